Background: an optimization exercise with open tools, aiming at small area, a short achievable clock period and few clock cycles. Do not read the settings as production practice.
At most, simulation tests tie the RTL to the original design; equivalence was not proved.
Runs are listed by start time; runs that overlapped did not see each other's results, and the first one shown may already differ from the original design.
Not every run is shown, and edits may drop behaviour that the tests do not exercise.
For runs 2 and 3, only the layout was checked, not whether the RTL still works.
Power is estimated from default activity; no workload was simulated.

`flow/constraint.sdc`:
```
create_clock -name core_clock -period 7.0 [get_ports {clock}]
set_input_delay 1.4000 -clock core_clock [delete_from_list [all_inputs] [get_ports {clock}]]
set_output_delay 1.4000 -clock core_clock [all_outputs]
set_load 0.01 [all_outputs]
```
`flow/design.v`:
```
`default_nettype none
package mpu_pkg;
	typedef logic [4-1:0] id_t;
	typedef logic [$clog2(64):0] mpu_address_t;
	typedef logic [$clog2(64)-1:0] mem_index_t;
	typedef enum logic [2:0] {
		IDLE,    
		CHECK,   
		RCVID,   
		LOOKUP,  
		STORE    
	} store_state_t;
endpackage
`default_nettype wire
`default_nettype none
package isa_pkg;
	typedef struct packed {
		logic [5:0]  opcode;
		logic [4:0]  dst;
		logic [4:0]  src1;
		logic [4:0]  src2;
		logic [10:0] imm;
	} instr_t;
	typedef struct packed {
		logic [32-($clog2(64)+1)-1:0] pad;
		logic [$clog2(64):0] length;  
	} length_hdr_t;
	typedef struct packed {
		logic [32-4-1:0] pad;
		logic [4-1:0] id;  
	} id_hdr_t;
	typedef union packed {
		instr_t      instr;
		length_hdr_t length_hdr;
		id_hdr_t     id_hdr;
	} store_word_u;
endpackage
`default_nettype wire
`default_nettype none
module mpu_top (
	input  wire         clock,
	input  wire         reset,
	input  wire         store_req,
	input  wire  [31:0] store_word,
	output logic        store_accept,
	output logic        store_wait,
	output logic        instr_valid,
	output logic [31:0] instr,
	output logic [3:0]  instr_thread_id,
	output logic        instr_last,
	input  wire         instr_ready
);
	localparam int DEPTH = 64;
	localparam int AW    = $clog2(DEPTH);
	localparam int NQ    = 8;
	localparam int QW    = $clog2(NQ);
	logic          st_len;   
	logic          st_id;    
	logic          st_str;   
	logic [AW:0]   len_q;    
	logic [AW:0]   remain;   
	logic [AW:0]   free;     
	logic [QW:0]   nprog;    
	logic          fit_now;
	logic          len_xfer;
	logic          id_xfer;
	logic          w_xfer;
	logic          w_end;
	logic          rel_q;
	logic [AW:0]   rel_len_q;
	assign len_xfer = st_len && store_accept;
	assign id_xfer  = st_id && store_req;
	assign w_xfer   = st_str && store_req;
	assign w_end    = w_xfer && (remain == 1);
	assign fit_now = ({1'b0, store_word[AW:0]} <= {1'b0, free}) && (nprog < NQ);
	always_ff @(posedge clock) begin
		if (reset) begin
			st_len       <= 1'b1;
			st_id        <= 1'b0;
			st_str       <= 1'b0;
			store_accept <= 1'b0;
			store_wait   <= 1'b0;
		end else begin
			if (len_xfer) begin
				st_len <= 1'b0;
				st_id  <= 1'b1;
			end
			if (id_xfer) begin
				st_id  <= 1'b0;
				st_str <= 1'b1;
			end
			if (w_end) begin
				st_str <= 1'b0;
				st_len <= 1'b1;
			end
			if (st_len) begin
				store_accept <= store_accept || (store_req && fit_now);
				store_wait   <= !store_accept && store_req && !fit_now;
			end else begin
				store_accept <= !w_end;
				store_wait   <= 1'b0;
			end
		end
	end
	always_ff @(posedge clock) begin
		if (st_len) begin
			len_q <= store_word[AW:0];
		end
		if (len_xfer) begin
			remain <= len_q;
		end else if (w_xfer) begin
			remain <= remain - 1'b1;
		end
	end
	always_ff @(posedge clock) begin
		if (reset) begin
			free  <= (AW+1)'(DEPTH);
			nprog <= '0;
		end else begin
			free  <= free - (len_xfer ? len_q : '0) + (rel_q ? rel_len_q : '0);
			nprog <= nprog + (QW+1)'(len_xfer) - (QW+1)'(rel_q);
		end
	end
	logic [31:0]   mem   [DEPTH];
	logic          mlast [DEPTH];
	logic [AW-1:0] wp;
	logic [AW-1:0] rp;
	logic [AW:0]   mcnt;   
	logic          mne;    
	logic [3:0]    idq   [NQ];
	logic [QW-1:0] iwp;
	logic [QW-1:0] irp;
	logic          load;
	logic          hs;
	logic [AW:0]   ocnt;   
	always_ff @(posedge clock) begin
		if (st_str) begin
			mem[wp]   <= store_word;
			mlast[wp] <= (remain == 1);
		end
		if (st_id) begin
			idq[iwp] <= store_word[3:0];
		end
	end
	assign load = mne && (!instr_valid || instr_ready);
	assign hs   = instr_valid && instr_ready;
	always_ff @(posedge clock) begin
		if (reset) begin
			wp          <= '0;
			rp          <= '0;
			iwp         <= '0;
			irp         <= '0;
			mcnt        <= '0;
			mne         <= 1'b0;
			instr_valid <= 1'b0;
			ocnt        <= (AW+1)'(1);
			rel_q       <= 1'b0;
		end else begin
			if (w_xfer) begin
				wp <= wp + 1'b1;
			end
			if (id_xfer) begin
				iwp <= iwp + 1'b1;
			end
			if (load) begin
				rp <= rp + 1'b1;
				if (mlast[rp]) begin
					irp <= irp + 1'b1;
				end
			end
			mcnt <= mcnt + (AW+1)'(w_xfer) - (AW+1)'(load);
			mne  <= w_xfer || (load ? (mcnt > 1) : mne);
			instr_valid <= load || (instr_valid && !instr_ready);
			if (hs) begin
				ocnt <= instr_last ? (AW+1)'(1) : ocnt + 1'b1;
			end
			rel_q <= hs && instr_last;
		end
	end
	always_ff @(posedge clock) begin
		rel_len_q <= ocnt;
		if (load) begin
			instr           <= mem[rp];
			instr_last      <= mlast[rp];
			instr_thread_id <= idq[irp];
		end
	end
endmodule
`default_nettype wire
```
`flow/config.mk`:
```
export PLATFORM = sky130hd
export DESIGN_NAME = mpu_top
export DESIGN_NICKNAME = mpu_top
export VERILOG_FILES = /design/flow/design.v
export SDC_FILE = /design/flow/constraint.sdc
export NUM_CORES = 4
export LEC_CHECK = 0
export CAP_MARGIN = 20
export CORE_MARGIN = 2
export CORE_UTILIZATION = 50
export SLEW_MARGIN = 20
```
`flow/run.sh`:
```
#!/bin/bash
# synth_recipe.tcl (not shown) runs the flow's synth.tcl, then flattens the netlist and writes it again
# the make line also repeats each setting of config.mk as NAME=value (left out here)
make -C /OpenROAD-flow-scripts/flow DESIGN_CONFIG=/design/flow/config.mk WORK_HOME=/design/flow/orfs CLKGATE_MAP_FILE= SYNTH_SCRIPT=/design/flow/synth_recipe.tcl finish
```
==> results.txt, run 1 <==
setup-violating endpoint count in the final report=0; core footprint=~170000 um^2; ratio of final minimum period to clock period=0.617; number of buffers inserted by post-CTS setup repair=0; number of flops mapped to enable cells by yosys=about 2200; cell family with the largest share of critical-path delay=flip-flops; Final Hold Violating Endpoints=0; sequential share of the synthesized area=0.775; maximum number of buffers from clock root to sink=3; Post-Synthesis Mean Instance Area=roughly 23 um^2; CP Class=flip-flop to flip-flop; total congestion overflow=0; Worst EP required=7.54 ns; number of register bits inferred by synthesis=between 2000 and 2500; vias after detailed routing=40169; die extent in x=roughly 420 um; global-route wire length before repair=~310000 um; Leakage Power=around 30 nW; die area=between 150000 and 200000 um^2; Net count, final=about 4000; Row Count=between 150 and 200; count of buffers from port buffering=75; Primary FF master, synth=sky130_fd_sc_hd__edfxtp_1; maximum number of pins on one net before global-route repair=between 100 and 150; maximum achievable frequency=232 MHz; met3 wirelength from detailed routing=about 16000 um; accumulated negative setup slack=0 ns; initial standard-cell utilization of the core=0.504; number of clock sinks=about 2300; Antenna Violating Nets Remaining=0; arrival time at the worst endpoint=just under 5 ns; cell-by-cell listing of the critical path=buf_12 > buf_4 > mux4_2 > mux4_2 > nor2b_1 > a211oi_1 > a21oi_1; slowest cell on the critical path=sky130_fd_sc_hd__dfxtp_4; I/O pin count=76; library cell occupying the most area in the post-synthesis netlist=sky130_fd_sc_hd__edfxtp_1; RePlAce Congestion=approximately 0.76; Tmin final=4.32 ns; count of distinct cell types in the synthesized netlist=between 50 and 60; All-Layer GR Usage=0.251; initial antenna violation count=12; routed length per placed instance=33.7 um; slowest stage delay, CP=approximately 1.1 ns; share of cells above drive strength 1=0.290; CP most frequent cell=sky130_fd_sc_hd__mux4_2; power per unit of standard cell area=about 280 nW/um^2; worst min path class=flip-flop to flip-flop; DP Cell Count=6023; largest voltage drop on the vdd net=between 200 and 300 uV; final standard cell utilization of the core=0.570; max-slew violation count=0; maximum fanout along the worst path=36; H-Tree Level Count=4; DRT met1 WL=~91000 um; DP HPWL=about 120000 um; count leader, synth=sky130_fd_sc_hd__edfxtp_1; Max transition margin=0.278; y dimension of the die=420 um; crit start category=flip-flop; insertion delay to the later sink of the worst-skew pair=0.86 ns; worst-margin pin slew=~1.1 ns; mapped cell area=slightly below 90000 um^2; DR iter-0 viols=5175; number of instances in the synthesized netlist=about 3700; worst-case clock skew=roughly 0.031 ns; outcome=finished clean; CP Capture Type=flip-flop; Clock Tree Root=sky130_fd_sc_hd__clkbuf_16; max layer used=met4; final cell count without fillers=between 6000 and 7000; Max Cap Viol=0; number of gates resized after cts=0; Via-to-Cell Ratio=6.23; RSZ-0062 raised after global routing=no; placed cell areas=slightly above 90000 um^2; top post-synthesis cells by area=sky130_fd_sc_hd__edfxtp_1 76%, sky130_fd_sc_hd__mux4_2 17%, sky130_fd_sc_hd__dfxtp_1 1.5%; commonest cells in the synthesized netlist=2195 x sky130_fd_sc_hd__edfxtp_1, 646 x sky130_fd_sc_hd__mux4_2, 112 x sky130_fd_sc_hd__nor2_1; hold buffer count at cts=0; Synth top area share=0.760; clock slew seen by the registers of the worst setup and hold paths=0.06 ns; final cell area excluding filler cells=approximately 98000 um^2; met2 wire length=roughly 110000 um; share of flip-flops with an asynchronous set or reset after synthesis=0; Routed WL=between 200000 and 250000 um; nets in the synthesized netlist=3794; vias in the first global route=between 40000 and 50000; First-pass DRT Iterations=5; number of buffers added by the clock tree synthesis step=approximately 220; drc violations=0; Synth Warn #=1; PnR Total Power=about 28 mW; area added between synthesis and finish=13.1%; CTS tree=built; Buf/Inv on CP=2
## layer usage
| layer | vias up | GRT usage |
|---|---|---|
| met5 | - | 0 |
| met2 | 1465 | 0.403 |
| li1 | 16212 | - |
| met3 | 271 | 0.0428 |
| met1 | 22221 | 0.363 |
| met4 | 0 | 0.0590 |
## power by group
group          total, mW  internal (mW)  switching, mW
Clock               11.7           6.60           5.07
Combinational       1.17          0.502          0.670
Sequential          15.0           14.9         0.0729
## placed cells by master, fill, tap and decap left out, types with 11 or more instances in the layout
cell type and count:
sky130_fd_sc_hd__dfxtp_1 58, sky130_fd_sc_hd__o21ai_0 11, sky130_fd_sc_hd__a211oi_1 39, sky130_fd_sc_hd__clkbuf_16 228
sky130_fd_sc_hd__clkdlybuf4s50_1 42, sky130_fd_sc_hd__a21oi_1 58, sky130_fd_sc_hd__edfxtp_1 2195, sky130_fd_sc_hd__ha_1 40
sky130_fd_sc_hd__xnor2_1 15, sky130_fd_sc_hd__nand2_1 40, sky130_fd_sc_hd__clkinv_1 55, sky130_fd_sc_hd__buf_12 13
sky130_fd_sc_hd__xor2_1 21, sky130_fd_sc_hd__clkbuf_1 47, sky130_fd_sc_hd__bufinv_16 16, sky130_fd_sc_hd__nand2b_1 12
sky130_fd_sc_hd__mux2i_1 62, sky130_fd_sc_hd__buf_4 126, sky130_fd_sc_hd__nand3_1 12, sky130_fd_sc_hd__mux4_2 646
sky130_fd_sc_hd__buf_2 11, sky130_fd_sc_hd__clkinv_2 54, sky130_fd_sc_hd__inv_1 44, sky130_fd_sc_hd__nor2b_1 55
sky130_fd_sc_hd__nor2_1 50, sky130_fd_sc_hd__nor2_4 62
## area by class of cell
class | count | area, um^2
fill | 12566 | 73900
sequential | 2259 | 67200
multi-input combinational | 1217 | 19000
clock buffer | 280 | 5950
tap | 2310 | 2890
timing repair buffer | 192 | 1680
clock inverter | 142 | 1180
inverter | 46 | 173
antenna | 4 | 10.0
## worst reg2reg max path: stages (launching register included)
cell and delay, ns:
sky130_fd_sc_hd__dfxtp_4 1.06, sky130_fd_sc_hd__buf_12 0.42, sky130_fd_sc_hd__buf_4 0.45, sky130_fd_sc_hd__mux4_2 0.57, sky130_fd_sc_hd__mux4_2 0.46, sky130_fd_sc_hd__nor2b_1 0.15
sky130_fd_sc_hd__a211oi_1 0.81, sky130_fd_sc_hd__a21oi_1 0.09
## sequential cells by signal, summed over array words and instances, names as in the netlist, 7 cells and up, named ones only
register / flops
len_q: 7
mem: 2048
mcnt: 7
idq: 32
remain: 7
rel_len_q: 7
instr: 32
ocnt: 7
mlast: 64
free: 7
## worst paths after layout
| check | startpoint | end | slack (ns) | cells after the start |
|---|---|---|---|---|
| min reg2reg | ocnt[6] | rel_len_q[6] | 0.37 | 0 |
| max reg2reg | rp[0] | instr[6] | 2.68 | 7 |
| min | ocnt[6] | rel_len_q[6] | 0.37 | 0 |
| max | rp[0] | instr[6] | 2.68 | 7 |
## cell families after synthesis
| family | count (synthesis) | synth area share |
|---|---|---|
| muxes | 715 | 0.176 |
| AOI/OAI and AO/OA | 141 | 0.0103 |
| DFF | 2259 | 0.775 |
| and+or+nand+nor | 277 | 0.0156 |
| adders and majority gates | 48 | 0.00762 |
| xor gates and xnor gates | 36 | 0.00364 |
| buffers and inverters | 234 | 0.0117 |
## stage by stage
| stage | setup slack, ns | hold WS [ns] |
|---|---|---|
| after floorplan | 2.64 | 0.349 |
| after global placement | 2.27 | 0.362 |
| after global routing | 2.45 | 0.380 |
| after detailed placement | 2.36 | 0.361 |
| after CTS | 2.62 | 0.371 |
| final | 2.68 | 0.370 |
Testbench counts, summed over its fixed seeds: cycles 13,419.
==> run 2: changes to the inputs <==
--- a/flow/design.v
+++ b/flow/design.v
@@ -54,4 +54,5 @@
 	localparam int AW    = $clog2(DEPTH);
 	localparam int NQ    = 8;
+	localparam int SLOTS = DEPTH - 1;
 	localparam int QW    = $clog2(NQ);
 	logic          st_len;   
@@ -122,8 +123,7 @@
 		end
 	end
-	logic [31:0]   mem   [DEPTH];
-	logic          mlast [DEPTH];
+	logic [31:0]   mem   [SLOTS];
+	logic          mlast [SLOTS];
 	logic [AW-1:0] wp;
-	logic [AW-1:0] rp;
 	logic [AW:0]   mcnt;   
 	logic          mne;    
@@ -134,4 +134,21 @@
 	logic          hs;
 	logic [AW:0]   ocnt;   
+	logic [AW-1:0] rp;
+	logic [SLOTS-1:0] rsel;  
+	logic [31:0]   rd_word;
+	logic          rd_last;
+	always_comb begin
+		for (int k = 0; k < SLOTS; k++) begin
+			rsel[k] = (rp == k);
+		end
+	end
+	always_comb begin
+		rd_word = '0;
+		rd_last = 1'b0;
+		for (int k = 0; k < SLOTS; k++) begin
+			rd_word = rd_word | (mem[k] & {32{rsel[k]}});
+			rd_last = rd_last | (mlast[k] & rsel[k]);
+		end
+	end
 	always_ff @(posedge clock) begin
 		if (st_str) begin
@@ -158,5 +175,5 @@
 		end else begin
 			if (w_xfer) begin
-				wp <= wp + 1'b1;
+				wp <= (wp == AW'(SLOTS - 1)) ? '0 : wp + 1'b1;
 			end
 			if (id_xfer) begin
@@ -164,6 +181,6 @@
 			end
 			if (load) begin
-				rp <= rp + 1'b1;
-				if (mlast[rp]) begin
+				rp <= (rp == AW'(SLOTS - 1)) ? '0 : rp + 1'b1;
+				if (rd_last) begin
 					irp <= irp + 1'b1;
 				end
@@ -181,6 +198,6 @@
 		rel_len_q <= ocnt;
 		if (load) begin
-			instr           <= mem[rp];
-			instr_last      <= mlast[rp];
+			instr           <= rd_word;
+			instr_last      <= rd_last;
 			instr_thread_id <= idq[irp];
 		end
--- a/flow/config.mk
+++ b/flow/config.mk
@@ -9,3 +9,4 @@
 export CORE_MARGIN = 2
 export CORE_UTILIZATION = 50
+export SETUP_SLACK_MARGIN = 4.3
 export SLEW_MARGIN = 20
==> run 2 against run 1 <==
Net effect: still clean on timing, DRC and antenna; synthesized area shrank 6.6%; fmax is 35% higher; via count up 33%; design area shrank 0.52%; setup slack improved by 1.1 ns; critical endpoint is now instr[2].
==> results.txt, run 2 <==
Routed WL=340000 um (+56%); number of instances in the synthesized netlist=4460 (+20%); First-pass DRT Iterations=8 (+3); Leakage Power=31.3 nW (+6.4%); mapped cell area=81000 um^2 (-6.6%); nets in the synthesized netlist=4548 (+20%); hold buffer count at cts=0 (unchanged); setup-violating endpoint count in the final report=0 (unchanged); DP HPWL=165000 um (+39%); Net Sw Frac=0.214 (+0.00559); power per unit of standard cell area=276 nW/um^2 (-2.9%); largest voltage drop on the vdd net=270 uV (+2.8%); proportion of power drawn by combinational gates=0.035 (-0.007); I/O pin count=76 (unchanged); All-Layer GR Usage=0.405 (+0.154); clock slew seen by the registers of the worst setup and hold paths=0.06 ns (about the same); outcome=finished clean; DP Cell Count=6634 (+10%); Post-Synthesis Mean Instance Area=18.2 um^2 (-22%); area used by multi-input combinational logic=15700 um^2 (-17%); Buf/Inv on CP=1 (-1); Net count, final=5085 (+26%); sequential standard cell area=66100 um^2 (-1.6%); Reg2Reg Depth=13 (+6); share of cells above drive strength 1=0.223 (-0.0670); slowest stage delay, CP=0.68 ns (-0.38 ns); worst-margin pin slew=1.16 ns (+0.0791 ns); Worst Hold Margin=0.368 ns (-0.00202 ns); final cell count without fillers=7340 (+14%); die area=165000 um^2 (-6.5%); crit path setup slack, layout=3.80 ns (+1.12 ns); Hold Crit Endpoint=rel_len_q[6]; maximum fanout along the worst path=1 (-97%); library cell occupying the most area in the post-synthesis netlist=sky130_fd_sc_hd__edfxtp_1; share of flip-flops with an asynchronous set or reset after synthesis=0 (unchanged); vias after detailed routing=53551 (+33%); core footprint=161000 um^2 (-6.5%); slowest cell on the critical path=sky130_fd_sc_hd__edfxtp_1; worst slack after detailed placement=2.52 ns (+0.156 ns); minimum setup slack among reg-to-reg paths=4.19 ns (+1.51 ns); count of distinct cell types in the synthesized netlist=66 (+29%); Worst EP required=5.60 ns (-1.94 ns); Row Count=147 (-3.3%); startpoint of the worst register-to-register path=rp[0]; CP Class=flip-flop to output pin; area added between synthesis and finish=20.5%; crit start category=flip-flop; cell-by-cell listing of the critical path=buf_2; switching power=5.77 mW (-0.81%); number of register bits inferred by synthesis=2220 (-1.7%); Top Registers=mem (2016), mlast (63); final cell area excluding filler cells=97500 um^2 (-0.52%); accumulated negative setup slack=0 ns (unchanged); Antenna Violating Nets Remaining=0 (unchanged); maximum number of pins on one net before global-route repair=74 (-34%); Primary FF master, synth=sky130_fd_sc_hd__edfxtp_1; share of power burned in the clock network=0.418 (about the same); global-route wire length before repair=439000 um (+43%); flip-flop count of the largest register after layout=2016 (-1.6%); Most flops, register=mem; arrival time at the worst endpoint=1.80 ns (-3.06 ns); RePlAce Congestion=0.853 (+12%); ratio of final minimum period to clock period=0.457 (-0.160); drc violations=0 (unchanged); number of clock sinks=2220 (-1.7%); H-Tree Level Count=4 (unchanged); Final Hold Violating Endpoints=0 (unchanged); CTS tree=built; total congestion overflow=0 (unchanged); Tmin final=3.20 ns (-1.12 ns); cell family with the largest share of critical-path delay=flip-flops; Clock Tree Root=sky130_fd_sc_hd__clkbuf_16; sequential share of the synthesized area=0.816 (+0.0411); Synth Warn #=1 (unchanged); maximum number of buffers from clock root to sink=3 (unchanged); RSZ-0062 raised after global routing=yes; number of filler instances in the final layout=11634 (-7.4%); count leader, synth=sky130_fd_sc_hd__edfxtp_1; max-slew violation count=0 (unchanged); count of buffers from port buffering=75 (unchanged); y dimension of the die=406 um (-3.3%); PnR Total Power=26.9 mW (-3.4%); die extent in x=406 um (-3.3%); commonest cells in the synthesized netlist=2162 x sky130_fd_sc_hd__edfxtp_1, 816 x sky130_fd_sc_hd__a22oi_1, 189 x sky130_fd_sc_hd__nor2_1; initial antenna violation count=17 (+5); Max Cap Viol=0 (unchanged); worst-case clock skew=0.0454 ns (+0.0139 ns); number of flops mapped to enable cells by yosys=2162 (-1.5%); insertion delay to the later sink of the worst-skew pair=0.90 ns (+0.04 ns); placed cell areas=85500 um^2 (-5.9%); Synth top area share=0.802 (+0.0416); routed length per placed instance=46.3 um (+37%); final standard cell utilization of the core=0.607 (+0.0365); Via-to-Cell Ratio=7.30 (+17%); count of cells along the worst hold path=0 (unchanged); DR iter-0 viols=11302 (+120%); sequential fraction of design power=0.548 (+0.009); Max transition margin=0.226 (-0.0528); initial standard-cell utilization of the core=0.504 (-0.000582); maximum achievable frequency=312 MHz (+35%); worst hold path startpoint=ocnt[6]; Cell Int Power=21.1 mW (-4.1%); commonest cells after routing, fill and taps aside=2162 x sky130_fd_sc_hd__edfxtp_1, 786 x sky130_fd_sc_hd__a22oi_1, 260 x sky130_fd_sc_hd__buf_4, 222 x sky130_fd_sc_hd__clkbuf_16, 137 x sky130_fd_sc_hd__nand4_1; reg-to-reg endpoint=instr[2]; CP Capture Type=output pin; commonest non-fill, non-tap cell in the layout=sky130_fd_sc_hd__edfxtp_1; worst min path class=flip-flop to flip-flop; number of buffers added by the clock tree synthesis step=213 (-4.9%); vias in the first global route=48700 (+20%); top post-synthesis cells by area=sky130_fd_sc_hd__edfxtp_1 80%, sky130_fd_sc_hd__a22oi_1 7.6%, sky130_fd_sc_hd__dfxtp_1 1.4%
-- run 2: per-layer routing --
metal  vias up  GRT usage  part of all wire
met4        14      0.250             0.080
li1      19613          -                 -
met1     26993      0.531              0.32
met3      1366      0.134              0.17
met2      5565      0.584              0.42
met5         -          0           0.00026
-- run 2: cells by family after synthesis --
logic type               after synthesis  share of synthesized area
buffers and inverters                284                     0.0165
adder cells (fa/ha/maj)               52                    0.00878
AND/OR/NAND/NOR                      772                     0.0484
XOR/XNOR                              35                    0.00379
flip-flops                          2220                      0.816
multiplexers                          21                    0.00389
AO/OA/AOI/OAI                       1076                      0.102
-- run 2: power by group through the flow --
stage / logic, mW / clock network, mW / registers, mW
2_1_floorplan: 0.503 / 0 / 15.0
3_3_place_gp: 0.834 / 0 / 15.0
3_5_place_dp: 0.850 / 0 / 15.0
4_1_cts: 0.882 / 11.2 / 14.7
5_1_grt: 1.04 / 11.7 / 14.7
6_report: 0.936 / 11.2 / 14.7
-- run 2: cell type report --
type                       instances  share of cell area
clock buffer                     270              0.0568
inverter                          55             0.00244
timing repair buffer             547              0.0614
sequential                      2220               0.678
tap                             2160              0.0277
antenna                           13            0.000334
multi-input combinational       1958               0.161
clock inverter                   115              0.0120
timing repair inverter             2            0.000334
-- run 2: how the worst max path moves through the flow --
stage,startpoint,slack (ns),cells past startpoint,endpoint
6_report,instr[2],3.80,1,instr[2]
5_1_grt,instr[2],3.85,1,instr[2]
4_1_cts,instr[2],3.85,1,instr[2]
3_5_place_dp,instr_ready,2.52,16,mcnt[6]
3_3_place_gp,instr_ready,2.43,16,mcnt[6]
2_1_floorplan,instr_ready,3.55,15,mcnt[6]
-- run 2: timing repair --
action / in CTS / in global routing
setup buffers: 215 / 71
gates resized for setup: 464 / 212
setup endpoints to repair: 1773 / 469
pin swaps: 112 / 117
cloned: 11 / 9
==> run 3: changes to the inputs <==
--- a/flow/design.v
+++ b/flow/design.v
@@ -197,5 +197,11 @@
 	always_ff @(posedge clock) begin
 		rel_len_q <= ocnt;
-		if (load) begin
+	end
+	always_ff @(posedge clock) begin
+		if (reset) begin
+			instr           <= '0;
+			instr_last      <= 1'b0;
+			instr_thread_id <= '0;
+		end else if (load) begin
 			instr           <= rd_word;
 			instr_last      <= rd_last;
--- a/flow/config.mk
+++ b/flow/config.mk
@@ -6,7 +6,10 @@
 export NUM_CORES = 4
 export LEC_CHECK = 0
+export ABC_CLOCK_PERIOD_IN_PS = 2500
 export CAP_MARGIN = 20
 export CORE_MARGIN = 2
 export CORE_UTILIZATION = 50
+export CTS_CLUSTER_DIAMETER = 100
+export CTS_CLUSTER_SIZE = 30
 export SETUP_SLACK_MARGIN = 4.3
 export SLEW_MARGIN = 20
==> run 3 against run 2 <==
Net effect: critical endpoint is now mem[39][9]; first-iteration DRC count is 1.6% higher; via count is 1.2% higher; clock skew is 0.0014 ns lower; fmax is 14% higher; utilization is 3.3 points lower; synthesized area is 0.23% higher; hold slack better by 0.013 ns; routed wire length is 0.90% higher; critical path depth is 2 higher; register-to-register slack hardly changed; cell count is 0.84% lower; non-clock buffer count is 45 lower.
==> results.txt, run 3 <==
vias after detailed routing=54188 (+1.2%); die area=166000 um^2 (+0.23%); share of flip-flops with an asynchronous set or reset after synthesis=0 (unchanged); slowest cell on the critical path=sky130_fd_sc_hd__or3b_2; initial standard-cell utilization of the core=0.504 (+0.000583); commonest cells in the synthesized netlist=2125 x sky130_fd_sc_hd__edfxtp_1, 996 x sky130_fd_sc_hd__a22oi_1, 324 x sky130_fd_sc_hd__nand2_1; CTS tree=built; switching power=4.84 mW (-16%); maximum achievable frequency=355 MHz (+14%); worst-margin pin slew=1.29 ns (+0.131 ns); count of distinct cell types in the synthesized netlist=57 (-14%); number of instances in the synthesized netlist=4679 (+4.9%); commonest non-fill, non-tap cell in the layout=sky130_fd_sc_hd__edfxtp_1; Cell Int Power=17.5 mW (-17%); max-slew violation count=0 (unchanged); DR iter-0 viols=11482 (+1.6%); Routed WL=343000 um (+0.90%); reg-to-reg endpoint=mem[39][9]; power per unit of standard cell area=242 nW/um^2 (-12%); minimum setup slack among reg-to-reg paths=4.18 ns (about the same); nets in the synthesized netlist=4767 (+4.8%); All-Layer GR Usage=0.409 (+0.00462); share of power burned in the clock network=0.289 (-0.129); y dimension of the die=407 um (+0.11%); flip-flop count of the largest register after layout=2016 (unchanged); share of cells above drive strength 1=0.174 (-0.0489); sequential share of the synthesized area=0.810 (-0.00644); drc violations=0 (unchanged); worst hold path startpoint=ocnt[6]; core footprint=161000 um^2 (+0.11%); Leakage Power=29.2 nW (-6.7%); ratio of final minimum period to clock period=0.403 (-0.0547); CP Capture Type=flip-flop; Primary FF master, synth=sky130_fd_sc_hd__edfxtp_1; sequential fraction of design power=0.660 (+0.112); startpoint of the worst register-to-register path=wp[5]; maximum fanout along the worst path=30 (+29); die extent in x=407 um (+0.11%); setup-violating endpoint count in the final report=0 (unchanged); arrival time at the worst endpoint=3.20 ns (+1.40 ns); Clock Tree Root=sky130_fd_sc_hd__clkbuf_16; worst-case clock skew=0.0440 ns (-0.00140 ns); outcome=finished clean; CP Class=flip-flop to flip-flop; Worst EP required=7.39 ns (+1.79 ns); top post-synthesis cells by area=sky130_fd_sc_hd__edfxtp_1 79%, sky130_fd_sc_hd__a22oi_1 9.2%, sky130_fd_sc_hd__dfxtp_1 2.3%; worst min path class=flip-flop to flip-flop; Setup crit start=wp[5]; count leader, synth=sky130_fd_sc_hd__edfxtp_1; I/O pin count=76 (unchanged); area added between synthesis and finish=13.8%; count of cells along the worst hold path=0 (unchanged); Net count, final=5116 (+0.61%); routed length per placed instance=47.2 um (+1.8%); H-Tree Level Count=3 (-1); Top Registers=mem (2016), mlast (63); largest voltage drop on the vdd net=209 uV (-22%); Via-to-Cell Ratio=7.45 (+2.1%); crit start category=flip-flop; Row Count=147 (unchanged); Max Cap Viol=0 (unchanged); accumulated negative setup slack=0 ns (unchanged); cell-by-cell listing of the critical path=or3b_2 > nor2_4 > buf_6; Max transition margin=0.138 (-0.0875); slowest stage delay, CP=0.74 ns (+0.06 ns); Synth Warn #=1 (unchanged); commonest cells after routing, fill and taps aside=2125 x sky130_fd_sc_hd__edfxtp_1, 989 x sky130_fd_sc_hd__a22oi_1, 321 x sky130_fd_sc_hd__nand2_1, 272 x sky130_fd_sc_hd__buf_4, 125 x sky130_fd_sc_hd__nand4_1; number of buffers added by the clock tree synthesis step=84 (-61%); global-route wire length before repair=443000 um (+0.96%); clock slew seen by the registers of the worst setup and hold paths=0.12 ns (+0.06 ns); Synth top area share=0.786 (-0.0155); mapped cell area=81100 um^2 (+0.23%); RSZ-0062 raised after global routing=yes; total congestion overflow=0 (unchanged); Antenna Violating Nets Remaining=0 (unchanged); proportion of power drawn by combinational gates=0.051 (+0.016); DP HPWL=173000 um (+5.2%); Hold Crit Endpoint=rel_len_q[6]; Worst Hold Margin=0.382 ns (+0.0133 ns); First-pass DRT Iterations=6 (-2); count of buffers from port buffering=75 (unchanged); Net Sw Frac=0.217 (+0.00220); number of register bits inferred by synthesis=2220 (unchanged); maximum number of buffers from clock root to sink=3 (unchanged); maximum number of pins on one net before global-route repair=74 (unchanged); library cell occupying the most area in the post-synthesis netlist=sky130_fd_sc_hd__edfxtp_1; insertion delay to the later sink of the worst-skew pair=0.78 ns (-0.12 ns); Post-Synthesis Mean Instance Area=17.3 um^2 (-4.5%); initial antenna violation count=21 (+4); Final Hold Violating Endpoints=0 (unchanged); Tmin final=2.82 ns (-0.383 ns); Reg2Reg Depth=3 (-10); vias in the first global route=47533 (-2.4%); Most flops, register=mem; number of clock sinks=2220 (unchanged); number of flops mapped to enable cells by yosys=2125 (-1.7%); RePlAce Congestion=0.863 (+1.2%)
==> run 3: cell types whose count changed in the layout (fill, tap and decap cells not counted), sizes merged, moves of 72 or more <==
cell / previous run / this run
a221oi: 76 / 4
nand2: 132 / 324
nand3: 127 / 17
a22o: 77 / 0
a22oi: 816 / 996
clkbuf: 281 / 146
clkinv: 99 / 5
==> run 3: metrics by stage <==
step | cell area (um^2) | setup slack, ns | cells | util | power [mW]
after floorplan | 81300 | 3.35 | 4679 | - | 15.6
after global placement | 85700 | 2.24 | 6845 | 0.532 | 16.0
after detailed placement | 85800 | 2.29 | 6850 | 0.533 | 16.1
after CTS | 91200 | 4.21 | 7211 | 0.566 | 22.2
after global routing | 92200 | 4.16 | 7255 | 0.573 | 22.8
final | 92300 | 4.18 | 7278 | 0.574 | 22.3
==> run 3: how the worst max path moves through the flow <==
stage	end	slack (ns)	cells past startpoint
CTS	irp[2]	4.21	11
floorplan	mem[58][0]	3.35	3
global placement	mcnt[6]	2.24	16
finish	mem[39][9]	4.18	3
detailed placement	mcnt[6]	2.29	16
global route	irp[2]	4.16	11
==> run 3: area by class of cell <==
class                      count  area, um^2
antenna                       26        65.1
clock buffer                 140        2330
clock inverter                10         173
fill                       12084       68600
inverter                      54         224
multi-input combinational   2165       15800
sequential                  2220       65800
tap                         2160        2700
timing repair buffer         502        5160
timing repair inverter         1        8.76
==> run 3: critical path: cells and delay by family, from the launching register on <==
family	cells	cell delay, ns
buffers and inverters	1	0.72
flip-flops	1	0.61
AND/OR/NAND/NOR	2	1.07
==> run 3: power groups by stage <==
stage | logic [mW] | registers (mW) | clock network [mW]
after CTS | 1.08 | 14.7 | 6.39
final | 1.15 | 14.7 | 6.44
after floorplan | 0.611 | 15.0 | 0
after global routing | 1.26 | 14.7 | 6.80
after global placement | 1.00 | 15.0 | 0
after detailed placement | 1.02 | 15.0 | 0
==> run 3: repair_timing <==
action                      CTS  global route
setup buffers               204            37
cloned                        7             3
hold buffers                  0             0
resized for setup           482           156
setup endpoints to repair  1665           553
pin swaps                   107            30
==> run 3: kinds of logic after synthesis <==
family	count (synthesis)	share of synthesized area
xor+xnor	36	0.00389
fa+ha+maj	52	0.00876
mux	15	0.00308
simple gates	927	0.0552
buf+inv	294	0.0155
compound gates	1135	0.104
flops	2220	0.810
==> run 3: per-layer routing <==
metal,GRT usage,up-vias,part of all wire
li1,-,19626,-
met1,0.547,27437,0.33
met2,0.579,5831,0.42
met3,0.145,1276,0.18
met4,0.240,18,0.075
met5,0.00357,-,0.00051
==> run 4: changes to the inputs <==
--- a/flow/design.v
+++ b/flow/design.v
@@ -160,4 +160,6 @@
 		end
 	end
+	logic [QW-1:0] irp_eff;
+	assign irp_eff = instr_last ? irp + 1'b1 : irp;
 	assign load = mne && (!instr_valid || instr_ready);
 	assign hs   = instr_valid && instr_ready;
@@ -181,8 +183,6 @@
 			end
 			if (load) begin
-				rp <= (rp == AW'(SLOTS - 1)) ? '0 : rp + 1'b1;
-				if (rd_last) begin
-					irp <= irp + 1'b1;
-				end
+				rp  <= (rp == AW'(SLOTS - 1)) ? '0 : rp + 1'b1;
+				irp <= irp_eff;
 			end
 			mcnt <= mcnt + (AW+1)'(w_xfer) - (AW+1)'(load);
@@ -206,5 +206,5 @@
 			instr           <= rd_word;
 			instr_last      <= rd_last;
-			instr_thread_id <= idq[irp];
+			instr_thread_id <= idq[irp_eff];
 		end
 	end
--- a/flow/config.mk
+++ b/flow/config.mk
@@ -11,5 +11,5 @@
 export CORE_UTILIZATION = 50
 export CTS_CLUSTER_DIAMETER = 100
-export CTS_CLUSTER_SIZE = 30
-export SETUP_SLACK_MARGIN = 4.3
+export CTS_CLUSTER_SIZE = 24
+export SETUP_SLACK_MARGIN = 4.4
 export SLEW_MARGIN = 20
==> run 4 against run 3 <==
Net effect: die area grew 0.51%; setup slack lost 0.045 ns; fmax is 1.6% lower; highest routed layer unchanged; sequential share of layout area decreased by 2.8 points; cell count up 2.1%; non-clock buffer count rose by 91; critical path type is now flip-flop to output pin; via count grew 3.6%; first-iteration DRC count increased by 12%.
==> results.txt, run 4 <==
area added between synthesis and finish=17.7%; CP Class=flip-flop to output pin; outcome=finished clean; insertion delay to the later sink of the worst-skew pair=0.81 ns (+0.03 ns); power per unit of standard cell area=242 nW/um^2 (about the same); Worst EP required=5.60 ns (-1.79 ns); RePlAce Congestion=0.908 (+5.2%); H-Tree Level Count=3 (unchanged); Net count, final=5231 (+2.2%); count of buffers from port buffering=75 (unchanged); cell-by-cell listing of the critical path=buf_6; Synth Warn #=1 (unchanged); Leakage Power=31.2 nW (+7.0%); commonest non-fill, non-tap cell in the layout=sky130_fd_sc_hd__edfxtp_1; worst-margin pin slew=1.13 ns (-0.163 ns); Max Cap Viol=0 (unchanged); count leader, synth=sky130_fd_sc_hd__edfxtp_1; final cell area excluding filler cells=96000 um^2 (+4.0%); CTS tree=built; number of buffers added by the clock tree synthesis step=103 (+23%); PnR Total Power=23.2 mW (+4.0%); Post-Synthesis Mean Instance Area=17.4 um^2 (about the same); maximum number of pins on one net before global-route repair=74 (unchanged); maximum fanout along the worst path=2 (-93%); die extent in x=408 um (+0.25%); sequential share of the synthesized area=0.806 (-0.00413); Row Count=148 (+0.68%); maximum number of buffers from clock root to sink=3 (unchanged); share of flip-flops with an asynchronous set or reset after synthesis=0 (unchanged); drc violations=0 (unchanged); Clock Tree Root=sky130_fd_sc_hd__clkbuf_16; accumulated negative setup slack=0 ns (unchanged); max-slew violation count=0 (unchanged); Antenna Violating Nets Remaining=0 (unchanged); crit start category=flip-flop; vias after detailed routing=56150 (+3.6%); I/O pin count=76 (unchanged); nets in the synthesized netlist=4787 (+0.42%); vias in the first global route=49164 (+3.4%); commonest cells after routing, fill and taps aside=2125 x sky130_fd_sc_hd__edfxtp_1, 837 x sky130_fd_sc_hd__a22oi_1, 311 x sky130_fd_sc_hd__buf_4, 205 x sky130_fd_sc_hd__nand2_1, 149 x sky130_fd_sc_hd__and3_1; ratio of final minimum period to clock period=0.409 (+0.00639); core footprint=162000 um^2 (+0.91%); number of instances in the synthesized netlist=4699 (+0.43%); All-Layer GR Usage=0.415 (+0.00601); top post-synthesis cells by area=sky130_fd_sc_hd__edfxtp_1 78%, sky130_fd_sc_hd__a22oi_1 8.3%, sky130_fd_sc_hd__dfxtp_1 2.3%; Tmin final=2.86 ns (+0.0447 ns); Primary FF master, synth=sky130_fd_sc_hd__edfxtp_1; count of distinct cell types in the synthesized netlist=61 (+7.0%); cell family with the largest share of critical-path delay=flip-flops; crit path setup slack, layout=4.14 ns (-0.0447 ns); setup-violating endpoint count in the final report=0 (unchanged); library cell occupying the most area in the post-synthesis netlist=sky130_fd_sc_hd__edfxtp_1; flip-flop count of the largest register after layout=2016 (unchanged); RSZ-0062 raised after global routing=yes; number of clock sinks=2220 (unchanged); hold buffer count at cts=0 (unchanged); slowest cell on the critical path=sky130_fd_sc_hd__dfxtp_4; First-pass DRT Iterations=9 (+3); worst slack after detailed placement=2.86 ns (+0.571 ns); commonest cells in the synthesized netlist=2125 x sky130_fd_sc_hd__edfxtp_1, 900 x sky130_fd_sc_hd__a22oi_1, 216 x sky130_fd_sc_hd__nand2_1; placed cell areas=86000 um^2 (+0.29%); arrival time at the worst endpoint=1.46 ns (-1.74 ns); Worst Hold Margin=0.375 ns (-0.00685 ns); worst min path class=flip-flop to flip-flop; initial antenna violation count=38 (+81%); Via-to-Cell Ratio=7.56 (+1.5%); Final Hold Violating Endpoints=0 (unchanged); Routed WL=357000 um (+3.9%); slowest stage delay, CP=0.49 ns (-0.25 ns); Synth top area share=0.782 (-0.00401); y dimension of the die=408 um (+0.25%); clock slew seen by the registers of the worst setup and hold paths=0.10 ns (-0.02 ns); mapped cell area=81600 um^2 (+0.51%); DR iter-0 viols=12848 (+12%); Buf/Inv on CP=1 (unchanged); worst-case clock skew=0.0645 ns (+0.0206 ns); Top Registers=mem (2016), mlast (63); routed length per placed instance=48.0 um (+1.8%); global-route wire length before repair=457000 um (+3.2%); maximum achievable frequency=349 MHz (-1.6%); number of flops mapped to enable cells by yosys=2125 (unchanged); number of register bits inferred by synthesis=2220 (unchanged); Most flops, register=mem; largest voltage drop on the vdd net=265 uV (+27%); Max transition margin=0.247 (+0.109); die area=166000 um^2 (+0.51%); CP Capture Type=output pin; initial standard-cell utilization of the core=0.502 (-0.00199); DP HPWL=174000 um (+0.13%); total congestion overflow=0 (unchanged); share of cells above drive strength 1=0.227 (+0.0530)
[run 4: per-layer routing]
layer  up-vias  share of wire  track usage
met4        25          0.082        0.255
met1     28136           0.32        0.546
met5         -         0.0016      0.00632
li1      20034              -            -
met2      6348           0.41        0.572
met3      1607           0.19        0.174
[run 4: path summary, 6_finish.rpt]
| path | startpoint | end | slack (ns) | cells after the start |
|---|---|---|---|---|
| max reg2reg | rp[5] | instr[1] | 4.22 | 8 |
| max | instr[11] | instr[11] | 4.14 | 1 |
| min reg2reg | ocnt[6] | rel_len_q[6] | 0.37 | 0 |
| min | ocnt[6] | rel_len_q[6] | 0.37 | 0 |
[run 4: area by class of cell]
class                      instances  area, um^2
tap                             2175        2720
sequential                      2220       65800
timing repair inverter             1        8.76
timing repair buffer             593        6630
multi-input combinational       2173       17500
clock buffer                     174        2870
fill                           11860       66400
antenna                           32        80.1
clock inverter                     9         163
inverter                          51         220
[run 4: repair_timing]
action | 4_1_cts | 5_1_grt
cloned | 24 | 7
setup buffers | 257 | 58
endpoints found under the setup margin | 1932 | 1252
pin swaps | 169 | 147
resized for setup | 717 | 251
[run 4: power by group]
| part | total, mW | switching (mW) | internal [mW] |
|---|---|---|---|
| Clock | 7.08 | 4.20 | 2.88 |
| Combinational | 1.37 | 0.808 | 0.562 |
| Sequential | 14.8 | 0.0987 | 14.7 |
| Total | 23.2 | 5.11 | 18.1 |
[run 4: cells by family after synthesis]
logic type	after synthesis	share of synthesized area
xor gates and xnor gates	38	0.00417
muxes	17	0.00334
buffers and inverters	318	0.0168
and+or+nand+nor	935	0.0598
DFF	2220	0.806
AOI/OAI and AO/OA	1119	0.101
adders and majority gates	52	0.00871
[run 4: through the flow]
step / utilization / std cells
global placement: 0.529 / 6858
finish: 0.591 / 7428
detailed placement: 0.530 / 6864
floorplan: - / 4699
global route: 0.591 / 7398
CTS: 0.578 / 7328
Testbench counts for the RTL of run 4, summed over its fixed seeds: cycles 13,419.
==> run 5: changes to the inputs <==
--- a/flow/design.v
+++ b/flow/design.v
@@ -125,5 +125,6 @@
 	logic [31:0]   mem   [SLOTS];
 	logic          mlast [SLOTS];
-	logic [AW-1:0] wp;
+	logic [7:0]    wp_h;
+	logic [7:0]    wp_l;
 	logic [AW:0]   mcnt;   
 	logic          mne;    
@@ -152,7 +153,9 @@
 	end
 	always_ff @(posedge clock) begin
-		if (st_str) begin
-			mem[wp]   <= store_word;
-			mlast[wp] <= (remain == 1);
+		for (int k = 0; k < SLOTS; k++) begin
+			if (st_str && wp_h[k / 8] && wp_l[k % 8]) begin
+				mem[k]   <= store_word;
+				mlast[k] <= (remain == 1);
+			end
 		end
 		if (st_id) begin
@@ -162,9 +165,19 @@
 	logic [QW-1:0] irp_eff;
 	assign irp_eff = instr_last ? irp + 1'b1 : irp;
+	function automatic logic [15:0] next_slot(input logic [7:0] h, input logic [7:0] l);
+		if (h[(SLOTS - 1) / 8] && l[(SLOTS - 1) % 8]) begin
+			next_slot = {8'd1, 8'd1};
+		end else if (l[7]) begin
+			next_slot = {h[6:0], h[7], 8'd1};
+		end else begin
+			next_slot = {h, l[6:0], 1'b0};
+		end
+	endfunction
 	assign load = mne && (!instr_valid || instr_ready);
 	assign hs   = instr_valid && instr_ready;
 	always_ff @(posedge clock) begin
 		if (reset) begin
-			wp          <= '0;
+			wp_h        <= 8'd1;
+			wp_l        <= 8'd1;
 			rp          <= '0;
 			iwp         <= '0;
@@ -177,5 +190,5 @@
 		end else begin
 			if (w_xfer) begin
-				wp <= (wp == AW'(SLOTS - 1)) ? '0 : wp + 1'b1;
+				{wp_h, wp_l} <= next_slot(wp_h, wp_l);
 			end
 			if (id_xfer) begin
==> run 5 against run 4 <==
Net effect: still clean; sequential cell count is 10 higher; fmax about the same; total power fell by 0.51%; clock power is 1% higher; clock-buffer cell count increased by 7; register-to-register slack gained 0.03 ns; global-route usage grew 1.4 points; design area is 1.0% lower; critical path depth stayed put; via count grew 0.43%; critical path type unchanged; highest routed layer unchanged.
==> results.txt, run 5 <==
outcome=finished clean; drc violations=0 (unchanged); share of power burned in the clock network=0.309 (+0.004); DP Cell Count=6900 (+0.52%); number of clock sinks=2230 (+0.45%); setup-violating endpoint count in the final report=0 (unchanged); Synth Warn #=3 (+2); DP HPWL=183000 um (+5.4%); count of distinct cell types in the synthesized netlist=67 (+9.8%); number of filler instances in the final layout=12219 (+3.0%); commonest cells after routing, fill and taps aside=2125 x sky130_fd_sc_hd__edfxtp_1, 793 x sky130_fd_sc_hd__a22oi_1, 299 x sky130_fd_sc_hd__buf_4, 219 x sky130_fd_sc_hd__nand2_1, 144 x sky130_fd_sc_hd__and3_1; y dimension of the die=409 um (+0.36%); worst min path class=flip-flop to flip-flop; worst-margin pin slew=1.33 ns (+0.195 ns); number of register bits inferred by synthesis=2230 (+0.45%); H-Tree Level Count=3 (unchanged); Primary FF master, synth=sky130_fd_sc_hd__edfxtp_1; accumulated negative setup slack=0 ns (unchanged); CTS tree=built; Most flops, register=mem; Tmin final=2.86 ns (-0.00114 ns); ratio of final minimum period to clock period=0.409 (about the same); power per unit of standard cell area=243 nW/um^2 (+0.51%); Routed WL=369000 um (+3.6%); share of cells above drive strength 1=0.215 (-0.0122); cell family with the largest share of critical-path delay=flip-flops; RePlAce Congestion=0.923 (+1.7%); DR iter-0 viols=12776 (-0.56%); max-slew violation count=0 (unchanged); Leakage Power=31.1 nW (-0.34%); cell-by-cell listing of the critical path=buf_6; Post-Synthesis Mean Instance Area=17.3 um^2 (-0.24%); crit start category=flip-flop; Cell Int Power=18.0 mW (-0.34%); Clock Tree Root=sky130_fd_sc_hd__clkbuf_16; share of flip-flops with an asynchronous set or reset after synthesis=0 (unchanged); Setup crit start=instr[22]; commonest cells in the synthesized netlist=2125 x sky130_fd_sc_hd__edfxtp_1, 858 x sky130_fd_sc_hd__a22oi_1, 224 x sky130_fd_sc_hd__nand2_1; RSZ-0062 raised after global routing=yes; initial antenna violation count=32 (-16%); Worst EP required=5.60 ns (about the same); die area=168000 um^2 (+0.71%); Buf/Inv on CP=1 (unchanged); clock slew seen by the registers of the worst setup and hold paths=0.10 ns (about the same); area added between synthesis and finish=15.7%; Row Count=148 (unchanged); Max transition margin=0.117 (-0.130); Net count, final=5199 (-0.61%); vias after detailed routing=56391 (+0.43%); initial standard-cell utilization of the core=0.504 (+0.00188); count of buffers from port buffering=75 (unchanged); proportion of power drawn by combinational gates=0.053 (-0.006); count leader, synth=sky130_fd_sc_hd__edfxtp_1; maximum number of buffers from clock root to sink=3 (unchanged); Synth top area share=0.777 (-0.00558); number of instances in the synthesized netlist=4744 (+0.96%); mapped cell area=82100 um^2 (+0.72%); Antenna Violating Nets Remaining=0 (unchanged); maximum number of pins on one net before global-route repair=74 (unchanged); insertion delay to the later sink of the worst-skew pair=0.82 ns (about the same); final cell count without fillers=7390 (-0.51%); switching power=5.05 mW (-1.1%); total congestion overflow=0 (unchanged); nets in the synthesized netlist=4830 (+0.90%); maximum achievable frequency=350 MHz (about the same); number of buffers added by the clock tree synthesis step=103 (unchanged); vias in the first global route=50007 (+1.7%); Max Cap Viol=0 (unchanged); I/O pin count=76 (unchanged); global-route wire length before repair=472000 um (+3.3%); library cell occupying the most area in the post-synthesis netlist=sky130_fd_sc_hd__edfxtp_1; First-pass DRT Iterations=9 (unchanged); CP Capture Type=output pin; sequential fraction of design power=0.638 (+0.002); Via-to-Cell Ratio=7.63 (+0.95%); arrival time at the worst endpoint=1.46 ns (about the same); sequential share of the synthesized area=0.802 (-0.00331); flip-flop count of the largest register after layout=2016 (unchanged); worst hold path startpoint=ocnt[6]; hold buffer count at cts=0 (unchanged); Final Hold Violating Endpoints=0 (unchanged); commonest non-fill, non-tap cell in the layout=sky130_fd_sc_hd__edfxtp_1; CP Class=flip-flop to output pin; die extent in x=409 um (+0.36%); startpoint of the worst register-to-register path=rp[1]; maximum fanout along the worst path=2 (unchanged); slowest cell on the critical path=sky130_fd_sc_hd__dfxtp_4; All-Layer GR Usage=0.429 (+0.0135); Top Registers=mem (2016), mlast (63); worst-case clock skew=0.0500 ns (-0.0146 ns); largest voltage drop on the vdd net=206 uV (-22%); routed length per placed instance=50.0 um (+4.1%); slowest stage delay, CP=0.51 ns (+0.02 ns); number of flops mapped to enable cells by yosys=2125 (unchanged); Net Sw Frac=0.219 (-0.00128); core footprint=163000 um^2 (+0.34%); top post-synthesis cells by area=sky130_fd_sc_hd__edfxtp_1 78%, sky130_fd_sc_hd__a22oi_1 7.8%, sky130_fd_sc_hd__dfxtp_1 2.6%
run 5: changes by cell type in the layout (fill, tap and decap cells not counted), sizes merged, moves of 11 or more:
cell   previous run  this run
mux2i             7        31
and3            176       220
a22oi           900       858
a32oi             1        12
nor3             39        58
nor2            159        93
diode            32        18
buf             574       513
run 5: power by group through the flow:
stage | clock [mW] | combinational, mW | sequential (mW)
finish | 7.15 | 1.21 | 14.7
global route | 7.44 | 1.31 | 14.7
CTS | 7.02 | 1.11 | 14.7
detailed placement | 0 | 0.926 | 15.0
global placement | 0 | 0.906 | 15.0
floorplan | 0 | 0.516 | 15.0
run 5: worst register-to-register path, stage by stage (launching register included):
cell	delay [ns]
sky130_fd_sc_hd__dfxtp_4	0.41
sky130_fd_sc_hd__inv_4	0.06
sky130_fd_sc_hd__ha_4	0.22
sky130_fd_sc_hd__buf_4	0.19
sky130_fd_sc_hd__nand3b_1	0.12
sky130_fd_sc_hd__buf_4	0.14
sky130_fd_sc_hd__nor2_4	0.04
sky130_fd_sc_hd__buf_6	0.17
sky130_fd_sc_hd__a22oi_2	0.28
sky130_fd_sc_hd__nand4_1	0.19
sky130_fd_sc_hd__or4_4	0.58
sky130_fd_sc_hd__o31a_1	0.25
run 5: per-stage QoR:
step | hold slack (ns) | utilization | power, mW | setup WS [ns] | cell area, um^2
after CTS | 0.370 | 0.574 | 22.9 | 4.18 | 93500
after global placement | 0.350 | 0.528 | 16.0 | 2.73 | 86100
after global routing | 0.385 | 0.583 | 23.5 | 4.16 | 95000
after detailed placement | 0.364 | 0.529 | 16.0 | 2.67 | 86100
final | 0.362 | 0.583 | 23.1 | 4.14 | 95000
after floorplan | 0.339 | - | 15.5 | 3.64 | 82300
run 5: worst paths after layout:
path / to / slack, ns / depth (start not counted)
setup / recovery: instr[22] / 4.14 / 1
hold / removal: rel_len_q[6] / 0.36 / 0
setup reg to reg: instr[19] / 4.25 / 11
hold reg to reg: rel_len_q[6] / 0.36 / 0
run 5: area by class of cell:
type / count / area (um^2) / area share
diodes: 18 / 45.0 / 0.000474
clock buffers: 181 / 2910 / 0.0306
clock inverters: 8 / 111 / 0.00117
inverters: 55 / 228 / 0.00240
multi-input cells: 2201 / 17500 / 0.184
flip-flops and latches: 2230 / 66100 / 0.695
well taps: 2175 / 2720 / 0.0286
repair buffers: 522 / 5520 / 0.0580
run 5: what timing repair did:
action / CTS / global route
resized for setup: 721 / 165
setup buffers: 208 / 42
endpoints found under the setup margin: 379 / 469
cloned: 22 / 7
pin swaps: 135 / 120
run 5: routing by layer:
metal,share of wire,wire (um),global-route usage
met3,0.18,67700,0.162
met2,0.41,152000,0.604
met1,0.32,118000,0.559
met5,0.00068,250,0
met4,0.086,31900,0.274
run 5: cell families (layout without fill, tap and decap cells):
logic type,after synthesis,count (layout),share of synthesized area
flip-flops,2230,2230,0.802
other,0,18,0
buffers and inverters,327,766,0.0175
AND/OR/NAND/NOR,927,941,0.0602
adder cells (fa/ha/maj),50,50,0.00835
XOR/XNOR,33,33,0.00375
multiplexers,44,44,0.00611
AO/OA/AOI/OAI,1133,1133,0.102
Testbench counts for the RTL of run 5, summed over its fixed seeds: cycles 13,419.
==> run 6: changes to the inputs <==
--- a/flow/config.mk
+++ b/flow/config.mk
@@ -11,5 +11,6 @@
 export CORE_UTILIZATION = 50
 export CTS_CLUSTER_DIAMETER = 100
-export CTS_CLUSTER_SIZE = 24
-export SETUP_SLACK_MARGIN = 4.4
+export CTS_CLUSTER_SIZE = 27
+export PLACE_DENSITY = 0.7
+export SETUP_SLACK_MARGIN = 4.3
 export SLEW_MARGIN = 20
==> run 6 against run 5 <==
Net effect: utilization is 1.4 points lower; clock-buffer cell count shrank 22; critical endpoint is now instr[19]; critical path depth rose by 9; hold slack gained 0.0096 ns; still clean; clock power decreased by 7.0%; sequential share of layout area increased by 1.8 points; routed wire length shrank 6.6%.
==> results.txt, run 6 <==
CP Capture Type=flip-flop; startpoint of the worst register-to-register path=rp[0]; commonest cells after routing, fill and taps aside=2125 x sky130_fd_sc_hd__edfxtp_1, 844 x sky130_fd_sc_hd__a22oi_1, 284 x sky130_fd_sc_hd__buf_4, 221 x sky130_fd_sc_hd__nand2_1, 148 x sky130_fd_sc_hd__and3_1; First-pass DRT Iterations=8 (-1); initial standard-cell utilization of the core=0.504 (unchanged); nets in the synthesized netlist=4830 (unchanged); Synth top area share=0.777 (unchanged); count of cells along the worst hold path=0 (unchanged); DR iter-0 viols=14057 (+10%); Clock Tree Root=sky130_fd_sc_hd__clkbuf_16; All-Layer GR Usage=0.399 (-0.0302); Max transition margin=0.111 (-0.00549); maximum fanout along the worst path=7 (+5); CTS tree=built; cell-by-cell listing of the critical path=buf_4 > ha_4 > nand3b_1 > buf_4 > buf_4 > nor3_1 > a21oi_2 > nand4_1 > or4_1 > o31a_1; Row Count=148 (unchanged); max-slew violation count=0 (unchanged); Primary FF master, synth=sky130_fd_sc_hd__edfxtp_1; Most flops, register=mem; number of clock sinks=2230 (unchanged); arrival time at the worst endpoint=3.58 ns (+2.12 ns); number of instances in the synthesized netlist=4744 (unchanged); accumulated negative setup slack=0 ns (unchanged); maximum number of pins on one net before global-route repair=74 (unchanged); Final Hold Violating Endpoints=0 (unchanged); minimum setup slack among reg-to-reg paths=4.13 ns (-0.12 ns); flip-flop count of the largest register after layout=2016 (unchanged); Synth Warn #=3 (unchanged); CP Class=flip-flop to flip-flop; initial antenna violation count=39 (+22%); number of buffers added by the clock tree synthesis step=92 (-11%); top post-synthesis cells by area=sky130_fd_sc_hd__edfxtp_1 78%, sky130_fd_sc_hd__a22oi_1 7.8%, sky130_fd_sc_hd__dfxtp_1 2.6%; die extent in x=409 um (unchanged); Routed WL=345000 um (-6.6%); share of cells above drive strength 1=0.178 (-0.0367); insertion delay to the later sink of the worst-skew pair=0.80 ns (-0.02 ns); RePlAce Congestion=0.941 (+2.0%); reg-to-reg endpoint=instr[19]; setup-violating endpoint count in the final report=0 (unchanged); mapped cell area=82100 um^2 (unchanged); count leader, synth=sky130_fd_sc_hd__edfxtp_1; commonest cells in the synthesized netlist=2125 x sky130_fd_sc_hd__edfxtp_1, 858 x sky130_fd_sc_hd__a22oi_1, 224 x sky130_fd_sc_hd__nand2_1; CP most frequent cell=sky130_fd_sc_hd__buf_4; total congestion overflow=0 (unchanged); Reg2Reg Depth=10 (-1); Antenna Violating Nets Remaining=0 (unchanged); count of distinct cell types in the synthesized netlist=67 (unchanged); global-route wire length before repair=445000 um (-5.8%); library cell occupying the most area in the post-synthesis netlist=sky130_fd_sc_hd__edfxtp_1; crit start category=flip-flop; worst min path class=flip-flop to flip-flop; y dimension of the die=409 um (unchanged); number of register bits inferred by synthesis=2230 (unchanged); Top Registers=mem (2016), mlast (63); worst hold path startpoint=ocnt[6]; number of filler instances in the final layout=11986 (-1.9%); placed cell areas=86000 um^2 (-0.14%); Leakage Power=30.2 nW (-3.0%); RSZ-0062 raised after global routing=yes; hold buffer count at cts=0 (unchanged); maximum number of buffers from clock root to sink=3 (unchanged); ratio of final minimum period to clock period=0.409 (+0.000714); I/O pin count=76 (unchanged); worst-margin pin slew=1.32 ns (-0.00194 ns); Hold Crit Endpoint=rel_len_q[6]; clock slew seen by the registers of the worst setup and hold paths=0.11 ns (about the same); DP HPWL=174000 um (-4.8%); vias in the first global route=50123 (+0.23%); final cell area excluding filler cells=92700 um^2 (-2.5%); routed length per placed instance=47.2 um (-5.6%); slowest cell on the critical path=sky130_fd_sc_hd__nor3_1; core footprint=163000 um^2 (unchanged); largest voltage drop on the vdd net=203 uV (-1.3%); outcome=finished clean; Post-Synthesis Mean Instance Area=17.3 um^2 (unchanged); Via-to-Cell Ratio=7.72 (+1.2%); Worst EP required=7.71 ns (+2.11 ns); worst slack after detailed placement=2.68 ns (+0.00778 ns); Max Cap Viol=0 (unchanged); number of flops mapped to enable cells by yosys=2125 (unchanged); die area=168000 um^2 (unchanged); worst-case clock skew=0.0651 ns (+0.0151 ns); share of flip-flops with an asynchronous set or reset after synthesis=0 (unchanged); H-Tree Level Count=3 (unchanged); Tmin final=2.87 ns (+0.00500 ns); sequential share of the synthesized area=0.802 (unchanged); maximum achievable frequency=349 MHz (-0.17%); commonest non-fill, non-tap cell in the layout=sky130_fd_sc_hd__edfxtp_1; count of buffers from port buffering=75 (unchanged); drc violations=0 (unchanged); slowest stage delay, CP=1.04 ns (+0.53 ns); power per unit of standard cell area=242 nW/um^2 (-0.48%); vias after detailed routing=56477 (+0.15%); area added between synthesis and finish=12.9%; final standard cell utilization of the core=0.569 (-0.0144); Net count, final=5120 (-1.5%); crit path setup slack, layout=4.13 ns (-0.00500 ns)
-- run 6: cells by family (layout without fill, tap and decap cells) --
logic type	after synthesis	count (layout)	synth area share
xor+xnor	33	33	0.00375
mux	44	44	0.00611
fa+ha+maj	50	50	0.00835
compound gates	1133	1133	0.102
other cells	0	34	0
simple gates	927	939	0.0602
buf+inv	327	677	0.0175
flops	2230	2230	0.802
-- run 6: timing repair --
item	CTS	global route
setup buffers	177	27
pin swaps	68	48
gates resized for setup	513	126
endpoints found under the setup margin	134	129
gates cloned	13	5
-- run 6: layer usage --
| layer | vias up | routed length [um] | global-route usage |
|---|---|---|---|
| li1 | 19938 | - | - |
| met1 | 27339 | 103000 | 0.498 |
| met2 | 7163 | 137000 | 0.548 |
| met3 | 2021 | 71600 | 0.190 |
| met4 | 16 | 33400 | 0.271 |
| met5 | - | 259 | 0.00172 |
-- run 6: cell type report --
class / instances / area, um^2 / share of cell area
diodes: 34 / 85.1 / 0.000918
clock buffers: 159 / 2570 / 0.0278
clock inverters: 7 / 120 / 0.00130
inverters: 55 / 231 / 0.00250
multi-input cells: 2199 / 16500 / 0.178
flip-flops and latches: 2230 / 66000 / 0.712
well taps: 2175 / 2720 / 0.0294
repair buffers: 456 / 4390 / 0.0474
-- run 6: how the worst max path moves through the flow --
stage | from | end | slack, ns | cells past startpoint
after floorplan | instr_ready | mcnt[6] | 3.64 | 15
final | rp[0] | instr[19] | 4.13 | 10
after detailed placement | instr_ready | mcnt[6] | 2.68 | 15
after global routing | instr[22] | instr[22] | 4.23 | 1
after global placement | instr_ready | mcnt[6] | 2.65 | 15
after CTS | instr[22] | instr[22] | 4.24 | 1
-- run 6: stage by stage --
stage	power [mW]	hold slack [ns]	cells
floorplan	15.5	0.339	4744
global placement	15.9	0.350	6891
detailed placement	15.9	0.357	6892
CTS	22.2	0.371	7248
global route	22.8	0.388	7287
finish	22.4	0.372	7315
-- run 6: critical path, delay by kind of cell, from the launching register on --
kind	cells	cell delay [ns]
flops	1	0.38
simple gates	4	1.45
buf+inv	3	0.45
compound gates	2	0.26
fa+ha+maj	1	0.22
-- run 6: power breakdown --
group	internal (mW)	switching, mW
registers	14.7	0.0650
clock network	2.57	4.08
logic	0.376	0.658
==> run 7: changes to the inputs <==
--- a/flow/design.v
+++ b/flow/design.v
@@ -68,6 +68,5 @@
 	logic          w_xfer;
 	logic          w_end;
-	logic          rel_q;
-	logic [AW:0]   rel_len_q;
+	logic          rel;
 	assign len_xfer = st_len && store_accept;
 	assign id_xfer  = st_id && store_req;
@@ -105,7 +104,5 @@
 	end
 	always_ff @(posedge clock) begin
-		if (st_len) begin
-			len_q <= store_word[AW:0];
-		end
+		len_q <= store_word[AW:0];
 		if (len_xfer) begin
 			remain <= len_q;
@@ -119,6 +116,6 @@
 			nprog <= '0;
 		end else begin
-			free  <= free - (len_xfer ? len_q : '0) + (rel_q ? rel_len_q : '0);
-			nprog <= nprog + (QW+1)'(len_xfer) - (QW+1)'(rel_q);
+			free  <= free - (len_xfer ? len_q : '0) + (rel ? ocnt : '0);
+			nprog <= nprog + (QW+1)'(len_xfer) - (QW+1)'(rel);
 		end
 	end
@@ -176,4 +173,5 @@
 	assign load = mne && (!instr_valid || instr_ready);
 	assign hs   = instr_valid && instr_ready;
+	assign rel  = hs && instr_last;
 	always_ff @(posedge clock) begin
 		if (reset) begin
@@ -187,5 +185,4 @@
 			instr_valid <= 1'b0;
 			ocnt        <= (AW+1)'(1);
-			rel_q       <= 1'b0;
 		end else begin
 			if (w_xfer) begin
@@ -205,9 +202,5 @@
 				ocnt <= instr_last ? (AW+1)'(1) : ocnt + 1'b1;
 			end
-			rel_q <= hs && instr_last;
-		end
-	end
-	always_ff @(posedge clock) begin
-		rel_len_q <= ocnt;
+		end
 	end
 	always_ff @(posedge clock) begin
==> run 7 against run 6 <==
Net effect: largest power group unchanged; clock-buffer cell count down 5; hold slack improved by 0.13 ns; first-iteration DRC count is 4.8% lower; global-route usage decreased by 1.2 points; setup slack improved by 0.034 ns.
==> results.txt, run 7 <==
Synth Warn #=3 (unchanged); y dimension of the die=409 um (-0.13%); All-Layer GR Usage=0.387 (-0.0118); initial antenna violation count=33 (-15%); insertion delay to the later sink of the worst-skew pair=0.82 ns (+0.02 ns); global-route wire length before repair=432000 um (-2.9%); drc violations=0 (unchanged); max-slew violation count=0 (unchanged); maximum fanout along the worst path=5 (-2); Tmin final=2.83 ns (-0.0336 ns); Setup crit start=instr_ready; DR iter-0 viols=13380 (-4.8%); vias in the first global route=49167 (-1.9%); I/O pin count=76 (unchanged); number of register bits inferred by synthesis=2222 (-0.36%); area added between synthesis and finish=12.2%; Antenna Violating Nets Remaining=0 (unchanged); cell-by-cell listing of the critical path=buf_8 > and3_4 > nand2_2 > ha_4 > inv_1 > ha_2 > inv_2 > fa_2 > nor2b_4 > o21ai_2 > a21oi_2 > o21ai_1 > nand3_1 > or3b_4; arrival time at the worst endpoint=3.51 ns (-0.07 ns); Final Hold Violating Endpoints=0 (unchanged); number of flops mapped to enable cells by yosys=2118 (-0.33%); share of power burned in the clock network=0.292 (-0.005); flip-flop count of the largest register after layout=2016 (unchanged); count of cells along the worst hold path=2 (+2); Cell Int Power=17.8 mW (+0.79%); worst-case clock skew=0.0546 ns (-0.0105 ns); share of flip-flops with an asynchronous set or reset after synthesis=0 (unchanged); final standard cell utilization of the core=0.565 (-0.00425); Max Cap Viol=0 (unchanged); Reg2Reg Depth=8 (-2); count of buffers from port buffering=75 (unchanged); placed cell areas=85800 um^2 (-0.23%); maximum achievable frequency=353 MHz (+1.2%); switching power=4.89 mW (+1.9%); Row Count=148 (unchanged); library cell occupying the most area in the post-synthesis netlist=sky130_fd_sc_hd__edfxtp_1; worst-margin pin slew=1.33 ns (+0.00900 ns); sequential fraction of design power=0.651 (-0.006); final cell area excluding filler cells=91900 um^2 (-0.86%); largest voltage drop on the vdd net=192 uV (-5.4%); CP Capture Type=flip-flop; Worst Hold Margin=0.505 ns (+0.133 ns); number of buffers added by the clock tree synthesis step=92 (unchanged); Primary FF master, synth=sky130_fd_sc_hd__edfxtp_1; die extent in x=409 um (-0.13%); Net count, final=5052 (-1.3%); setup-violating endpoint count in the final report=0 (unchanged); commonest cells in the synthesized netlist=2118 x sky130_fd_sc_hd__edfxtp_1, 851 x sky130_fd_sc_hd__a22oi_1, 230 x sky130_fd_sc_hd__and3_1; PnR Total Power=22.7 mW (+1.0%); slowest stage delay, CP=0.37 ns (-0.67 ns); power per unit of standard cell area=246 nW/um^2 (+1.9%); total congestion overflow=0 (unchanged); DP HPWL=167000 um (-3.9%); commonest non-fill, non-tap cell in the layout=sky130_fd_sc_hd__edfxtp_1; crit start category=input port; worst min path class=flip-flop to flip-flop; startpoint of the worst register-to-register path=rp[1]; top post-synthesis cells by area=sky130_fd_sc_hd__edfxtp_1 78%, sky130_fd_sc_hd__a22oi_1 7.8%, sky130_fd_sc_hd__dfxtp_1 2.5%; die area=167000 um^2 (-0.25%); reg-to-reg endpoint=instr[25]; outcome=finished clean; routed length per placed instance=45.9 um (-2.6%); Net Sw Frac=0.216 (+0.00190); commonest cells after routing, fill and taps aside=2118 x sky130_fd_sc_hd__edfxtp_1, 851 x sky130_fd_sc_hd__a22oi_1, 254 x sky130_fd_sc_hd__buf_4, 205 x sky130_fd_sc_hd__nand2_1, 158 x sky130_fd_sc_hd__and3_1; count of distinct cell types in the synthesized netlist=66 (-1.5%); Synth top area share=0.776 (about the same); Top Registers=mem (2016), mlast (63); Post-Synthesis Mean Instance Area=17.4 um^2 (+0.21%); vias after detailed routing=55253 (-2.2%); First-pass DRT Iterations=9 (+1); Via-to-Cell Ratio=7.63 (-1.1%); number of instances in the synthesized netlist=4722 (-0.46%); nets in the synthesized netlist=4808 (-0.46%); H-Tree Level Count=3 (unchanged); CTS tree=built; Most flops, register=mem; RSZ-0062 raised after global routing=yes; ratio of final minimum period to clock period=0.405 (-0.00481); mapped cell area=81900 um^2 (-0.25%); minimum setup slack among reg-to-reg paths=4.19 ns (+0.06 ns); count leader, synth=sky130_fd_sc_hd__edfxtp_1; number of clock sinks=2222 (-0.36%); proportion of power drawn by combinational gates=0.057 (+0.011); maximum number of pins on one net before global-route repair=74 (unchanged); Max transition margin=0.112 (+0.000786); share of cells above drive strength 1=0.169 (-0.00986); accumulated negative setup slack=0 ns (unchanged); Leakage Power=29.8 nW (-1.4%); Worst EP required=7.67 ns (-0.04 ns); Routed WL=333000 um (-3.6%); clock slew seen by the registers of the worst setup and hold paths=0.11 ns (about the same); Clock Tree Root=sky130_fd_sc_hd__clkbuf_16; sequential share of the synthesized area=0.802 (about the same); core footprint=163000 um^2 (-0.11%); Hold Crit Endpoint=instr_thread_id[3]; worst hold path startpoint=instr_thread_id[3]; maximum number of buffers from clock root to sink=3 (unchanged); initial standard-cell utilization of the core=0.503 (-0.000710); slowest cell on the critical path=sky130_fd_sc_hd__fa_2; CP Class=input port to flip-flop; RePlAce Congestion=0.928 (-1.3%)
[run 7: kinds of logic after synthesis]
| group | after synthesis | share of synthesized area |
|---|---|---|
| mux | 41 | 0.00577 |
| simple gates | 923 | 0.0606 |
| fa+ha+maj | 50 | 0.00837 |
| buf+inv | 325 | 0.0175 |
| compound gates | 1128 | 0.102 |
| flops | 2222 | 0.802 |
| xor+xnor | 33 | 0.00376 |
[run 7: power by group through the flow]
stage | clock [mW] | combinational (mW) | sequential, mW
floorplan | 0 | 0.656 | 15.0
finish | 6.62 | 1.28 | 14.7
global route | 6.93 | 1.40 | 14.8
CTS | 6.52 | 1.20 | 14.7
global placement | 0 | 1.07 | 15.0
detailed placement | 0 | 1.10 | 15.1
[run 7: worst max-delay path, delay by kind of cell]
kind	cells	cell delay, ns
AND/OR/NAND/NOR	5	0.83
buffers and inverters	3	0.18
adder cells (fa/ha/maj)	3	0.79
AO/OA/AOI/OAI	3	0.30
[run 7: through the flow]
stage	worst slack [ns]	std cells
2_1_floorplan	3.37	4722
3_3_place_gp	2.31	6869
3_5_place_dp	2.30	6871
4_1_cts	4.14	7153
5_1_grt	4.07	7209
6_report	4.17	7239
[run 7: what timing repair did]
item / CTS / global route
cloned: 5 / 4
pin swaps: 60 / 27
gates resized for setup: 522 / 76
setup buffers: 118 / 49
hold buffers: 0 / 0
setup endpoints to repair: 146 / 155
[run 7: worst max-delay path by stage]
| stage | to | slack (ns) | cells after the start |
|---|---|---|---|
| after floorplan | free[6] | 3.37 | 11 |
| after global placement | rp[5] | 2.31 | 9 |
| after detailed placement | rp[5] | 2.30 | 9 |
| after CTS | free[6] | 4.14 | 12 |
| after global routing | free[6] | 4.07 | 12 |
| final | free[6] | 4.17 | 14 |
[run 7: layout make-up]
cell class | count | area [um^2]
repair buffers | 418 | 4070
diodes | 33 | 82.6
flip-flops and latches | 2222 | 65800
well taps | 2175 | 2720
multi-input cells | 2181 | 16300
clock buffers | 154 | 2590
fillers | 11912 | 70900
clock inverters | 5 | 90.1
inverters | 51 | 200
[run 7: layer usage]
metal,routed length [um],GRT usage,up-vias,part of all wire
met1,98500,0.481,26891,0.30
met2,135000,0.539,6664,0.40
met4,32900,0.274,38,0.099
met3,66100,0.169,1913,0.20
met5,455,0.00632,-,0.0014
li1,-,-,19747,-
Testbench counts for the RTL of run 7, summed over its fixed seeds: cycles 13,419.

## separate check: timing with driven ports
Ports are ideal in the flow. The routed layouts listed here were re-timed in OpenROAD. Step 1 assumes that a clkbuf_16 drives the clock port and a buf_2 every other input. Step 2 moves the port delays by t, midway between the first and last clock arrival at a register: inputs arrive t later, outputs are due t later. That takes back most of the time a late clock gives input paths. Slacks: ideal ports / drivers / drivers and shift; pairs: ideal ports / drivers.
run | shift t [ns] | setup slack, ns | worst data-port slew with drivers (ns)
run 1 | 0.933 | 2.682 / 2.682 / 2.311 | 0.11
run 2 | 0.962 | 3.799 / 3.709 / 3.137 | 0.21
run 3 | 0.845 | 4.182 / 4.152 / 3.496 | 0.23
run 4 | 0.873 | 4.138 / 4.050 / 3.568 | 0.21
run 5 | 0.880 | 4.139 / 4.050 / 3.453 | 0.29
run 6 | 0.864 | 4.134 / 4.120 / 3.570 | 0.28
run 7 | 0.876 | 4.168 / 4.115 / 3.326 | 0.25
After both steps every run listed still meets setup and hold. The setup slack of run 7, which loses most, moves by -0.053 ns with the drivers and by -0.842 ns with both steps.
